From an optimization exercise on the open Yosys and OpenROAD flow, aimed at small area, a short achievable clock period and few clock cycles per item; shortcuts taken in it are not production practice. Only simulation tests tie the RTL to the original design; equivalence was not proved. Runs are listed by start time; runs that overlapped did not see each other's results, and the first one shown may already differ from the original design. Some runs may be left out. An edit can pass the tests and still lose a function that they never use. No driver is modelled on the clock port, so clock power and skew are understated where the tree is cut down; a real chip needs a root buffer or a tree.

<file path="run.sh">
#!/bin/bash
# synth_recipe.tcl (not shown) runs the flow's synth.tcl, then flattens the netlist and writes it again
# the make line also repeats each setting of config.mk as NAME=value (left out here)
make -C /OpenROAD-flow-scripts/flow DESIGN_CONFIG=/design/flow/config.mk WORK_HOME=/design/flow/orfs CLKGATE_MAP_FILE= SYNTH_SCRIPT=/design/flow/synth_recipe.tcl finish
</file>
<file path="config.mk">
export PLATFORM = sky130hd
export DESIGN_NAME = fec_frame_receiver
export DESIGN_NICKNAME = fec_frame_receiver
export VERILOG_FILES = /design/flow/design.v
export SDC_FILE = /design/flow/constraint.sdc
export NUM_CORES = 4
export LEC_CHECK = 0
export CAP_MARGIN = 20
export CORE_MARGIN = 2
export CORE_UTILIZATION = 40
export SLEW_MARGIN = 20
</file>
<file path="constraint.sdc">
create_clock -name core_clock -period 14.0 [get_ports {clk}]
set_input_delay 2.8000 -clock core_clock [delete_from_list [all_inputs] [get_ports {clk}]]
set_output_delay 2.8000 -clock core_clock [all_outputs]
set_load 0.01 [all_outputs]
</file>
<file path="design.v">
package fec_rx_pkg;
  localparam int unsigned K                = 4;
  localparam int unsigned NSTATES          = 8;
  localparam logic [3:0]  G0               = 4'hF;
  localparam logic [3:0]  G1               = 4'hD;
  localparam logic [15:0] CRC_POLY         = 16'h8005;
  localparam logic [15:0] CRC_INIT         = 16'hFFFF;
  localparam int unsigned DATA_W_DEFAULT   = 32;
  localparam int unsigned METRIC_W_DEFAULT = 8;
  typedef enum logic [2:0] {
    StIdle,
    StLoad,
    StDecode,
    StCrc,
    StDone
  } rx_state_e;
  typedef logic [METRIC_W_DEFAULT-1:0] metric_t;
  function automatic logic [1:0] conv_out(input logic [2:0] st, input logic u);
    conv_out = {^({st, u} & 4'hD), ^({st, u} & 4'hF)};   
  endfunction
  function automatic logic [15:0] crc16_step(input logic [15:0] crc, input logic d);
    crc16_step = {crc[14:0], 1'b0} ^ ((crc[15] ^ d) ? 16'h8005 : 16'h0000);   
  endfunction
endpackage
import fec_rx_pkg::*;
module viterbi_acs #(
  parameter int unsigned METRIC_W = METRIC_W_DEFAULT
) (
  input  logic [NSTATES-1:0][METRIC_W-1:0] metric_i,
  input  logic [1:0]                       pair_i,
  output logic [NSTATES-1:0][METRIC_W-1:0] metric_o,
  output logic [NSTATES-1:0]               decision_o
);
  function automatic logic [1:0] hamming(input logic [1:0] a, input logic [1:0] b);
    hamming = {1'b0, a[1] ^ b[1]} + {1'b0, a[0] ^ b[0]};
  endfunction
  function automatic logic [METRIC_W-1:0] sat_add(input logic [METRIC_W-1:0] a,
                                                  input logic [1:0] b);
    logic [METRIC_W:0] sum;
    sum = {1'b0, a} + {{(METRIC_W-1){1'b0}}, b};
    sat_add = sum[METRIC_W] ? {METRIC_W{1'b1}} : sum[METRIC_W-1:0];
  endfunction
  for (genvar g = 0; g < NSTATES; g++) begin : g_acs
    localparam logic [2:0] Ns = 3'(g);
    localparam logic [2:0] P0 = {1'b0, Ns[2:1]};
    localparam logic [2:0] P1 = {1'b1, Ns[2:1]};
    localparam logic [1:0] O0 = {^({P0, Ns[0]} & G1), ^({P0, Ns[0]} & G0)};
    localparam logic [1:0] O1 = {^({P1, Ns[0]} & G1), ^({P1, Ns[0]} & G0)};
    logic [1:0]          bm0, bm1;
    logic [METRIC_W-1:0] cand0, cand1;
    assign bm0   = hamming(pair_i, O0);
    assign bm1   = hamming(pair_i, O1);
    assign cand0 = sat_add(metric_i[P0], bm0);
    assign cand1 = sat_add(metric_i[P1], bm1);
    assign decision_o[g] = (cand1 < cand0);
    assign metric_o[g]   = decision_o[g] ? cand1 : cand0;
  end
endmodule
import fec_rx_pkg::*;
module fec_frame_receiver #(
  parameter int unsigned DATA_W   = DATA_W_DEFAULT,
  parameter int unsigned METRIC_W = METRIC_W_DEFAULT
) (
  input  logic                clk,
  input  logic                rst_n,
  input  logic                in_valid,
  input  logic                in_data,
  output logic                in_ready,
  output logic                out_valid,
  output logic [DATA_W-1:0]   out_data,
  output logic                crc_ok,
  output logic [METRIC_W-1:0] err_metric
);
  localparam int unsigned N    = DATA_W + 16;
  localparam int unsigned L    = 2 * N;
  localparam int unsigned CntW = $clog2(L + 1);
  localparam logic [NSTATES*METRIC_W-1:0] MetricInit =
      {{(NSTATES-1){{METRIC_W{1'b1}}}}, {METRIC_W{1'b0}}};
  fec_rx_pkg::rx_state_e            state_q, state_d;
  logic [CntW-1:0]                  cnt_q, cnt_d;
  logic [L-1:0]                     cap_q;
  logic [NSTATES-1:0][METRIC_W-1:0] metric_q, metric_new;
  logic [NSTATES-1:0][N-1:0]        path_q, path_new;
  logic [NSTATES-1:0]               decision;
  logic [15:0]                      crc_q, crc_next;
  logic [DATA_W-1:0]                out_data_q;
  logic                             crc_ok_q;
  logic [METRIC_W-1:0]              err_metric_q;
  logic accept, trellis_init, acs_en, crc_init, crc_en, finish;
  logic [L-1:0]          coded, coded_sh;
  logic [1:0]            rx_pair;
  logic [2:0]            best_state;
  logic [METRIC_W-1:0]   best_metric;
  logic [N-1:0]          win_path, win_sh;
  assign coded = cap_q;
  assign coded_sh = coded << {cnt_q, 1'b0};
  assign rx_pair  = coded_sh[L-1 -: 2];
  viterbi_acs #(
    .METRIC_W(METRIC_W)
  ) u_acs (
    .metric_i  (metric_q),
    .pair_i    (rx_pair),
    .metric_o  (metric_new),
    .decision_o(decision)
  );
  for (genvar g = 0; g < NSTATES; g++) begin : g_surv
    localparam logic [2:0] Ns = 3'(g);
    logic [N-1:0] pred_path;
    assign pred_path   = path_q[{decision[g], Ns[2:1]}];
    assign path_new[g] = {pred_path[N-2:0], Ns[0]};
  end
  always_comb begin
    best_state  = 3'd0;
    best_metric = metric_q[0];
    for (int s = 1; s < NSTATES; s++) begin
      if (metric_q[s] < best_metric) begin
        best_metric = metric_q[s];
        best_state  = 3'(s);
      end
    end
  end
  assign win_path = path_q[best_state];
  assign win_sh   = win_path << cnt_q;
  assign crc_next = fec_rx_pkg::crc16_step(crc_q, win_sh[N-1]);
  always_comb begin
    state_d      = state_q;
    cnt_d        = cnt_q;
    accept       = 1'b0;
    trellis_init = 1'b0;
    acs_en       = 1'b0;
    crc_init     = 1'b0;
    crc_en       = 1'b0;
    finish       = 1'b0;
    case (state_q)
      StIdle: begin
        if (in_valid) begin
          accept  = 1'b1;
          state_d = StLoad;
          cnt_d   = CntW'(1);
        end
      end
      StLoad: begin
        if (in_valid) begin
          accept = 1'b1;
          if (cnt_q == CntW'(L - 1)) begin
            state_d      = StDecode;
            cnt_d        = '0;
            trellis_init = 1'b1;
          end else begin
            cnt_d = cnt_q + 1'b1;
          end
        end
      end
      StDecode: begin
        acs_en = 1'b1;
        if (cnt_q == CntW'(N - 1)) begin
          state_d  = StCrc;
          cnt_d    = '0;
          crc_init = 1'b1;
        end else begin
          cnt_d = cnt_q + 1'b1;
        end
      end
      StCrc: begin
        crc_en = 1'b1;
        if (cnt_q == CntW'(DATA_W - 1)) begin
          state_d = StDone;
          cnt_d   = '0;
          finish  = 1'b1;
        end else begin
          cnt_d = cnt_q + 1'b1;
        end
      end
      StDone:  state_d = StIdle;
      default: state_d = StIdle;
    endcase
  end
  always_ff @(posedge clk) begin
    if (!rst_n) begin
      state_q <= StIdle;
      cnt_q   <= '0;
    end else begin
      state_q <= state_d;
      cnt_q   <= cnt_d;
    end
  end
  always_ff @(posedge clk) begin
    if (!rst_n) begin
      cap_q        <= '0;
      metric_q     <= '0;
      path_q       <= '0;
      crc_q        <= '0;
      out_data_q   <= '0;
      crc_ok_q     <= 1'b0;
      err_metric_q <= '0;
    end else begin
      if (accept) cap_q <= {cap_q[L-2:0], in_data};
      if (trellis_init) begin
        metric_q <= MetricInit;
        path_q   <= '0;
      end else if (acs_en) begin
        metric_q <= metric_new;
        path_q   <= path_new;
      end
      if (crc_init)    crc_q <= CRC_INIT;
      else if (crc_en) crc_q <= crc_next;
      if (finish) begin
        out_data_q   <= win_path[N-1 -: DATA_W];
        crc_ok_q     <= (crc_next == win_path[15:0]);
        err_metric_q <= best_metric;
      end
    end
  end
  assign in_ready   = (state_q == StIdle) || (state_q == StLoad);
  assign out_valid  = (state_q == StDone);
  assign out_data   = out_data_q;
  assign crc_ok     = crc_ok_q;
  assign err_metric = err_metric_q;
endmodule
</file>
==> results of run 1 <==
==> final timing paths <==
kind / endpoint / slack [ns] / start
setup / recovery: crc_q[2]$_SDFFE_PN0P_ / 0.52 / metric_q[1]$_SDFFE_PP0P_
hold / removal: cap_q[9]$_SDFFE_PN0P_ / 0.46 / cap_q[8]$_SDFFE_PN0P_
setup reg to reg: crc_q[2]$_SDFFE_PN0P_ / 0.52 / metric_q[1]$_SDFFE_PP0P_
hold reg to reg: cap_q[9]$_SDFFE_PN0P_ / 0.46 / cap_q[8]$_SDFFE_PN0P_
==> critical path: cells and delay by family (launching register included) <==
family          cells  cell delay, ns
flops               1            0.32
fa+ha+maj           7            1.74
compound gates     29            5.31
xor+xnor            1            0.24
simple gates       26            4.68
buf+inv             9            1.08
==> synthesized netlist by cell type (all sizes together) (10+ instances only) <==
master  instances  share of area
mux2i         345          0.096
fa             16         0.0089
clkbuf        326          0.034
a221oi         10         0.0028
nor3           75          0.011
o31ai          20         0.0045
o21ai         124          0.017
xnor2          37         0.0090
or3            32         0.0056
dfxtp         590           0.33
a211oi        406          0.086
nand2b         37         0.0064
and3           34         0.0059
or2            11         0.0019
a21o           25         0.0052
mux4           30          0.019
o21a           23         0.0048
o22a           11         0.0027
a311oi         69          0.017
o211a          11         0.0031
inv            62         0.0065
a211o          10         0.0024
ha            126          0.044
o221ai         10         0.0029
a31oi          34         0.0061
a21oi         231          0.033
o211ai         26         0.0056
a22oi          14         0.0029
nor4           11         0.0019
nand2         531          0.056
buf            51         0.0069
a21boi         46         0.0096
mux2           22         0.0070
nand4          29         0.0050
o22ai          33         0.0057
and2           13         0.0023
nor2b          62          0.011
nand3         116          0.016
nor2          661          0.069
xor2           22         0.0054
==> cell type report <==
class                      instances  area share
timing repair buffer             241     0.05009
multi-input combinational       3440      0.5635
clock inverter                    24     0.01002
clock buffer                      96     0.04744
antenna                            1  0.00006090
sequential                       590      0.2875
inverter                          63    0.005908
tap                             1165     0.03548
==> cells by family after synthesis <==
group,after synthesis
XOR/XNOR,60
adder cells (fa/ha/maj),145
multiplexers,397
buffers and inverters,440
AND/OR/NAND/NOR,1644
AO/OA/AOI/OAI,1188
flip-flops,590
==> routing by layer <==
metal,track usage,up-vias,part of all wire
li1,-,16190,-
met1,0.3568,16380,0.42
met2,0.4332,1488,0.45
met3,0.04774,379,0.079
met4,0.1169,0,0.047
met5,0,-,0
==> registers in the layout, summed over array words and instances, names as in the netlist <==
signal	cells
path_q	363
cap_q	96
metric_q	64
out_data_q	32
crc_q	16
err_metric_q	8
cnt_q	7
state_q	3
crc_ok_q	1
==> metrics by stage <==
stage          setup TNS (ns)    util  cell area, um2  hold WS [ns]
2_1_floorplan               0       -           35980        0.4405
3_3_place_gp                0  0.4267           37830        0.4544
3_5_place_dp          -0.1509  0.4267           37830        0.4602
4_1_cts                     0  0.4540           40250        0.4664
5_1_grt               -0.8537  0.4635           41090        0.4871
6_report                    0  0.4635           41090        0.4621
==> repair_timing <==
| action | 4_1_cts | 5_1_grt |
|---|---|---|
| setup buffers | 4 | 29 |
| gates resized for setup | 8 | 133 |
| hold buffers | 0 | 0 |
| endpoints found under the setup margin | 4 | 33 |
| gates cloned | 0 | 7 |
| pin swaps | 2 | 46 |
==> impl_metrics.prom, run 1 <==
# TYPE chip_impl_metric gauge
chip_impl_info{name="outcome",value="finished clean"} 1
chip_impl_metric{name="post_synth_inst_count",unit=""} 4464
chip_impl_metric{name="vias_per_cell",unit=""} 6.128
chip_impl_metric{name="die-area",unit="um2"} 92240
chip_impl_metric{name="synth-adder-area-share",unit=""} 0.05363
chip_impl_metric{name="dpl_worst_slack",unit="ns"} -0.07568
chip_impl_metric{name="final_layout_size_suffix_gt1_frac",unit=""} 0.1163
chip_impl_metric{name="finalWeightedCongestion",unit=""} 0.9558
chip_impl_info{name="layout_commonest_cell",value="sky130_fd_sc_hd__nor2_1"} 1
chip_impl_metric{name="drc_errors",unit=""} 0
chip_impl_metric{name="clkLatencyLatePin",unit="ns"} 0.64
chip_impl_metric{name="post-place-cells",unit=""} 5459
chip_impl_metric{name="register_area",unit="um2"} 11810
chip_impl_metric{name="grt_pass1_vias",unit=""} 31820
chip_impl_info{name="layout_common_cells",value="648 x sky130_fd_sc_hd__nor2_1, 588 x sky130_fd_sc_hd__dfxtp_1, 520 x sky130_fd_sc_hd__nand2_1"} 1
chip_impl_metric{name="relSlewSlack",unit=""} 0.2014
chip_impl_metric{name="postLayoutSetupSlackWorst",unit="ns"} 0.5202
chip_impl_metric{name="timing.final.crit_share",unit=""} 0.9628
chip_impl_metric{name="yosysSeqAreaShare",unit=""} 0.3287
chip_impl_metric{name="slew_viol_final",unit=""} 0
chip_impl_metric{name="port_buffers",unit=""} 46
chip_impl_metric{name="grt_overflow",unit=""} 0
chip_impl_metric{name="final-instance-count-excl-fill",unit=""} 5620
chip_impl_metric{name="nFillCells",unit=""} 8800
chip_impl_metric{name="syn_to_final_growth",unit="%"} 14.36
chip_impl_metric{name="routedWlPerCell",unit="um"} 23.29
chip_impl_metric{name="count_of_state_elements_after_synthesis",unit=""} 590
chip_impl_metric{name="cts-root-to-sink-buffers",unit=""} 3
chip_impl_metric{name="fmax",unit="GHz"} 0.07419
chip_impl_metric{name="vias",unit=""} 34440
chip_impl_info{name="cts_tree",value="done"} 1
chip_impl_info{name="cts_root_buf",value="sky130_fd_sc_hd__clkbuf_16"} 1
chip_impl_metric{name="synthSimpleGateAreaFrac",unit=""} 0.1993
chip_impl_metric{name="critical_path_peak_fanout",unit=""} 10
chip_impl_metric{name="clkTransAtPathRegs",unit="ns"} 0.06
chip_impl_metric{name="chipWidth",unit="um"} 303.7
chip_impl_metric{name="crit_arrival",unit="ns"} 14.00
chip_impl_metric{name="clock_sinks",unit=""} 590
chip_impl_metric{name="htree_num_levels",unit=""} 3
chip_impl_metric{name="finalHoldViolations",unit=""} 0
chip_impl_info{name="most_frequent_cell_on_critical_path",value="sky130_fd_sc_hd__a21oi_2"} 1
chip_impl_metric{name="global_route_wire_length_before_repair",unit="um"} 197200
chip_impl_info{name="synth_comb_area_leader",value="compound AO/OA/AOI/OAI gates"} 1
chip_impl_metric{name="synthDistinctLibCells",unit=""} 102
chip_impl_metric{name="number_of_primary_i_o_pins",unit=""} 47
chip_impl_metric{name="worst_r2r_path_depth",unit=""} 72
chip_impl_metric{name="chipHeight",unit="um"} 303.7
chip_impl_info{name="worstSetupPathType",value="reg -> reg"} 1
chip_impl_metric{name="routed_wirelength",unit="um"} 130900
chip_impl_metric{name="drt.antenna.violating_nets",unit=""} 0
chip_impl_metric{name="async_flop_share",unit=""} 0
chip_impl_info{name="worstSetupStartpointType",value="flip-flop"} 1
chip_impl_metric{name="row_count",unit=""} 109
chip_impl_metric{name="synth.net_count",unit=""} 4610
chip_impl_metric{name="finalSetupViolations",unit=""} 0
chip_impl_metric{name="max-cap-violations",unit=""} 0
chip_impl_metric{name="synth_enable_flop_cells",unit=""} 0
chip_impl_metric{name="timing_worst_slew_pin_value",unit="ns"} 1.198
chip_impl_metric{name="dp_hpwl",unit="um"} 87240
chip_impl_metric{name="hold_path_depth",unit=""} 2
chip_impl_metric{name="floorplan.initialDensity",unit=""} 0.4053
chip_impl_metric{name="dr.first_iter.drc_count",unit=""} 3864
chip_impl_metric{name="grt_use_total",unit=""} 0.2703
chip_impl_metric{name="synth_cell_area",unit="um2"} 35930
chip_impl_metric{name="synth.area.mux_share",unit=""} 0.1220
chip_impl_metric{name="maximum_number_of_pins_on_one_net_before_global_route_repair",unit=""} 238
chip_impl_info{name="critical-path-slowest-cell",value="sky130_fd_sc_hd__nor3_4"} 1
chip_impl_info{name="synth_ff_type",value="sky130_fd_sc_hd__dfxtp_1"} 1
chip_impl_metric{name="fin_nets",unit=""} 4551
chip_impl_metric{name="cpPeakStageDelay",unit="ns"} 0.55
chip_impl_metric{name="synth_warnings",unit=""} 2
chip_impl_metric{name="multi_input_comb_area",unit="um2"} 23150
chip_impl_metric{name="cts-buffers-inserted",unit=""} 69
chip_impl_info{name="timing.hold.worst.class",value="reg -> reg"} 1
chip_impl_metric{name="yosys.area_share.xor_xnor",unit=""} 0.01501
chip_impl_metric{name="area_fraction_in_compound_gates_after_synthesis",unit=""} 0.2337
chip_impl_metric{name="syn_area_per_cell",unit="um2"} 8.049
chip_impl_metric{name="antenna_found_initial",unit=""} 0
chip_impl_metric{name="post-route-min-period",unit="ns"} 13.48
chip_impl_info{name="endpoint_kind",value="flip-flop"} 1
chip_impl_metric{name="drt-pass1-iter-count",unit=""} 6
chip_impl_metric{name="endpoint_required_time_on_the_critical_path",unit="ns"} 14.52
chip_impl_metric{name="skew",unit="ns"} 0.03066
chip_impl_metric{name="design.core.area",unit="um2"} 88650
Testbench counts, summed over its fixed seeds: cycles 56,640, frames 320.
Power of run 1 is not shown: the default activity estimate is doubtful for this run.
==> inputs of run 2 (changes only) <==
==> design.v (replaced) <==
package fec_rx_pkg;
  localparam int unsigned NSTATES          = 8;
  localparam logic [15:0] CRC_POLY         = 16'h8005;
  localparam logic [15:0] CRC_INIT         = 16'hFFFF;
  localparam int unsigned DATA_W_DEFAULT   = 32;
  localparam int unsigned METRIC_W_DEFAULT = 8;
  function automatic logic [15:0] crc16_step(input logic [15:0] crc, input logic d);
    crc16_step = {crc[14:0], 1'b0} ^ ((crc[15] ^ d) ? 16'h8005 : 16'h0000);   
  endfunction
endpackage
module viterbi_acs (
  input  logic [7:0][3:0] metric_i,
  input  logic [1:0]      pair_i,
  output logic [7:0][3:0] metric_o,
  output logic [7:0]      decision_o
);
  for (genvar g = 0; g < 8; g++) begin : g_acs
    localparam logic [2:0] Ns = 3'(g);
    localparam logic [2:0] P0 = {1'b0, Ns[2:1]};
    localparam logic [2:0] P1 = {1'b1, Ns[2:1]};
    localparam logic       O1 = Ns[2] ^ Ns[0];
    localparam logic       O0 = Ns[2] ^ Ns[1] ^ Ns[0];
    logic [1:0] bm0, bm1;
    logic [3:0] cand0, cand1;
    assign bm0   = {1'b0, pair_i[1] ^ O1} + {1'b0, pair_i[0] ^ O0};
    assign bm1   = 2'd2 - bm0;
    assign cand0 = metric_i[P0] + {2'b00, bm0};
    assign cand1 = metric_i[P1] + {2'b00, bm1};
    assign decision_o[g] = (cand1 < cand0);
    assign metric_o[g]   = decision_o[g] ? cand1 : cand0;
  end
endmodule
import fec_rx_pkg::*;
module fec_frame_receiver #(
  parameter int unsigned DATA_W   = DATA_W_DEFAULT,
  parameter int unsigned METRIC_W = METRIC_W_DEFAULT
) (
  input  logic                clk,
  input  logic                rst_n,
  input  logic                in_valid,
  input  logic                in_data,
  output logic                in_ready,
  output logic                out_valid,
  output logic [DATA_W-1:0]   out_data,
  output logic                crc_ok,
  output logic [METRIC_W-1:0] err_metric
);
  localparam int unsigned N  = DATA_W + 16;   
  localparam int unsigned PW = N - 3;         
  logic           rdy_q;
  logic           phase_q, go_q;
  logic [1:0]     rx_q;
  logic [5:0]     step_q;
  logic           fin_q, ld_q;
  logic [2:0]     rt_q;
  logic [3:0]     cnt_q;
  logic           ov_q;
  logic [7:0][3:0]    metric_q, metric_in, metric_new;
  logic [7:0]         decision;
  logic [3:0]         base_q;
  logic [7:0][PW-1:0] path_q;
  logic [2:0]         best_q;
  logic [7:0]         err_q;
  logic [N-1:0]       out_q;
  logic [15:0]        crc_q, crc_nx;
  logic               crc_ok_q;
  wire accept = in_valid & rdy_q;
  wire first  = (step_q == 6'd0);
  wire last   = (step_q == 6'(N - 1));
  wire norm   = metric_q[0][3] & metric_q[1][3] & metric_q[2][3] & metric_q[3][3] &
                metric_q[4][3] & metric_q[5][3] & metric_q[6][3] & metric_q[7][3];
  always_comb begin
    for (int s = 0; s < 8; s++) begin
      if (first)     metric_in[s] = (s == 0) ? 4'd0 : 4'd8;
      else if (norm) metric_in[s] = {1'b0, metric_q[s][2:0]};
      else           metric_in[s] = metric_q[s];
    end
  end
  viterbi_acs u_acs (
    .metric_i  (metric_in),
    .pair_i    (rx_q),
    .metric_o  (metric_new),
    .decision_o(decision)
  );
  logic [2:0] best;
  logic [3:0] best_m;
  always_comb begin
    best   = 3'd0;
    best_m = metric_q[0];
    for (int s = 1; s < 8; s++) begin
      if (metric_q[s] < best_m) begin
        best_m = metric_q[s];
        best   = 3'(s);
      end
    end
  end
  always_ff @(posedge clk) begin
    if (!rst_n) begin
      rdy_q   <= 1'b0;
      phase_q <= 1'b0;
      go_q    <= 1'b0;
      step_q  <= '0;
      fin_q   <= 1'b0;
      rt_q    <= '0;
      ld_q    <= 1'b0;
      cnt_q   <= '0;
      ov_q    <= 1'b0;
    end else begin
      rdy_q <= 1'b1;
      if (accept) phase_q <= ~phase_q;
      go_q <= accept & phase_q;
      if (go_q) step_q <= last ? 6'd0 : step_q + 6'd1;
      fin_q <= go_q & last;
      rt_q  <= {fin_q, rt_q[2:1]};
      ld_q  <= rt_q[0];
      if (ld_q) cnt_q <= 4'd12;
      else if (cnt_q != 4'd0) cnt_q <= cnt_q - 4'd1;
      ov_q <= (cnt_q == 4'd1);
    end
  end
  always_ff @(posedge clk) begin
    if (accept) rx_q <= {rx_q[0], in_data};
    if (go_q) begin
      metric_q <= metric_new;
      base_q   <= first ? 4'd0 : base_q + {3'd0, norm};
    end
    if (fin_q) begin
      best_q <= best;
      err_q  <= {1'b0, base_q, 3'd0} + {4'd0, best_m};
    end
  end
  wire       path_en = (go_q & (step_q >= 6'd3)) | (|rt_q);
  wire       route   = |rt_q;
  wire       rbit    = (rt_q[2] & best_q[2]) | (rt_q[1] & best_q[1]) | (rt_q[0] & best_q[0]);
  for (genvar g = 0; g < 8; g++) begin : g_path
    localparam logic [2:0] Ns = 3'(g);
    logic          sel;
    logic [PW-1:0] pred;
    assign sel  = route ? rbit : decision[g];
    assign pred = path_q[{sel, Ns[2:1]}];
    always_ff @(posedge clk) begin
      if (path_en) path_q[g] <= {pred[PW-2:0], route ? pred[PW-1] : sel};
    end
  end
  wire [PW-1:0] win = {path_q[0][2:0], path_q[0][PW-1:3]};   
  always_comb begin
    crc_nx = crc_q;
    for (int i = 0; i < 4; i++) crc_nx = fec_rx_pkg::crc16_step(crc_nx, out_q[N-1-i]);
  end
  always_ff @(posedge clk) begin
    if (ld_q) begin
      out_q <= {win, best_q};
      crc_q <= CRC_INIT;
    end else begin
      out_q <= {out_q[N-5:0], out_q[N-1 -: 4]};
      crc_q <= crc_nx;
    end
    crc_ok_q <= (crc_nx == 16'd0);
  end
  assign in_ready   = rdy_q;
  assign out_valid  = ov_q;
  assign out_data   = out_q[N-1 -: DATA_W];
  assign crc_ok     = crc_ok_q;
  assign err_metric = err_q;
endmodule
==> run 2 against run 1 <==
  * Synthesized cell count shrank 64%
  * Design area fell by 36%
  * Worst setup slack better by 4.5 ns
  * Non-clock buffer count is 172 lower
  * Worst hold slack worse by 0.021 ns
  * Flip-flop and latch count decreased by 97
  * Critical path depth decreased by 29
  * Die area down 35%
  * First-iteration DRC count shrank 81%
  * Clock skew is 0.013 ns lower
==> impl_metrics.prom, run 2 <==
# TYPE chip_impl_metric gauge
chip_impl_info{name="outcome",value="finished clean"} 1
chip_impl_metric{name="cts-buffers-inserted",unit=""} 51
chip_impl_metric{name="timing_worst_slew_pin_value",unit="ns"} 1.015
chip_impl_metric{name="post-route-min-period",unit="ns"} 8.953
chip_impl_metric{name="max-cap-violations",unit=""} 0
chip_impl_info{name="most_frequent_cell_on_critical_path",value="sky130_fd_sc_hd__ha_1"} 1
chip_impl_metric{name="antenna_found_initial",unit=""} 1
chip_impl_metric{name="finalCoreUtilization",unit=""} 0.4560
chip_impl_metric{name="synth_warnings",unit=""} 1
chip_impl_metric{name="clkTransAtPathRegs",unit="ns"} 0.06
chip_impl_metric{name="port_buffers",unit=""} 46
chip_impl_metric{name="routedWlPerCell",unit="um"} 19.01
chip_impl_metric{name="nFillCells",unit=""} 5135
chip_impl_metric{name="fin_worst_hold_slack",unit="ns"} 0.4408
chip_impl_metric{name="async_flop_share",unit=""} 0
chip_impl_metric{name="timing.setup.tns",unit="ns"} 0
chip_impl_info{name="synth_ff_type",value="sky130_fd_sc_hd__edfxtp_1"} 1
chip_impl_metric{name="cts-root-to-sink-buffers",unit=""} 3
chip_impl_metric{name="syn_to_final_growth",unit="%"} 12.54
chip_impl_metric{name="grt_pass1_vias",unit=""} 12940
chip_impl_metric{name="row_count",unit=""} 88
chip_impl_metric{name="synth_enable_flop_cells",unit=""} 409
chip_impl_metric{name="antennaDiodeCount",unit=""} 0
chip_impl_metric{name="routed_wirelength",unit="um"} 46310
chip_impl_info{name="top_register",value="path_q"} 1
chip_impl_metric{name="synth_cell_area",unit="um2"} 23380
chip_impl_metric{name="vias",unit=""} 12470
chip_impl_metric{name="finalWeightedCongestion",unit=""} 0.8515
chip_impl_metric{name="drt-pass1-iter-count",unit=""} 5
chip_impl_metric{name="drt.antenna.violating_nets",unit=""} 0
chip_impl_metric{name="skew",unit="ns"} 0.01785
chip_impl_metric{name="syn_area_per_cell",unit="um2"} 14.74
chip_impl_metric{name="count_of_state_elements_after_synthesis",unit=""} 493
chip_impl_metric{name="number_of_primary_i_o_pins",unit=""} 47
chip_impl_metric{name="chipHeight",unit="um"} 245.8
chip_impl_info{name="endpoint_kind",value="flip-flop"} 1
chip_impl_info{name="critical-path-slowest-cell",value="sky130_fd_sc_hd__edfxtp_1"} 1
chip_impl_metric{name="grt_overflow",unit=""} 0
chip_impl_info{name="largest_registers",value="path_q (360), out_q (48), metric_q (32)"} 1
chip_impl_metric{name="die-area",unit="um2"} 60400
chip_impl_metric{name="slew_viol_final",unit=""} 0
chip_impl_metric{name="drc_errors",unit=""} 0
chip_impl_info{name="synth_largest_area_cell",value="sky130_fd_sc_hd__edfxtp_1"} 1
chip_impl_metric{name="maximum_number_of_pins_on_one_net_before_global_route_repair",unit=""} 83
chip_impl_metric{name="htree_num_levels",unit=""} 2
chip_impl_metric{name="dr.first_iter.drc_count",unit=""} 753
chip_impl_metric{name="cts_setup_buffers",unit=""} 0
chip_impl_metric{name="synthDistinctLibCells",unit=""} 64
chip_impl_metric{name="fmax",unit="GHz"} 0.1117
chip_impl_metric{name="post_cts_resized",unit=""} 0
chip_impl_metric{name="clkLatencyLatePin",unit="ns"} 0.59
chip_impl_metric{name="post_synth_inst_count",unit=""} 1586
chip_impl_metric{name="crit_arrival",unit="ns"} 9.28
chip_impl_metric{name="vias_per_cell",unit=""} 5.120
chip_impl_info{name="worstSetupStartpointType",value="flip-flop"} 1
chip_impl_metric{name="endpoint_required_time_on_the_critical_path",unit="ns"} 14.32
chip_impl_info{name="unrepaired_setup_endpoints_after_global_routing",value="false"} 1
chip_impl_metric{name="relSlewSlack",unit=""} 0.3179
chip_impl_metric{name="largest_register_ffs",unit=""} 360
chip_impl_metric{name="yosys.area.top_type_share",unit=""} 0.5253
chip_impl_metric{name="grt_use_total",unit=""} 0.1542
chip_impl_info{name="synthTopCellsByArea",value="sky130_fd_sc_hd__edfxtp_1 53%, sky130_fd_sc_hd__mux2_2 20%, sky130_fd_sc_hd__dfxtp_1 7.2%, sky130_fd_sc_hd__ha_1 5.1%, sky130_fd_sc_hd__xnor2_1 1.4%"} 1
chip_impl_metric{name="final_layout_size_suffix_gt1_frac",unit=""} 0.3279
chip_impl_metric{name="dp_hpwl",unit="um"} 28840
chip_impl_metric{name="synth.net_count",unit=""} 1701
chip_impl_metric{name="chipWidth",unit="um"} 245.8
chip_impl_metric{name="finalHoldViolations",unit=""} 0
chip_impl_metric{name="global_route_wire_length_before_repair",unit="um"} 72980
chip_impl_metric{name="design.core.area",unit="um2"} 57700
chip_impl_metric{name="floorplan.initialDensity",unit=""} 0.4052
chip_impl_info{name="worstSetupPathType",value="reg -> reg"} 1
chip_impl_info{name="layout_commonest_cell",value="sky130_fd_sc_hd__mux2_2"} 1
chip_impl_info{name="cts_root_buf",value="sky130_fd_sc_hd__clkbuf_16"} 1
chip_impl_info{name="synthMostInstantiatedCell",value="sky130_fd_sc_hd__mux2_2"} 1
chip_impl_metric{name="critical_path_peak_fanout",unit=""} 6
chip_impl_metric{name="fin_nets",unit=""} 1744
chip_impl_metric{name="finalSetupViolations",unit=""} 0
chip_impl_metric{name="cpPeakStageDelay",unit="ns"} 0.48
chip_impl_metric{name="ctsHoldBuffers",unit=""} 0
chip_impl_info{name="timing.hold.worst.class",value="reg -> reg"} 1
chip_impl_info{name="layout_common_cells",value="411 x sky130_fd_sc_hd__mux2_2, 409 x sky130_fd_sc_hd__edfxtp_1, 95 x sky130_fd_sc_hd__ha_1"} 1
chip_impl_metric{name="yosysSeqAreaShare",unit=""} 0.5973
chip_impl_info{name="cts_tree",value="done"} 1
chip_impl_info{name="ys_top_cells_by_count",value="411 x sky130_fd_sc_hd__mux2_2, 409 x sky130_fd_sc_hd__edfxtp_1, 95 x sky130_fd_sc_hd__ha_1, 84 x sky130_fd_sc_hd__dfxtp_1, 76 x sky130_fd_sc_hd__inv_1"} 1
chip_impl_metric{name="timing.final.crit_share",unit=""} 0.6395
chip_impl_metric{name="clock_sinks",unit=""} 493
[run 2: cell types whose count changed in the layout (fill, tap and decap cells not counted), moves of 102 or more]
| cell | change |
|---|---|
| sky130_fd_sc_hd__a211oi_1 | -389 |
| sky130_fd_sc_hd__a21oi_1 | -158 |
| sky130_fd_sc_hd__buf_4 | -151 |
| sky130_fd_sc_hd__dfxtp_1 | -506 |
| sky130_fd_sc_hd__edfxtp_1 | +409 |
| sky130_fd_sc_hd__mux2_2 | +391 |
| sky130_fd_sc_hd__mux2i_1 | -336 |
| sky130_fd_sc_hd__nand2_1 | -451 |
| sky130_fd_sc_hd__nand3_1 | -102 |
| sky130_fd_sc_hd__nor2_1 | -604 |
[run 2: final cells by class]
| class | instances | area [um2] | area share |
|---|---|---|---|
| inverters | 77 | 289.0 | 0.01098 |
| clock buffers | 77 | 1475 | 0.05607 |
| well taps | 765 | 957.2 | 0.03638 |
| repair buffers | 69 | 633.1 | 0.02406 |
| clock inverters | 18 | 183.9 | 0.006990 |
| flip-flops and latches | 493 | 13970 | 0.5308 |
| multi-input cells | 937 | 8807 | 0.3347 |
[run 2: cell families (layout without fill, tap and decap cells)]
logic type | Yosys count | after routing | synth area share
AO/OA/AOI/OAI | 149 | 149 | 0.04340
flip-flops | 493 | 493 | 0.5973
buffers and inverters | 156 | 241 | 0.03018
XOR/XNOR | 54 | 54 | 0.02023
AND/OR/NAND/NOR | 202 | 202 | 0.04164
multiplexers | 420 | 420 | 0.2022
adder cells (fa/ha/maj) | 112 | 112 | 0.06503
[run 2: worst max-delay path: cells and delay by family, from the launching register on]
family	cells	cell delay, ns
DFF	1	0.48
muxes	4	1.17
AOI/OAI and AO/OA	17	3.59
and+or+nand+nor	12	1.40
buffers and inverters	3	0.28
adders and majority gates	7	1.77
[run 2: worst paths after layout]
path	start	end	slack, ns	cells past startpoint
setup reg to reg	metric_q[1]$_DFFE_PP_	err_q[2]$_DFFE_PP_	5.05	43
hold / removal	crc_q[3]$_SDFF_PP1_	crc_q[7]$_SDFF_PP1_	0.44	1
setup / recovery	metric_q[1]$_DFFE_PP_	err_q[2]$_DFFE_PP_	5.05	43
hold reg to reg	crc_q[3]$_SDFF_PP1_	crc_q[7]$_SDFF_PP1_	0.44	1
[run 2: metrics by stage]
stage	setup slack (ns)	cells	cell area, um2
final	5.047	2436	26310
after global routing	4.394	2436	26310
after CTS	5.150	2436	26310
after detailed placement	5.163	2341	24650
after global placement	5.632	2341	24650
after floorplan	4.252	1586	23380
[run 2: metal layers]
metal,global-route usage,part of all wire,vias to the layer above
met1,0.2104,0.47,6268
met4,0.04207,0.022,0
met2,0.2562,0.47,205
li1,-,-,5929
met5,0,0,-
met3,0.02270,0.031,71
Testbench counts for the RTL of run 2, summed over its fixed seeds: cycles 30,880, frames 320.
Power of run 2 is not shown: the default activity estimate is doubtful for this run.
==> inputs of run 3 (changes only) <==
--- a/design.v
+++ b/design.v
@@ -15,18 +15,30 @@
   output logic [7:0]      decision_o
 );
-  for (genvar g = 0; g < 8; g++) begin : g_acs
-    localparam logic [2:0] Ns = 3'(g);
-    localparam logic [2:0] P0 = {1'b0, Ns[2:1]};
-    localparam logic [2:0] P1 = {1'b1, Ns[2:1]};
-    localparam logic       O1 = Ns[2] ^ Ns[0];
-    localparam logic       O0 = Ns[2] ^ Ns[1] ^ Ns[0];
-    logic [1:0] bm0, bm1;
-    logic [3:0] cand0, cand1;
-    assign bm0   = {1'b0, pair_i[1] ^ O1} + {1'b0, pair_i[0] ^ O0};
-    assign bm1   = 2'd2 - bm0;
-    assign cand0 = metric_i[P0] + {2'b00, bm0};
-    assign cand1 = metric_i[P1] + {2'b00, bm1};
-    assign decision_o[g] = (cand1 < cand0);
-    assign metric_o[g]   = decision_o[g] ? cand1 : cand0;
+  for (genvar j = 0; j < 4; j++) begin : g_bfly
+    localparam logic [1:0] Jv = 2'(j);
+    localparam logic       O1 = Jv[1];
+    localparam logic       O0 = Jv[1] ^ Jv[0];
+    logic       e1, e0;        
+    logic       x0, x1, x2;    
+    logic [3:0] a, b;
+    logic signed [4:0] d;
+    assign e1 = pair_i[1] ^ O1;
+    assign e0 = pair_i[0] ^ O0;
+    assign x0 = ~e1 & ~e0;
+    assign x1 = e1 ^ e0;
+    assign x2 = e1 & e0;
+    assign a  = metric_i[j];
+    assign b  = metric_i[j+4];
+    assign d  = {1'b0, b} - {1'b0, a};
+    assign decision_o[2*j]   = x0 ? (d < -5'sd2) : x1 ? (d < 5'sd0) : (d < 5'sd2);
+    assign decision_o[2*j+1] = x2 ? (d < -5'sd2) : x1 ? (d < 5'sd0) : (d < 5'sd2);
+    logic [3:0] w_e, w_o;
+    logic [1:0] bm_e, bm_o;
+    assign w_e  = decision_o[2*j]   ? b : a;
+    assign w_o  = decision_o[2*j+1] ? b : a;
+    assign bm_e = x1 ? 2'd1 : ((decision_o[2*j]   ^ x2) ? 2'd2 : 2'd0);
+    assign bm_o = x1 ? 2'd1 : ((decision_o[2*j+1] ^ x0) ? 2'd2 : 2'd0);
+    assign metric_o[2*j]   = w_e + {2'b00, bm_e};
+    assign metric_o[2*j+1] = w_o + {2'b00, bm_o};
   end
 endmodule
@@ -49,8 +61,9 @@
   localparam int unsigned PW = N - 3;         
   logic           rdy_q;
+  logic           pol_q;
   logic           phase_q, go_q;
   logic [1:0]     rx_q;
   logic [5:0]     step_q;
-  logic           fin_q, ld_q;
+  logic           fin_q, fin2_q, rt0_q, pend_q;
   logic [2:0]     rt_q;
   logic [3:0]     cnt_q;
@@ -70,4 +83,5 @@
   wire norm   = metric_q[0][3] & metric_q[1][3] & metric_q[2][3] & metric_q[3][3] &
                 metric_q[4][3] & metric_q[5][3] & metric_q[6][3] & metric_q[7][3];
+  wire ld     = pend_q & pol_q;
   always_comb begin
     for (int s = 0; s < 8; s++) begin
@@ -83,36 +97,50 @@
     .decision_o(decision)
   );
-  logic [2:0] best;
-  logic [3:0] best_m;
-  always_comb begin
-    best   = 3'd0;
-    best_m = metric_q[0];
-    for (int s = 1; s < 8; s++) begin
-      if (metric_q[s] < best_m) begin
-        best_m = metric_q[s];
-        best   = 3'(s);
-      end
-    end
+  logic [3:0] pick;
+  logic [3:0] pick_q;
+  for (genvar k = 0; k < 4; k++) begin : g_pick
+    assign pick[k] = metric_q[2*k+1] < metric_q[2*k];
   end
+  logic [3:0] l1_m [4];
+  logic [2:0] l1_s [4];
+  for (genvar k = 0; k < 4; k++) begin : g_l1
+    assign l1_m[k] = pick_q[k] ? metric_q[2*k+1] : metric_q[2*k];
+    assign l1_s[k] = {2'(k), pick_q[k]};
+  end
+  logic [3:0] l2_m [2];
+  logic [2:0] l2_s [2];
+  for (genvar k = 0; k < 2; k++) begin : g_l2
+    assign l2_m[k] = (l1_m[2*k+1] < l1_m[2*k]) ? l1_m[2*k+1] : l1_m[2*k];
+    assign l2_s[k] = (l1_m[2*k+1] < l1_m[2*k]) ? l1_s[2*k+1] : l1_s[2*k];
+  end
+  wire        l3   = l2_m[1] < l2_m[0];
+  wire  [2:0] best = l3 ? l2_s[1] : l2_s[0];
+  wire  [3:0] best_m = l3 ? l2_m[1] : l2_m[0];
   always_ff @(posedge clk) begin
     if (!rst_n) begin
       rdy_q   <= 1'b0;
+      pol_q   <= 1'b0;
       phase_q <= 1'b0;
       go_q    <= 1'b0;
       step_q  <= '0;
       fin_q   <= 1'b0;
+      fin2_q  <= 1'b0;
+      rt0_q   <= 1'b0;
       rt_q    <= '0;
-      ld_q    <= 1'b0;
+      pend_q  <= 1'b0;
       cnt_q   <= '0;
       ov_q    <= 1'b0;
     end else begin
       rdy_q <= 1'b1;
+      pol_q <= ~pol_q;
       if (accept) phase_q <= ~phase_q;
       go_q <= accept & phase_q;
       if (go_q) step_q <= last ? 6'd0 : step_q + 6'd1;
-      fin_q <= go_q & last;
-      rt_q  <= {fin_q, rt_q[2:1]};
-      ld_q  <= rt_q[0];
-      if (ld_q) cnt_q <= 4'd12;
+      fin_q  <= go_q & last;
+      fin2_q <= fin_q;
+      rt_q   <= {fin2_q, rt_q[2:1]};
+      rt0_q  <= rt_q[0];
+      pend_q <= rt0_q | (pend_q & ~pol_q);
+      if (ld) cnt_q <= 4'd12;
       else if (cnt_q != 4'd0) cnt_q <= cnt_q - 4'd1;
       ov_q <= (cnt_q == 4'd1);
@@ -125,35 +153,40 @@
       base_q   <= first ? 4'd0 : base_q + {3'd0, norm};
     end
-    if (fin_q) begin
+    if (fin_q) pick_q <= pick;
+    if (fin2_q) begin
       best_q <= best;
-      err_q  <= {1'b0, base_q, 3'd0} + {4'd0, best_m};
+      err_q  <= {1'b0, base_q + {3'd0, norm}, best_m[2:0]};
     end
   end
-  wire       path_en = (go_q & (step_q >= 6'd3)) | (|rt_q);
-  wire       route   = |rt_q;
+  wire       upd_nx  = (go_q & (step_q >= 6'd3)) | (|rt_q);
   wire       rbit    = (rt_q[2] & best_q[2]) | (rt_q[1] & best_q[1]) | (rt_q[0] & best_q[0]);
+  logic       hold_q, route_q;
+  logic [7:0] s0_q, s1_q;
+  always_ff @(posedge clk) begin
+    hold_q  <= ~upd_nx;
+    route_q <= |rt_q;
+    for (int s = 0; s < 8; s++) begin
+      s0_q[s] <= upd_nx & ~((|rt_q) ? rbit : decision[s]);
+      s1_q[s] <= upd_nx &  ((|rt_q) ? rbit : decision[s]);
+    end
+  end
   for (genvar g = 0; g < 8; g++) begin : g_path
     localparam logic [2:0] Ns = 3'(g);
-    logic          sel;
-    logic [PW-1:0] pred;
-    assign sel  = route ? rbit : decision[g];
-    assign pred = path_q[{sel, Ns[2:1]}];
-    always_ff @(posedge clk) begin
-      if (path_en) path_q[g] <= {pred[PW-2:0], route ? pred[PW-1] : sel};
-    end
+    localparam logic [2:0] P0 = {1'b0, Ns[2:1]};
+    localparam logic [2:0] P1 = {1'b1, Ns[2:1]};
+    logic [PW-1:0] a, b;
+    assign a = {path_q[P0][PW-2:0], route_q ? path_q[P0][PW-1] : pol_q};
+    assign b = {path_q[P1][PW-2:0], route_q ? path_q[P1][PW-1] : ~pol_q};
+    always_ff @(posedge clk)
+      path_q[g] <= ~((a & {PW{s0_q[g]}}) | (b & {PW{s1_q[g]}}) | (path_q[g] & {PW{hold_q}}));
   end
   wire [PW-1:0] win = {path_q[0][2:0], path_q[0][PW-1:3]};   
   always_comb begin
     crc_nx = crc_q;
-    for (int i = 0; i < 4; i++) crc_nx = fec_rx_pkg::crc16_step(crc_nx, out_q[N-1-i]);
+    for (int i = 0; i < 4; i++) crc_nx = fec_rx_pkg::crc16_step(crc_nx, out_q[N-1-i] ^ pol_q);
   end
   always_ff @(posedge clk) begin
-    if (ld_q) begin
-      out_q <= {win, best_q};
-      crc_q <= CRC_INIT;
-    end else begin
-      out_q <= {out_q[N-5:0], out_q[N-1 -: 4]};
-      crc_q <= crc_nx;
-    end
+    out_q <= ~(ld ? {win, best_q ^ {3{pol_q}}} : {out_q[N-5:0], out_q[N-1 -: 4]});
+    crc_q <= ld ? CRC_INIT : crc_nx;
     crc_ok_q <= (crc_nx == 16'd0);
   end
==> run 3 against run 2 <==
  * Still clean
  * Final cell count shrank 0.74%
  * Synthesized area is 13% lower
  * Routed wire length up 14%
  * Clock-buffer cell count fell by 8
  * Non-clock buffer count is 5 lower
  * Critical path type unchanged
  * Highest routed layer unchanged
==> impl_metrics.prom, run 3 <==
# TYPE chip_impl_metric gauge
chip_impl_info{name="outcome",value="finished clean"} 1
chip_impl_metric{name="grt_pass1_vias",unit=""} 14810
chip_impl_metric{name="relSlewSlack",unit=""} 0.2481
chip_impl_metric{name="drt-pass1-iter-count",unit=""} 17
chip_impl_metric{name="synth.net_count",unit=""} 1849
chip_impl_metric{name="dpl_worst_slack",unit="ns"} 8.759
chip_impl_metric{name="finalHoldViolations",unit=""} 0
chip_impl_metric{name="count_of_state_elements_after_synthesis",unit=""} 517
chip_impl_metric{name="dp_hpwl",unit="um"} 32550
chip_impl_info{name="critical_path.reg2reg.startpoint",value="step_q[5]$_SDFFE_PN0P_"} 1
chip_impl_metric{name="finalSetupViolations",unit=""} 0
chip_impl_metric{name="number_of_primary_i_o_pins",unit=""} 47
chip_impl_metric{name="r2r_setup_slack",unit="ns"} 8.67
chip_impl_metric{name="chipWidth",unit="um"} 230.0
chip_impl_metric{name="finalWeightedCongestion",unit=""} 0.8747
chip_impl_metric{name="syn_to_final_growth",unit="%"} 12.11
chip_impl_metric{name="htree_num_levels",unit=""} 2
chip_impl_info{name="top_register",value="path_q"} 1
chip_impl_metric{name="cts_setup_buffers",unit=""} 0
chip_impl_metric{name="timing.final.crit_share",unit=""} 0.3807
chip_impl_metric{name="row_count",unit=""} 82
chip_impl_info{name="endpoint_kind",value="flip-flop"} 1
chip_impl_metric{name="drt.antenna.violating_nets",unit=""} 0
chip_impl_metric{name="clock_sinks",unit=""} 517
chip_impl_metric{name="yosys.area.top_type_share",unit=""} 0.4556
chip_impl_info{name="endpoint",value="metric_q[7]$_DFFE_PP_"} 1
chip_impl_metric{name="non_filler_cell_area_final",unit="um2"} 22910
chip_impl_metric{name="vias",unit=""} 15320
chip_impl_metric{name="post_synth_inst_count",unit=""} 1771
chip_impl_metric{name="synth_cell_area",unit="um2"} 20430
chip_impl_metric{name="synth_warnings",unit=""} 5
chip_impl_metric{name="fin_worst_hold_slack",unit="ns"} 0.4021
chip_impl_metric{name="post-route-min-period",unit="ns"} 5.329
chip_impl_metric{name="crit_arrival",unit="ns"} 5.77
chip_impl_metric{name="routed_wirelength",unit="um"} 53000
chip_impl_metric{name="final_layout_size_suffix_gt1_frac",unit=""} 0.07904
chip_impl_metric{name="postLayoutSetupSlackWorst",unit="ns"} 8.671
chip_impl_metric{name="antenna_found_initial",unit=""} 0
chip_impl_info{name="r2r_end",value="metric_q[7]$_DFFE_PP_"} 1
chip_impl_metric{name="global_route_wire_length_before_repair",unit="um"} 84020
chip_impl_metric{name="chipHeight",unit="um"} 230.0
chip_impl_metric{name="dr.first_iter.drc_count",unit=""} 2672
chip_impl_metric{name="maximum_number_of_pins_on_one_net_before_global_route_repair",unit=""} 117
chip_impl_info{name="cts_tree",value="done"} 1
chip_impl_metric{name="floorplan.initialDensity",unit=""} 0.4064
chip_impl_metric{name="syn_area_per_cell",unit="um2"} 11.54
chip_impl_metric{name="timing.setup.tns",unit="ns"} 0
chip_impl_metric{name="grt_use_total",unit=""} 0.1946
chip_impl_metric{name="ctsHoldBuffers",unit=""} 0
chip_impl_metric{name="synth_enable_flop_cells",unit=""} 52
chip_impl_metric{name="synthDistinctLibCells",unit=""} 71
chip_impl_metric{name="clkTransAtPathRegs",unit="ns"} 0.06
chip_impl_info{name="synth_largest_area_cell",value="sky130_fd_sc_hd__dfxtp_1"} 1
chip_impl_metric{name="max-cap-violations",unit=""} 0
chip_impl_metric{name="fin_nets",unit=""} 1784
chip_impl_metric{name="worst_r2r_path_depth",unit=""} 15
chip_impl_info{name="ys_top_cells_by_count",value="465 x sky130_fd_sc_hd__dfxtp_1, 361 x sky130_fd_sc_hd__a222oi_1, 128 x sky130_fd_sc_hd__clkbuf_1, 94 x sky130_fd_sc_hd__nand2_1, 85 x sky130_fd_sc_hd__mux2i_1"} 1
chip_impl_metric{name="slew_viol_final",unit=""} 0
chip_impl_info{name="timing.hold.worst.class",value="reg -> reg"} 1
chip_impl_metric{name="endpoint_required_time_on_the_critical_path",unit="ns"} 14.44
chip_impl_metric{name="port_buffers",unit=""} 45
chip_impl_metric{name="drc_errors",unit=""} 0
chip_impl_metric{name="cts-root-to-sink-buffers",unit=""} 3
chip_impl_metric{name="die-area",unit="um2"} 52910
chip_impl_metric{name="grt_overflow",unit=""} 0
chip_impl_metric{name="clkLatencyLatePin",unit="ns"} 0.61
chip_impl_info{name="layout_commonest_cell",value="sky130_fd_sc_hd__dfxtp_1"} 1
chip_impl_metric{name="antennaDiodeCount",unit=""} 0
chip_impl_info{name="worstSetupPathType",value="reg -> reg"} 1
chip_impl_metric{name="timing_worst_slew_pin_value",unit="ns"} 1.128
chip_impl_metric{name="cts-buffers-inserted",unit=""} 53
chip_impl_metric{name="vias_per_cell",unit=""} 6.337
chip_impl_metric{name="post_cts_resized",unit=""} 0
chip_impl_metric{name="fmax",unit="GHz"} 0.1876
chip_impl_info{name="worstSetupStartpointType",value="flip-flop"} 1
chip_impl_metric{name="postPlaceCellArea",unit="um2"} 21060
chip_impl_info{name="largest_registers",value="path_q (360), out_q (48), metric_q (32)"} 1
chip_impl_metric{name="design.core.area",unit="um2"} 50270
chip_impl_info{name="timing.critical_path.from",value="step_q[5]$_SDFFE_PN0P_"} 1
chip_impl_metric{name="largest_register_ffs",unit=""} 360
chip_impl_info{name="unrepaired_setup_endpoints_after_global_routing",value="false"} 1
chip_impl_metric{name="critical_path_peak_fanout",unit=""} 18
chip_impl_metric{name="routedWlPerCell",unit="um"} 21.92
chip_impl_info{name="synthTopCellsByArea",value="sky130_fd_sc_hd__dfxtp_1 46%, sky130_fd_sc_hd__a222oi_1 18%, sky130_fd_sc_hd__edfxtp_1 7.6%, sky130_fd_sc_hd__mux2i_1 4.2%, sky130_fd_sc_hd__ha_1 3.8%"} 1
chip_impl_metric{name="yosysSeqAreaShare",unit=""} 0.5320
chip_impl_metric{name="skew",unit="ns"} 0.02127
chip_impl_info{name="synth_ff_type",value="sky130_fd_sc_hd__dfxtp_1"} 1
chip_impl_info{name="layout_common_cells",value="456 x sky130_fd_sc_hd__dfxtp_1, 361 x sky130_fd_sc_hd__a222oi_1, 93 x sky130_fd_sc_hd__nand2_1"} 1
chip_impl_info{name="cts_root_buf",value="sky130_fd_sc_hd__clkbuf_16"} 1
chip_impl_metric{name="async_flop_share",unit=""} 0
chip_impl_info{name="synthMostInstantiatedCell",value="sky130_fd_sc_hd__dfxtp_1"} 1
## run 3: cell count changes in the layout (fill, tap and decap cells not counted), sizes merged, moves of 11 or more
| cell | before | now |
|---|---|---|
| dfxtp | 84 | 465 |
| nand2 | 70 | 94 |
| inv | 78 | 58 |
| a222oi | 1 | 361 |
| mux2 | 413 | 2 |
| and2 | 22 | 33 |
| edfxtp | 409 | 52 |
| mux2i | 7 | 85 |
| ha | 95 | 62 |
## run 3: final cells by class
class                      instances  area, um2
sequential                       517      10890
clock inverter                    26      325.3
clock buffer                      69       1489
fill                            4594      27370
inverter                          52      195.2
tap                              672      840.8
multi-input combinational       1018       8533
timing repair buffer              64      633.1
## run 3: how the worst min path moves through the flow
stage                      startpoint                end  slack (ns)  depth (start not counted)
floorplan            out_q[0]$_DFF_P_   out_q[4]$_DFF_P_        0.39                          1
global placement    out_q[14]$_DFF_P_  out_q[18]$_DFF_P_        0.41                          1
detailed placement  out_q[14]$_DFF_P_  out_q[18]$_DFF_P_        0.41                          1
CTS                  out_q[5]$_DFF_P_   out_q[9]$_DFF_P_        0.41                          1
global route         out_q[5]$_DFF_P_   out_q[9]$_DFF_P_        0.42                          1
finish               out_q[5]$_DFF_P_   out_q[9]$_DFF_P_        0.40                          1
## run 3: logic make-up (layout without fill, tap and decap cells)
family	Yosys count	in the layout	share of synthesized area
muxes	87	87	0.04274
buffers and inverters	236	211	0.05076
adders and majority gates	74	74	0.04972
other	1	1	0.0001835
xor gates and xnor gates	53	53	0.02272
and+or+nand+nor	290	290	0.07360
AOI/OAI and AO/OA	513	513	0.2283
DFF	517	517	0.5320
## run 3: metrics by stage
step                      std cells  utilization
after floorplan                1771            -
after global placement         2321       0.4183
after detailed placement       2322       0.4190
after CTS                      2417       0.4551
after global routing           2418       0.4557
final                          2418       0.4557
## run 3: critical path: stages (launching register included)
cell,delay [ns]
sky130_fd_sc_hd__dfxtp_1,0.35
sky130_fd_sc_hd__nor4_4,0.73
sky130_fd_sc_hd__and2_2,0.57
sky130_fd_sc_hd__nor2_1,0.14
sky130_fd_sc_hd__fa_1,0.69
sky130_fd_sc_hd__nor4b_1,0.08
sky130_fd_sc_hd__a2111oi_0,0.50
sky130_fd_sc_hd__a21boi_0,0.25
sky130_fd_sc_hd__a211oi_2,0.57
sky130_fd_sc_hd__o21ai_0,0.28
sky130_fd_sc_hd__ha_1,0.34
sky130_fd_sc_hd__a21o_1,0.17
sky130_fd_sc_hd__nand2_1,0.08
sky130_fd_sc_hd__xor2_1,0.16
sky130_fd_sc_hd__a21oi_1,0.08
sky130_fd_sc_hd__a31oi_1,0.17
## run 3: routing by layer
layer / share of wire / track usage / wire length (um) / vias up
li1: - / - / - / 7031
met1: 0.44 / 0.2695 / 23390 / 7594
met2: 0.46 / 0.3109 / 24610 / 625
met3: 0.074 / 0.03026 / 3929 / 74
met4: 0.020 / 0.06331 / 1069 / 0
met5: 0 / 0 / 0 / -
Testbench counts for the RTL of run 3, summed over its fixed seeds: cycles 30,904, frames 320.
Power of run 3 is not shown: the default activity estimate is doubtful for this run.
==> inputs of run 4 (changes only) <==
--- a/design.v
+++ b/design.v
@@ -11,4 +11,6 @@
 module viterbi_acs (
   input  logic [7:0][3:0] metric_i,
+  input  logic            first_i,
+  input  logic            norm_i,
   input  logic [1:0]      pair_i,
   output logic [7:0][3:0] metric_o,
@@ -28,17 +30,20 @@
     assign x1 = e1 ^ e0;
     assign x2 = e1 & e0;
-    assign a  = metric_i[j];
-    assign b  = metric_i[j+4];
-    assign d  = {1'b0, b} - {1'b0, a};
+    if (j == 0) begin : g_a0
+      assign a = first_i ? 4'd0 : {metric_i[j][3] & ~norm_i, metric_i[j][2:0]};
+    end else begin : g_an
+      assign a = first_i ? 4'd8 : {metric_i[j][3] & ~norm_i, metric_i[j][2:0]};
+    end
+    assign b = first_i ? 4'd8 : {metric_i[j+4][3] & ~norm_i, metric_i[j+4][2:0]};
+    assign d = {1'b0, b} - {1'b0, a};
     assign decision_o[2*j]   = x0 ? (d < -5'sd2) : x1 ? (d < 5'sd0) : (d < 5'sd2);
     assign decision_o[2*j+1] = x2 ? (d < -5'sd2) : x1 ? (d < 5'sd0) : (d < 5'sd2);
-    logic [3:0] w_e, w_o;
-    logic [1:0] bm_e, bm_o;
-    assign w_e  = decision_o[2*j]   ? b : a;
-    assign w_o  = decision_o[2*j+1] ? b : a;
-    assign bm_e = x1 ? 2'd1 : ((decision_o[2*j]   ^ x2) ? 2'd2 : 2'd0);
-    assign bm_o = x1 ? 2'd1 : ((decision_o[2*j+1] ^ x0) ? 2'd2 : 2'd0);
-    assign metric_o[2*j]   = w_e + {2'b00, bm_e};
-    assign metric_o[2*j+1] = w_o + {2'b00, bm_o};
+    logic [3:0] a_x, a_y, b_x, b_y;   
+    assign a_x = a + (x2 ? 4'd2 : x1 ? 4'd1 : 4'd0);
+    assign a_y = a + (x0 ? 4'd2 : x1 ? 4'd1 : 4'd0);
+    assign b_x = b + (x2 ? 4'd2 : x1 ? 4'd1 : 4'd0);
+    assign b_y = b + (x0 ? 4'd2 : x1 ? 4'd1 : 4'd0);
+    assign metric_o[2*j]   = decision_o[2*j]   ? b_y : a_x;
+    assign metric_o[2*j+1] = decision_o[2*j+1] ? b_x : a_y;
   end
 endmodule
@@ -69,5 +74,5 @@
   logic [3:0]     cnt_q;
   logic           ov_q;
-  logic [7:0][3:0]    metric_q, metric_in, metric_new;
+  logic [7:0][3:0]    metric_q, metric_new;
   logic [7:0]         decision;
   logic [3:0]         base_q;
@@ -79,18 +84,13 @@
   logic               crc_ok_q;
   wire accept = in_valid & rdy_q;
-  wire first  = (step_q == 6'd0);
   wire last   = (step_q == 6'(N - 1));
   wire norm   = metric_q[0][3] & metric_q[1][3] & metric_q[2][3] & metric_q[3][3] &
                 metric_q[4][3] & metric_q[5][3] & metric_q[6][3] & metric_q[7][3];
+  logic first_q, norm_q, upd_q;
   wire ld     = pend_q & pol_q;
-  always_comb begin
-    for (int s = 0; s < 8; s++) begin
-      if (first)     metric_in[s] = (s == 0) ? 4'd0 : 4'd8;
-      else if (norm) metric_in[s] = {1'b0, metric_q[s][2:0]};
-      else           metric_in[s] = metric_q[s];
-    end
-  end
   viterbi_acs u_acs (
-    .metric_i  (metric_in),
+    .metric_i  (metric_q),
+    .first_i   (first_q),
+    .norm_i    (norm_q),
     .pair_i    (rx_q),
     .metric_o  (metric_new),
@@ -124,4 +124,6 @@
       go_q    <= 1'b0;
       step_q  <= '0;
+      first_q <= 1'b1;
+      upd_q   <= 1'b0;
       fin_q   <= 1'b0;
       fin2_q  <= 1'b0;
@@ -137,4 +139,6 @@
       go_q <= accept & phase_q;
       if (go_q) step_q <= last ? 6'd0 : step_q + 6'd1;
+      if (go_q) first_q <= last;
+      if (go_q) upd_q <= (step_q >= 6'd2) & ~last;
       fin_q  <= go_q & last;
       fin2_q <= fin_q;
@@ -149,7 +153,8 @@
   always_ff @(posedge clk) begin
     if (accept) rx_q <= {rx_q[0], in_data};
+    norm_q <= norm;
     if (go_q) begin
       metric_q <= metric_new;
-      base_q   <= first ? 4'd0 : base_q + {3'd0, norm};
+      base_q   <= first_q ? 4'd0 : base_q + {3'd0, norm_q};
     end
     if (fin_q) pick_q <= pick;
@@ -159,5 +164,5 @@
     end
   end
-  wire       upd_nx  = (go_q & (step_q >= 6'd3)) | (|rt_q);
+  wire       upd_nx  = (go_q & upd_q) | (|rt_q);
   wire       rbit    = (rt_q[2] & best_q[2]) | (rt_q[1] & best_q[1]) | (rt_q[0] & best_q[0]);
   logic       hold_q, route_q;
==> flow/run.sh (new file) <==
#!/bin/bash
# Layout flow: the standard ORFS flow (standard.sh), with the port buffers made of
# sky130_fd_sc_hd__buf_2 instead of the resizer's default pick (a slow delay cell).
set -euo pipefail
export BUFFER_PORTS_ARGS="-buffer_cell sky130_fd_sc_hd__buf_2"
bash standard.sh finish > standard_flow.log 2>&1
==> standard.sh (new file) <==
#!/bin/bash
# synth_recipe.tcl (not shown) runs the flow's synth.tcl, then flattens the netlist and writes it again
# the make line also repeats each setting of config.mk as NAME=value (left out here)
make -C /OpenROAD-flow-scripts/flow DESIGN_CONFIG=/design/flow/config.mk WORK_HOME=/design/flow/orfs CLKGATE_MAP_FILE= SYNTH_SCRIPT=/design/flow/synth_recipe.tcl "${@:-finish}"
--- a/config.mk
+++ b/config.mk
@@ -9,3 +9,5 @@
 export CORE_MARGIN = 2
 export CORE_UTILIZATION = 40
+export CTS_CLUSTER_DIAMETER = 100
+export CTS_CLUSTER_SIZE = 30
 export SLEW_MARGIN = 20
removed: run.sh
==> run 4 against run 3 <==
  * Register-to-register slack better by 1.8 ns
  * Worst hold slack gained 0.015 ns
  * Final cell count shrank 2.9%
  * Clock skew fell by 0.0024 ns
  * Core utilization is 3.5 points lower
  * Non-clock buffer count shrank 7
  * Die area increased by 1.1%
  * Worst setup slack improved by 1.3 ns
==> impl_metrics.prom, run 4 <==
# TYPE chip_impl_metric gauge
chip_impl_info{name="outcome",value="finished clean"} 1
chip_impl_metric{name="cpPeakStageDelay",unit="ns"} 0.46
chip_impl_metric{name="grt_use_total",unit=""} 0.1867
chip_impl_metric{name="chipWidth",unit="um"} 231.2
chip_impl_metric{name="endpoint_required_time_on_the_critical_path",unit="ns"} 11.20
chip_impl_metric{name="grt_overflow",unit=""} 0
chip_impl_metric{name="crit_arrival",unit="ns"} 1.21
chip_impl_metric{name="antenna_found_initial",unit=""} 0
chip_impl_metric{name="synth.net_count",unit=""} 1869
chip_impl_info{name="layout_common_cells",value="454 x sky130_fd_sc_hd__dfxtp_1, 361 x sky130_fd_sc_hd__a222oi_1, 79 x sky130_fd_sc_hd__mux2i_1"} 1
chip_impl_metric{name="number_of_primary_i_o_pins",unit=""} 47
chip_impl_metric{name="synthDistinctLibCells",unit=""} 66
chip_impl_info{name="critical_path.cell_chain",value="buf_2"} 1
chip_impl_metric{name="cts-root-to-sink-buffers",unit=""} 3
chip_impl_metric{name="slew_viol_final",unit=""} 0
chip_impl_metric{name="finalWeightedCongestion",unit=""} 0.8706
chip_impl_metric{name="fin_nets",unit=""} 1743
chip_impl_metric{name="largest_register_ffs",unit=""} 360
chip_impl_metric{name="floorplan.initialDensity",unit=""} 0.4034
chip_impl_info{name="synth_largest_area_cell",value="sky130_fd_sc_hd__dfxtp_1"} 1
chip_impl_info{name="endpoint_kind",value="output pin"} 1
chip_impl_info{name="synthMostInstantiatedCell",value="sky130_fd_sc_hd__dfxtp_1"} 1
chip_impl_info{name="synthTopCellsByArea",value="sky130_fd_sc_hd__dfxtp_1 45%, sky130_fd_sc_hd__a222oi_1 17%, sky130_fd_sc_hd__edfxtp_1 7.6%, sky130_fd_sc_hd__ha_1 4.5%, sky130_fd_sc_hd__mux2i_1 3.8%"} 1
chip_impl_metric{name="synth_cell_area",unit="um2"} 20650
chip_impl_metric{name="design.core.area",unit="um2"} 51200
chip_impl_metric{name="skew",unit="ns"} 0.01882
chip_impl_metric{name="routedWlPerCell",unit="um"} 22.06
chip_impl_metric{name="chipHeight",unit="um"} 231.2
chip_impl_metric{name="timing.setup.tns",unit="ns"} 0
chip_impl_metric{name="clock_sinks",unit=""} 520
chip_impl_metric{name="final_layout_size_suffix_gt1_frac",unit=""} 0.07909
chip_impl_info{name="layout_commonest_cell",value="sky130_fd_sc_hd__dfxtp_1"} 1
chip_impl_metric{name="finalHoldViolations",unit=""} 0
chip_impl_metric{name="dr.first_iter.drc_count",unit=""} 2687
chip_impl_metric{name="max-cap-violations",unit=""} 0
chip_impl_metric{name="synth_enable_flop_cells",unit=""} 52
chip_impl_metric{name="timing.final.crit_share",unit=""} 0.2866
chip_impl_metric{name="dp_hpwl",unit="um"} 31610
chip_impl_metric{name="fmax",unit="GHz"} 0.2492
chip_impl_info{name="r2r_end",value="metric_q[5]$_DFFE_PP_"} 1
chip_impl_info{name="largest_registers",value="path_q (360), out_q (48), metric_q (32)"} 1
chip_impl_info{name="synth_ff_type",value="sky130_fd_sc_hd__dfxtp_1"} 1
chip_impl_metric{name="global_route_wire_length_before_repair",unit="um"} 81700
chip_impl_metric{name="count_of_state_elements_after_synthesis",unit=""} 520
chip_impl_metric{name="antennaDiodeCount",unit=""} 0
chip_impl_metric{name="htree_num_levels",unit=""} 1
chip_impl_info{name="critical-path-top-delay-family",value="flip-flops"} 1
chip_impl_metric{name="cts_setup_buffers",unit=""} 0
chip_impl_metric{name="drt-pass1-iter-count",unit=""} 15
chip_impl_metric{name="maximum_number_of_pins_on_one_net_before_global_route_repair",unit=""} 187
chip_impl_metric{name="clkTransAtPathRegs",unit="ns"} 0.11
chip_impl_info{name="ys_top_cells_by_count",value="468 x sky130_fd_sc_hd__dfxtp_1, 361 x sky130_fd_sc_hd__a222oi_1, 145 x sky130_fd_sc_hd__clkbuf_1, 79 x sky130_fd_sc_hd__mux2i_1"} 1
chip_impl_metric{name="row_count",unit=""} 83
chip_impl_info{name="unrepaired_setup_endpoints_after_global_routing",value="false"} 1
chip_impl_metric{name="cts-buffers-inserted",unit=""} 22
chip_impl_metric{name="port_buffers",unit=""} 45
chip_impl_metric{name="finalSetupViolations",unit=""} 0
chip_impl_metric{name="yosysSeqAreaShare",unit=""} 0.5292
chip_impl_info{name="min-delay-start",value="out_q[9]$_DFF_P_"} 1
chip_impl_metric{name="async_flop_share",unit=""} 0
chip_impl_info{name="top_register",value="path_q"} 1
chip_impl_metric{name="r2r_setup_slack",unit="ns"} 10.46
chip_impl_metric{name="syn_to_final_growth",unit="%"} 4.392
chip_impl_metric{name="yosys.area.top_type_share",unit=""} 0.4536
chip_impl_metric{name="die-area",unit="um2"} 53470
chip_impl_info{name="timing.hold.worst.class",value="reg -> reg"} 1
chip_impl_metric{name="drt.antenna.violating_nets",unit=""} 0
chip_impl_metric{name="relSlewSlack",unit=""} 0.2381
chip_impl_metric{name="timing_worst_slew_pin_value",unit="ns"} 1.143
chip_impl_metric{name="worst_r2r_path_depth",unit=""} 9
chip_impl_metric{name="post_synth_inst_count",unit=""} 1790
chip_impl_metric{name="grt_pass1_vias",unit=""} 14340
chip_impl_info{name="cts_root_buf",value="sky130_fd_sc_hd__clkbuf_16"} 1
chip_impl_metric{name="ctsHoldBuffers",unit=""} 0
chip_impl_info{name="critical-path-slowest-cell",value="sky130_fd_sc_hd__dfxtp_1"} 1
chip_impl_info{name="worstSetupStartpointType",value="flip-flop"} 1
chip_impl_info{name="hold_end",value="out_q[13]$_DFF_P_"} 1
chip_impl_metric{name="critical_path_peak_fanout",unit=""} 3
chip_impl_metric{name="clkLatencyLatePin",unit="ns"} 0.57
chip_impl_info{name="critical_path.reg2reg.startpoint",value="first_q$_SDFFE_PN1P_"} 1
chip_impl_metric{name="drc_errors",unit=""} 0
chip_impl_metric{name="vias",unit=""} 15250
chip_impl_metric{name="crit_buf_inv",unit=""} 1
chip_impl_metric{name="synth_warnings",unit=""} 5
chip_impl_info{name="timing.critical_path.from",value="out_q[44]$_DFF_P_"} 1
chip_impl_metric{name="vias_per_cell",unit=""} 6.491
chip_impl_metric{name="syn_area_per_cell",unit="um2"} 11.54
chip_impl_metric{name="nFillCells",unit=""} 4834
chip_impl_metric{name="routed_wirelength",unit="um"} 51810
chip_impl_info{name="cts_tree",value="done"} 1
chip_impl_metric{name="post-route-min-period",unit="ns"} 4.012
chip_impl_info{name="worstSetupPathType",value="reg -> out"} 1
chip_impl_metric{name="hold_path_depth",unit=""} 1
chip_impl_metric{name="post_cts_resized",unit=""} 0
run 4: worst max-delay path by stage:
stage,endpoint,slack (ns),depth (start not counted)
after detailed placement,metric_q[5]$_DFFE_PP_,10.51,9
after global placement,cnt_q[1]$_SDFFE_PP0N_,10.55,3
after CTS,out_data[29],9.95,1
after floorplan,rx_q[0]$_DFFE_PP_,10.72,1
final,out_data[28],9.99,1
after global routing,out_data[28],9.93,1
run 4: logic make-up (layout without fill, tap and decap cells):
family,Yosys count,after routing,synth area share
AO/OA/AOI/OAI,560,560,0.2354
XOR/XNOR,50,50,0.02157
adder cells (fa/ha/maj),84,84,0.04980
buffers and inverters,241,120,0.05331
flip-flops,520,520,0.5292
multiplexers,100,100,0.05192
other,1,1,0.0001816
AND/OR/NAND/NOR,234,234,0.05858
run 4: per-stage QoR:
step	utilization	instance area, um2	setup slack, ns	instances	hold slack (ns)
finish	0.4211	21560	9.988	2349	0.4175
global route	0.4211	21560	9.928	2349	0.4436
CTS	0.4211	21560	9.952	2349	0.4212
detailed placement	0.4082	20900	10.51	2320	0.4085
global placement	0.4080	20890	10.55	2320	0.4038
floorplan	-	20650	10.72	1790	0.3916
run 4: layer usage:
metal / part of all wire / track usage / routed length [um]
met1: 0.44 / 0.2564 / 22730
met2: 0.47 / 0.3093 / 24450
met3: 0.066 / 0.02141 / 3398
met4: 0.024 / 0.05363 / 1238
met5: 0 / 0 / 0
run 4: worst reg2reg max path, stage by stage (launching register included):
cell and delay [ns]:
sky130_fd_sc_hd__dfxtp_2 0.33, sky130_fd_sc_hd__buf_4 0.48, sky130_fd_sc_hd__inv_2 0.46, sky130_fd_sc_hd__o21ai_0 0.27, sky130_fd_sc_hd__ha_1 0.30, sky130_fd_sc_hd__nor3_1 0.17
sky130_fd_sc_hd__a31oi_1 0.16, sky130_fd_sc_hd__o41a_1 0.40, sky130_fd_sc_hd__o22a_1 0.36, sky130_fd_sc_hd__mux2_4 0.36
run 4: layout make-up:
class                   count  area (um2)  area share
clock buffers              26       596.8     0.02768
flip-flops and latches    520       10970      0.5086
multi-input cells        1029        8630      0.4002
repair buffers             57       327.8     0.01520
well taps                 680       850.8     0.03946
inverters                  34       127.6    0.005919
clock inverters             3       62.56    0.002902
Testbench counts for the RTL of run 4, summed over its fixed seeds: cycles 30,904, frames 320.
Power of run 4 is not shown: the default activity estimate is doubtful for this run.
==> inputs of run 5 (changes only) <==
--- a/design.v
+++ b/design.v
@@ -98,23 +98,17 @@
   );
   logic [3:0] pick;
-  logic [3:0] pick_q;
-  for (genvar k = 0; k < 4; k++) begin : g_pick
+  logic [3:0] l1_m [4];
+  for (genvar k = 0; k < 4; k++) begin : g_l1
     assign pick[k] = metric_q[2*k+1] < metric_q[2*k];
+    assign l1_m[k] = pick[k] ? metric_q[2*k+1] : metric_q[2*k];
   end
-  logic [3:0] l1_m [4];
-  logic [2:0] l1_s [4];
-  for (genvar k = 0; k < 4; k++) begin : g_l1
-    assign l1_m[k] = pick_q[k] ? metric_q[2*k+1] : metric_q[2*k];
-    assign l1_s[k] = {2'(k), pick_q[k]};
-  end
-  logic [3:0] l2_m [2];
-  logic [2:0] l2_s [2];
-  for (genvar k = 0; k < 2; k++) begin : g_l2
-    assign l2_m[k] = (l1_m[2*k+1] < l1_m[2*k]) ? l1_m[2*k+1] : l1_m[2*k];
-    assign l2_s[k] = (l1_m[2*k+1] < l1_m[2*k]) ? l1_s[2*k+1] : l1_s[2*k];
-  end
-  wire        l3   = l2_m[1] < l2_m[0];
-  wire  [2:0] best = l3 ? l2_s[1] : l2_s[0];
-  wire  [3:0] best_m = l3 ? l2_m[1] : l2_m[0];
+  wire        q0 = l1_m[1] < l1_m[0];
+  wire        q1 = l1_m[3] < l1_m[2];
+  logic [1:0] ia_q, ib_q;    
+  wire  [3:0] m_a    = metric_q[{1'b0, ia_q}];
+  wire  [3:0] m_b    = metric_q[{1'b1, ib_q}];
+  wire        l3     = m_b < m_a;
+  wire  [2:0] best   = l3 ? {1'b1, ib_q} : {1'b0, ia_q};
+  wire  [3:0] best_m = l3 ? m_b : m_a;
   always_ff @(posedge clk) begin
     if (!rst_n) begin
@@ -158,9 +152,10 @@
       base_q   <= first_q ? 4'd0 : base_q + {3'd0, norm_q};
     end
-    if (fin_q) pick_q <= pick;
-    if (fin2_q) begin
-      best_q <= best;
-      err_q  <= {1'b0, base_q + {3'd0, norm}, best_m[2:0]};
+    if (fin_q) begin
+      ia_q <= q0 ? {1'b1, pick[1]} : {1'b0, pick[0]};
+      ib_q <= q1 ? {1'b1, pick[3]} : {1'b0, pick[2]};
     end
+    if (fin2_q) best_q <= best;
+    err_q <= fin2_q ? ({1'b0, base_q + {3'd0, norm}, best_m[2:0]} ^ {8{~pol_q}}) : ~err_q;
   end
   wire       upd_nx  = (go_q & upd_q) | (|rt_q);
@@ -200,4 +195,4 @@
   assign out_data   = out_q[N-1 -: DATA_W];
   assign crc_ok     = crc_ok_q;
-  assign err_metric = err_q;
+  assign err_metric = err_q;   
 endmodule
==> flow/run.sh (replaced) <==
#!/bin/bash
# Layout flow: the standard ORFS flow (standard.sh) with three changes:
#  - the port buffers are sky130_fd_sc_hd__buf_2 instead of the resizer's default pick
#    (a slow delay cell);
#  - after CTS, the clock tree is reshaped into two balanced levels: the clock port drives
#    four root buffers, each driving a quarter of CTS's leaf buffers (clk_roots.tcl);
#  - the flip-flops that drive output ports get a stronger drive of the same cell type
#    (upsize_out.tcl).
# Each tool's output goes to a log file of its own in this folder.
set -euo pipefail
export BUFFER_PORTS_ARGS="-buffer_cell sky130_fd_sc_hd__buf_2"
bash standard.sh cts > standard_to_cts.log 2>&1
RESULTS="$PWD/orfs/results/${FLOW_PLATFORM}/fec_frame_receiver/base" FLOWDIR="$PWD/flow" \
  openroad -no_init -exit flow/post_cts.tcl > post_cts.log 2>&1
bash standard.sh finish > standard_finish.log 2>&1
==> flow/clk_roots.tcl (new file) <==
# Reshape the clock tree that CTS built into two balanced levels: the clock port drives
# NROOTS root buffers directly, and each root drives a group of the leaf buffers (the
# buffers that drive the flip-flops). Intermediate buffers and CTS's dummy loads are removed.
set block [ord::get_db_block]
set nroots $::env(CLK_NROOTS)
proc out_net {inst} {
  foreach it [$inst getITerms] {
    if {[$it isOutputSignal]} {
      set n [$it getNet]
      if {$n eq "NULL"} { return "" }
      return $n
    }
  }
  return ""
}
proc in_iterm {inst} {
  foreach it [$inst getITerms] { if {[$it isInputSignal]} { return $it } }
  return ""
}
proc is_clkbuf {inst} { return [string match "sky130_fd_sc_hd__clkbuf*" [[$inst getMaster] getName]] }

set clk [$block findNet $::env(CLK_PORT)]
# dummy loads: clock cells without an output net
foreach inst [$block getInsts] {
  if {![string match "clkload*" [$inst getName]]} continue
  if {[out_net $inst] ne ""} continue
  foreach it [$inst getITerms] { if {[$it getNet] ne "NULL"} { $it disconnect } }
  odb::dbInst_destroy $inst
}
# collect leaf buffers: clock buffers that drive at least one non-buffer load
set leaves {}
set inner {}
proc walk {net} {
  global leaves inner
  foreach it [$net getITerms] {
    if {![$it isInputSignal]} continue
    set inst [$it getInst]
    if {![is_clkbuf $inst]} continue
    set on [out_net $inst]
    if {$on eq ""} continue
    set leafy 0
    foreach s [$on getITerms] {
      if {[$s isInputSignal] && ![is_clkbuf [$s getInst]]} { set leafy 1 }
    }
    if {$leafy} { lappend leaves $inst } else { lappend inner $inst; walk $on }
  }
}
walk $clk
# leaves that also drive buffers would be unbalanced: refuse
foreach l $leaves {
  foreach s [[out_net $l] getITerms] {
    if {[$s isInputSignal] && [is_clkbuf [$s getInst]]} { puts "clk_roots: mixed leaf [$l getName]"; exit 1 }
  }
}
puts "clk_roots: [llength $leaves] leaf buffers, [llength $inner] inner buffers"
# detach and remove the inner buffers (the old root included)
foreach l $leaves { [in_iterm $l] disconnect }
foreach b $inner {
  set on [out_net $b]
  foreach it [$b getITerms] { if {[$it getNet] ne "NULL"} { $it disconnect } }
  odb::dbInst_destroy $b
  if {$on ne ""} { odb::dbNet_destroy $on }
}
# split the leaves into groups of neighbours: sort by x into columns, then each by y
proc xy {inst} { set b [$inst getBBox]; return [expr {([$b xMin] + [$b xMax]) / 2}] }
proc yy {inst} { set b [$inst getBBox]; return [expr {([$b yMin] + [$b yMax]) / 2}] }
set byx [lsort -command {apply {{a b} {expr {[xy $a] - [xy $b]}}}} $leaves]
set ncol [expr {$nroots >= 4 ? 2 : 1}]
set nrow [expr {$nroots / $ncol}]
set groups {}
set per [expr {double([llength $byx]) / $ncol}]
for {set c 0} {$c < $ncol} {incr c} {
  set col [lrange $byx [expr {int(round($c*$per))}] [expr {int(round(($c+1)*$per))-1}]]
  set col [lsort -command {apply {{a b} {expr {[yy $a] - [yy $b]}}}} $col]
  set per2 [expr {double([llength $col]) / $nrow}]
  for {set r 0} {$r < $nrow} {incr r} {
    lappend groups [lrange $col [expr {int(round($r*$per2))}] [expr {int(round(($r+1)*$per2))-1}]]
  }
}
set master [[ord::get_db] findMaster $::env(CLK_ROOT_CELL)]
set k 0
foreach g $groups {
  if {[llength $g] == 0} continue
  set sx 0; set sy 0
  foreach l $g { set sx [expr {$sx + [xy $l]}]; set sy [expr {$sy + [yy $l]}] }
  set cx [expr {int($sx / [llength $g])}]; set cy [expr {int($sy / [llength $g])}]
  set r [odb::dbInst_create $block $master "clkroot_$k"]
  $r setLocation $cx $cy
  $r setPlacementStatus PLACED
  set n [odb::dbNet_create $block "clknet_root_$k"]
  $n setSigType CLOCK
  [in_iterm $r] connect $clk
  foreach it [$r getITerms] { if {[$it isOutputSignal]} { $it connect $n } }
  foreach l $g { [in_iterm $l] connect $n }
  puts "clk_roots: root $k drives [llength $g] leaves at ($cx, $cy)"
  incr k
}
==> flow/post_cts.tcl (new file) <==
# Runs between ORFS's cts and grt steps on the CTS result (4_cts.odb, rewritten in place).
set res $::env(RESULTS)
read_db $res/4_cts.odb
set ::env(CLK_PORT) clk
set ::env(CLK_NROOTS) 4
set ::env(CLK_ROOT_CELL) sky130_fd_sc_hd__clkbuf_16
set ::env(OUT_FF_DRIVE) 4
source $::env(FLOWDIR)/clk_roots.tcl
source $::env(FLOWDIR)/upsize_out.tcl
detailed_placement
check_placement -verbose
write_db $res/4_cts.odb
==> flow/upsize_out.tcl (new file) <==
# Give the flip-flops that drive output ports (through their port buffers) a stronger
# drive strength of the same cell type, and the output port buffers a stronger buffer.
set block [ord::get_db_block]
set db [ord::get_db]
proc stronger {name} {
  # sky130_fd_sc_hd__dfxtp_1 -> sky130_fd_sc_hd__dfxtp_<n>
  regsub {_[0-9]+$} $name "_$::env(OUT_FF_DRIVE)" n
  return $n
}
set nff 0
foreach bt [$block getBTerms] {
  if {[$bt getIoType] ne "OUTPUT"} continue
  set net [$bt getNet]
  foreach it [$net getITerms] {
    if {![$it isOutputSignal]} continue
    set buf [$it getInst]
    # the port buffer's input net and its driver
    foreach bi [$buf getITerms] {
      if {![$bi isInputSignal]} continue
      set n2 [$bi getNet]
      if {$n2 eq "NULL"} continue
      foreach d [$n2 getITerms] {
        if {![$d isOutputSignal]} continue
        set ff [$d getInst]
        set m [[$ff getMaster] getName]
        if {![string match "sky130_fd_sc_hd__df*" $m]} continue
        set nm [$db findMaster [stronger $m]]
        if {$nm eq "NULL"} continue
        $ff swapMaster $nm
        incr nff
      }
    }
  }
}
puts "upsize_out: $nff output flip-flops upsized"
==> run 5 against run 4 <==
  * Non-clock buffer count is 15 higher
  * Flip-flop and latch count increased by 1
  * Core utilization grew 0.43 points
  * Still clean
  * Global-route usage increased by 1.1 points
  * Highest routed layer unchanged
  * Worst hold slack worse by 0.0096 ns
  * Sequential share of layout area shrank 0.23 points
==> impl_metrics.prom, run 5 <==
# TYPE chip_impl_metric gauge
chip_impl_info{name="ys_top_cells_by_count",value="476 x sky130_fd_sc_hd__dfxtp_1, 361 x sky130_fd_sc_hd__a222oi_1, 138 x sky130_fd_sc_hd__clkbuf_1, 78 x sky130_fd_sc_hd__ha_1, 73 x sky130_fd_sc_hd__mux2i_1"} 1
chip_impl_metric{name="post_synth_inst_count",unit=""} 1802
chip_impl_metric{name="number_of_primary_i_o_pins",unit=""} 47
chip_impl_metric{name="skew",unit="ns"} 0.06781
chip_impl_metric{name="timing.setup.tns",unit="ns"} 0
chip_impl_metric{name="maximum_number_of_pins_on_one_net_before_global_route_repair",unit=""} 121
chip_impl_info{name="largest_registers",value="path_q (360), out_q (48), metric_q (32)"} 1
chip_impl_metric{name="floorplan.initialDensity",unit=""} 0.4037
chip_impl_metric{name="yosys.area.top_type_share",unit=""} 0.4601
chip_impl_metric{name="endpoint_required_time_on_the_critical_path",unit="ns"} 14.05
chip_impl_metric{name="slew_viol_final",unit=""} 0
chip_impl_metric{name="grt_use_total",unit=""} 0.1980
chip_impl_metric{name="largest_register_ffs",unit=""} 360
chip_impl_metric{name="die-area",unit="um2"} 53620
chip_impl_metric{name="global_route_wire_length_before_repair",unit="um"} 85950
chip_impl_metric{name="synthDistinctLibCells",unit=""} 53
chip_impl_metric{name="max-cap-violations",unit=""} 0
chip_impl_metric{name="finalSetupViolations",unit=""} 0
chip_impl_metric{name="async_flop_share",unit=""} 0
chip_impl_metric{name="dr.first_iter.drc_count",unit=""} 2563
chip_impl_info{name="layout_common_cells",value="429 x sky130_fd_sc_hd__dfxtp_1, 361 x sky130_fd_sc_hd__a222oi_1, 78 x sky130_fd_sc_hd__ha_1"} 1
chip_impl_info{name="endpoint_kind",value="flip-flop"} 1
chip_impl_metric{name="crit_arrival",unit="ns"} 3.84
chip_impl_metric{name="grt_overflow",unit=""} 0
chip_impl_metric{name="finalHoldViolations",unit=""} 0
chip_impl_info{name="top_register",value="path_q"} 1
chip_impl_metric{name="routed_wirelength",unit="um"} 54400
chip_impl_metric{name="clock_sinks",unit=""} 521
chip_impl_metric{name="routedWlPerCell",unit="um"} 22.92
chip_impl_info{name="timing.hold.worst.class",value="reg -> reg"} 1
chip_impl_metric{name="synth.net_count",unit=""} 1884
chip_impl_metric{name="cts_setup_buffers",unit=""} 0
chip_impl_metric{name="ctsHoldBuffers",unit=""} 0
chip_impl_metric{name="syn_to_final_growth",unit="%"} 5.376
chip_impl_metric{name="drc_errors",unit=""} 0
chip_impl_info{name="unrepaired_setup_endpoints_after_global_routing",value="false"} 1
chip_impl_metric{name="drt-pass1-iter-count",unit=""} 14
chip_impl_metric{name="fin_nets",unit=""} 1776
chip_impl_metric{name="chipWidth",unit="um"} 231.6
chip_impl_metric{name="clkTransAtPathRegs",unit="ns"} 0.11
chip_impl_metric{name="fmax",unit="GHz"} 0.2644
chip_impl_metric{name="count_of_state_elements_after_synthesis",unit=""} 521
chip_impl_metric{name="synth_warnings",unit=""} 2
chip_impl_metric{name="syn_area_per_cell",unit="um2"} 11.49
chip_impl_metric{name="timing_worst_slew_pin_value",unit="ns"} 1.171
chip_impl_info{name="synthTopCellsByArea",value="sky130_fd_sc_hd__dfxtp_1 46%, sky130_fd_sc_hd__a222oi_1 17%, sky130_fd_sc_hd__edfxtp_1 6.5%, sky130_fd_sc_hd__ha_1 4.7%, sky130_fd_sc_hd__mux2i_1 3.5%"} 1
chip_impl_metric{name="timing.final.crit_share",unit=""} 0.2702
chip_impl_metric{name="critical_path_peak_fanout",unit=""} 46
chip_impl_info{name="outcome",value="finished clean"} 1
chip_impl_metric{name="relSlewSlack",unit=""} 0.2193
chip_impl_info{name="synth_largest_area_cell",value="sky130_fd_sc_hd__dfxtp_1"} 1
chip_impl_metric{name="dp_hpwl",unit="um"} 33160
chip_impl_info{name="layout_commonest_cell",value="sky130_fd_sc_hd__dfxtp_1"} 1
chip_impl_metric{name="post_cts_resized",unit=""} 0
chip_impl_metric{name="post-route-min-period",unit="ns"} 3.782
chip_impl_metric{name="chipHeight",unit="um"} 231.6
chip_impl_metric{name="design.core.area",unit="um2"} 51300
chip_impl_metric{name="vias_per_cell",unit=""} 6.501
chip_impl_metric{name="finalWeightedCongestion",unit=""} 0.8809
chip_impl_metric{name="synth_enable_flop_cells",unit=""} 45
chip_impl_metric{name="synth_cell_area",unit="um2"} 20710
chip_impl_metric{name="yosysSeqAreaShare",unit=""} 0.5253
chip_impl_metric{name="row_count",unit=""} 83
chip_impl_metric{name="drt.antenna.violating_nets",unit=""} 0
chip_impl_info{name="worstSetupPathType",value="reg -> reg"} 1
chip_impl_metric{name="grt_pass1_vias",unit=""} 15010
chip_impl_metric{name="vias",unit=""} 15430
chip_impl_metric{name="r2r_setup_slack",unit="ns"} 10.22
chip_impl_info{name="synth_ff_type",value="sky130_fd_sc_hd__dfxtp_1"} 1
chip_impl_metric{name="clkLatencyLatePin",unit="ns"} 0.37
chip_impl_metric{name="port_buffers",unit=""} 46
chip_impl_info{name="synthMostInstantiatedCell",value="sky130_fd_sc_hd__dfxtp_1"} 1
chip_impl_metric{name="antenna_found_initial",unit=""} 4
chip_impl_info{name="worstSetupStartpointType",value="flip-flop"} 1
chip_impl_metric{name="final_layout_size_suffix_gt1_frac",unit=""} 0.1046
[run 5: cell count changes in the layout (fill, tap and decap cells not counted), moves of 9 or more]
cell / before / now
sky130_fd_sc_hd__dfxtp_4: 7 / 44
sky130_fd_sc_hd__mux2_2: 4 / 31
sky130_fd_sc_hd__a21o_1: 16 / 7
sky130_fd_sc_hd__buf_4: 11 / 21
sky130_fd_sc_hd__xnor2_1: 31 / 41
sky130_fd_sc_hd__mux2_4: 12 / 0
sky130_fd_sc_hd__dfxtp_1: 454 / 429
[run 5: worst paths after layout]
kind / depth (start not counted) / start / endpoint
max: 11 / first_q$_SDFFE_PN1P_ / metric_q[19]$_DFFE_PP_
min: 1 / out_q[4]$_DFF_P_ / out_q[8]$_DFF_P_
min reg2reg: 1 / out_q[4]$_DFF_P_ / out_q[8]$_DFF_P_
max reg2reg: 11 / first_q$_SDFFE_PN1P_ / metric_q[19]$_DFFE_PP_
[run 5: cells by family (layout without fill, tap and decap cells)]
kind of cell | Yosys count | after routing | share of synthesized area
AO/OA/AOI/OAI | 551 | 551 | 0.2294
flip-flops | 521 | 521 | 0.5253
buffers and inverters | 236 | 126 | 0.04947
AND/OR/NAND/NOR | 233 | 233 | 0.05588
multiplexers | 112 | 112 | 0.06192
adder cells (fa/ha/maj) | 93 | 93 | 0.05437
XOR/XNOR | 56 | 56 | 0.02368
other | 0 | 2 | 0
[run 5: layer usage]
layer	vias up	global-route usage	share of wire
li1	7080	-	-
met1	7675	0.2759	0.44
met2	617	0.3208	0.46
met3	62	0.02744	0.071
met4	0	0.05469	0.021
met5	-	0	0
[run 5: cell type report]
class                   count  area [um2]
flip-flops and latches    521       11050
plain buffers               4       100.1
clock buffers              19       475.5
inverters                  35       131.4
well taps                 680       850.8
fillers                  4836       29480
diodes                      2       5.005
multi-input cells        1045        8815
repair buffers             68       399.1
[run 5: worst max-delay path, stage by stage (launching register included)]
cell                       delay, ns
sky130_fd_sc_hd__dfxtp_1        0.31
sky130_fd_sc_hd__buf_4          0.28
sky130_fd_sc_hd__inv_1          0.60
sky130_fd_sc_hd__buf_4          0.41
sky130_fd_sc_hd__o21ai_0        0.16
sky130_fd_sc_hd__ha_1           0.26
sky130_fd_sc_hd__or3_1          0.38
sky130_fd_sc_hd__o211ai_1       0.12
sky130_fd_sc_hd__nand2_1        0.09
sky130_fd_sc_hd__o21ai_0        0.31
sky130_fd_sc_hd__o21ai_2        0.20
sky130_fd_sc_hd__mux2_2         0.33
[run 5: stage by stage]
step | utilization | setup WS [ns] | area, um2 | hold WS (ns) | instances
6_report | 0.4254 | 10.22 | 21830 | 0.4080 | 2374
5_1_grt | 0.4253 | 9.905 | 21820 | 0.4401 | 2372
4_1_cts | 0.4234 | 9.978 | 21720 | 0.4273 | 2380
3_5_place_dp | 0.4109 | 10.30 | 21080 | 0.4169 | 2349
3_3_place_gp | 0.4109 | 10.38 | 21080 | 0.4151 | 2349
2_1_floorplan | - | 10.69 | 20710 | 0.3916 | 1802
Testbench counts for the RTL of run 5, summed over its fixed seeds: cycles 30,904, frames 320.
Power of run 5 is not shown: the default activity estimate is doubtful for this run.

port drivers added, routing unchanged:
Ports are ideal in the flow. The routed layouts listed here were re-timed in OpenROAD. Step 1 sets driving cells, clkbuf_16 on the clock port and buf_2 on the other inputs (assumed; they add their load-dependent delay and slew). Step 2 also shifts input and output timing later by t, the mid clock arrival at the registers, as if the neighbouring blocks saw the same clock. a / b / c = no drivers / after step 1 / after step 2; a / b = the first two.
run	t (ns)	setup WS [ns]	latest minus earliest clock arrival (ns)	pins driven straight from the clock port
run 1	0.698	0.520 / 0.520 / 0.520	0.031 / 0.030	1
run 2	0.635	5.047 / 5.047 / 5.047	0.019 / 0.019	1
run 3	0.653	8.671 / 8.671 / 8.671	0.022 / 0.022	1
run 4	0.619	9.988 / 9.934 / 10.457	0.021 / 0.021	1
run 5	0.456	10.218 / 10.202 / 10.218	0.067 / 0.068	4
After both steps setup and hold are still met in every run listed.
